Background: an optimization exercise with open tools, aiming at small area, a short achievable clock period and few clock cycles per item. Do not read the settings as production practice.
Where RTL was checked, it was by simulation tests only, not by an equivalence proof against the original.
Runs are listed by start time; runs that overlapped did not see each other's results, and the first one shown may already differ from the original design.
Some runs may be left out. An edit can pass the tests and still lose a function that they never use.
The RTL of run 3 was laid out without a check of its function.
Power figures rest on the tool's default switching activity, not on a simulated workload.

**design.v**
```verilog
package mrtd_pkg;
  localparam int AddrW    = 64;
  localparam int HandlerW = 8;
  localparam int SlotW    = 4;
  localparam int InDataW  = 144;
  localparam int OutDataW = 16;
  localparam int RegionW  = 2 * AddrW + HandlerW + 2;
  localparam logic [1:0] OP_REGISTER = 2'd0;
  localparam logic [1:0] OP_READ     = 2'd1;
  localparam logic [1:0] OP_WRITE    = 2'd2;
  localparam logic [2:0] ST_SUCCESS     = 3'd0;
  localparam logic [2:0] ST_OVERLAP     = 3'd1;
  localparam logic [2:0] ST_NOT_HANDLED = 3'd2;
  localparam logic [2:0] ST_DENIED      = 3'd3;
  localparam logic [2:0] ST_FULL        = 3'd4;
endpackage
module mrtd_cell #(
  parameter int AddrW    = 64,
  parameter int HandlerW = 8,
  parameter int RegionW  = 2 * AddrW + HandlerW + 2
) (
  input  logic               clk_i,
  input  logic               capture_i,   
  input  logic               cmp_le_i,    
  input  logic               shift_i,     
  input  logic               load_i,      
  input  logic [AddrW-1:0]   key_i,
  input  logic [AddrW-1:0]   new_end_i,
  input  logic [RegionW-1:0] left_i,
  input  logic [RegionW-1:0] new_i,
  output logic [RegionW-1:0] region_o,
  output logic               below_o,             
  output logic               key_lt_end_o,        
  output logic               base_lt_new_end_o    
);
  logic [RegionW-1:0] region_q, region_d;
  logic               below_q, key_lt_end_q, base_lt_new_end_q;
  logic [AddrW-1:0]   base, lim;
  assign base = region_q[RegionW-1 -: AddrW];
  assign lim  = region_q[RegionW-1-AddrW -: AddrW];
  always_comb begin
    region_d = region_q;
    if (load_i) begin
      region_d = new_i;
    end else if (shift_i) begin
      region_d = left_i;
    end
  end
  always_ff @(posedge clk_i) begin
    region_q <= region_d;
    if (capture_i) begin
      below_q           <= cmp_le_i ? (base <= key_i) : (base < key_i);
      key_lt_end_q      <= key_i < lim;
      base_lt_new_end_q <= base < new_end_i;
    end
  end
  assign region_o          = region_q;
  assign below_o           = below_q;
  assign key_lt_end_o      = key_lt_end_q;
  assign base_lt_new_end_o = base_lt_new_end_q;
endmodule
import mrtd_pkg::*;
module mmio_region_table_decoder_core #(
  parameter int MAX_REGIONS = 16
) (
  input  logic                clk_i,
  input  logic                rst_ni,
  input  logic                s_axis_tvalid_i,
  output logic                s_axis_tready_o,
  input  logic [InDataW-1:0]  s_axis_tdata_i,
  output logic                m_axis_tvalid_o,
  input  logic                m_axis_tready_i,
  output logic [OutDataW-1:0] m_axis_tdata_o
);
  localparam int IdxW = (MAX_REGIONS > 1) ? $clog2(MAX_REGIONS) : 1;
  localparam int CntW = $clog2(MAX_REGIONS + 1);
  localparam logic S_IDLE    = 1'b0;
  localparam logic S_RESOLVE = 1'b1;
  logic                state_q;
  logic [CntW-1:0]     count_q;
  logic [1:0]          op_q;
  logic [RegionW-1:0]  new_q;
  logic                out_valid_q;
  logic [2:0]          out_status_q;
  logic [HandlerW-1:0] out_handler_q;
  logic [SlotW-1:0]    out_slot_q;
  logic [1:0]         in_opcode;
  logic [AddrW-1:0]   in_address;
  logic [AddrW-1:0]   in_end;
  logic [RegionW-1:0] in_region;
  assign in_opcode  = s_axis_tdata_i[1:0];
  assign in_address = s_axis_tdata_i[65:2];
  assign in_end     = s_axis_tdata_i[129:66];
  assign in_region  = {in_address, in_end, s_axis_tdata_i[137:130],
                       s_axis_tdata_i[138], s_axis_tdata_i[139]};
  logic in_accept;
  logic resolve_go;
  assign s_axis_tready_o = (state_q == S_IDLE);
  assign in_accept       = s_axis_tvalid_i && s_axis_tready_o;
  assign resolve_go      = (state_q == S_RESOLVE) && (!out_valid_q || m_axis_tready_i);
  logic [RegionW-1:0]     region [MAX_REGIONS];
  logic [MAX_REGIONS-1:0] f_below;
  logic [MAX_REGIONS-1:0] f_key_lt_end;
  logic [MAX_REGIONS-1:0] f_base_lt_new_end;
  logic            do_insert;
  logic [CntW-1:0] ins_pos;
  for (genvar g = 0; g < MAX_REGIONS; g++) begin : g_cell
    logic [RegionW-1:0] left;
    if (g == 0) begin : g_first
      assign left = new_q;
    end else begin : g_rest
      assign left = region[g-1];
    end
    mrtd_cell #(
      .AddrW    (AddrW),
      .HandlerW (HandlerW),
      .RegionW  (RegionW)
    ) u_cell (
      .clk_i             (clk_i),
      .capture_i         (in_accept),
      .cmp_le_i          (in_opcode != OP_REGISTER),
      .shift_i           (do_insert && (CntW'(g) > ins_pos)),
      .load_i            (do_insert && (CntW'(g) == ins_pos)),
      .key_i             (in_address),
      .new_end_i         (in_end),
      .left_i            (left),
      .new_i             (new_q),
      .region_o          (region[g]),
      .below_o           (f_below[g]),
      .key_lt_end_o      (f_key_lt_end[g]),
      .base_lt_new_end_o (f_base_lt_new_end[g])
    );
  end
  logic [MAX_REGIONS-1:0] hit;
  logic [MAX_REGIONS-1:0] last_oh;
  logic [MAX_REGIONS-1:0] next_oh;
  always_comb begin
    for (int i = 0; i < MAX_REGIONS; i++) begin
      hit[i] = f_below[i] && (CntW'(i) < count_q);
    end
    for (int i = 0; i < MAX_REGIONS; i++) begin
      if (i == MAX_REGIONS - 1) begin
        last_oh[i] = hit[i];
      end else begin
        last_oh[i] = hit[i] && !hit[i+1];
      end
      if (i == 0) begin
        next_oh[i] = !hit[i] && (CntW'(i) < count_q);
      end else begin
        next_oh[i] = !hit[i] && hit[i-1] && (CntW'(i) < count_q);
      end
    end
  end
  logic                any_hit;
  logic [IdxW-1:0]     last_idx;
  logic                last_key_lt_end;
  logic                last_rd_ok;
  logic                last_wr_ok;
  logic [HandlerW-1:0] last_handler;
  logic                next_base_lt_end;
  always_comb begin
    last_idx         = '0;
    last_key_lt_end  = 1'b0;
    last_rd_ok       = 1'b0;
    last_wr_ok       = 1'b0;
    last_handler     = '0;
    next_base_lt_end = 1'b0;
    for (int i = 0; i < MAX_REGIONS; i++) begin
      last_idx         |= last_oh[i] ? IdxW'(i) : '0;
      last_key_lt_end  |= last_oh[i] && f_key_lt_end[i];
      last_rd_ok       |= last_oh[i] && region[i][1];
      last_wr_ok       |= last_oh[i] && region[i][0];
      last_handler     |= last_oh[i] ? region[i][HandlerW+1:2] : '0;
      next_base_lt_end |= next_oh[i] && f_base_lt_new_end[i];
    end
  end
  assign any_hit = |hit;
  assign ins_pos = any_hit ? (CntW'(last_idx) + CntW'(1)) : '0;
  logic                table_full;
  logic                overlap;
  logic [2:0]          res_status;
  logic [HandlerW-1:0] res_handler;
  logic [SlotW-1:0]    res_slot;
  logic                perm_ok;
  assign table_full = (count_q == CntW'(MAX_REGIONS));
  assign overlap    = (any_hit && last_key_lt_end) || next_base_lt_end;
  assign perm_ok    = (op_q == OP_WRITE) ? last_wr_ok : last_rd_ok;
  always_comb begin
    res_status  = ST_NOT_HANDLED;
    res_handler = '0;
    res_slot    = '0;
    do_insert   = 1'b0;
    case (op_q)
      OP_REGISTER: begin
        if (table_full) begin
          res_status = ST_FULL;
        end else if (overlap) begin
          res_status = ST_OVERLAP;
        end else begin
          res_status = ST_SUCCESS;
          res_slot   = SlotW'(ins_pos);
          do_insert  = resolve_go;
        end
      end
      OP_READ, OP_WRITE: begin
        if (any_hit && last_key_lt_end) begin
          res_slot = SlotW'(last_idx);
          if (perm_ok) begin
            res_status  = ST_SUCCESS;
            res_handler = last_handler;
          end else begin
            res_status  = ST_DENIED;
          end
        end
      end
      default: begin
        res_status = ST_NOT_HANDLED;
      end
    endcase
  end
  always_ff @(posedge clk_i or negedge rst_ni) begin
    if (!rst_ni) begin
      state_q       <= S_IDLE;
      count_q       <= '0;
      out_valid_q   <= 1'b0;
      out_status_q  <= '0;
      out_handler_q <= '0;
      out_slot_q    <= '0;
    end else begin
      case (state_q)
        S_IDLE: begin
          if (in_accept) begin
            state_q <= S_RESOLVE;
          end
        end
        default: begin
          if (resolve_go) begin
            state_q <= S_IDLE;
            if (do_insert) begin
              count_q <= count_q + CntW'(1);
            end
          end
        end
      endcase
      if (resolve_go) begin
        out_valid_q   <= 1'b1;
        out_status_q  <= res_status;
        out_handler_q <= res_handler;
        out_slot_q    <= res_slot;
      end else if (m_axis_tready_i) begin
        out_valid_q <= 1'b0;
      end
    end
  end
  always_ff @(posedge clk_i) begin
    if (in_accept) begin
      op_q  <= in_opcode;
      new_q <= in_region;
    end
  end
  assign m_axis_tvalid_o = out_valid_q;
  assign m_axis_tdata_o  = {1'b0, out_slot_q, out_handler_q, out_status_q};
endmodule
```
**run.sh**
```bash
#!/bin/bash
# synth_recipe.tcl (not shown) runs the flow's synth.tcl, then flattens the netlist and writes it again
# the make line also repeats each setting of config.mk as NAME=value (left out here)
make -C /OpenROAD-flow-scripts/flow DESIGN_CONFIG=/design/flow/config.mk WORK_HOME=/design/flow/orfs CLKGATE_MAP_FILE= SYNTH_SCRIPT=/design/flow/synth_recipe.tcl finish
```
**config.mk**
```make
export PLATFORM = sky130hd
export DESIGN_NAME = mmio_region_table_decoder_core
export DESIGN_NICKNAME = mmio_region_table_decoder_core
export VERILOG_FILES = /design/flow/design.v
export SDC_FILE = /design/flow/constraint.sdc
export NUM_CORES = 4
export LEC_CHECK = 0
export CAP_MARGIN = 20
export CORE_MARGIN = 2
export CORE_UTILIZATION = 40
export SLEW_MARGIN = 20
```
**constraint.sdc**
```tcl
create_clock -name core_clock -period 7.0 [get_ports {clk_i}]
set_input_delay 1.4000 -clock core_clock [delete_from_list [all_inputs] [get_ports {clk_i}]]
set_output_delay 1.4000 -clock core_clock [all_outputs]
set_load 0.01 [all_outputs]
```
==> results of run 1 <==
metrics by stage:
stage	setup slack, ps	util [%]
2_1_floorplan	-3358	-
3_3_place_gp	887.3	42.94
3_5_place_dp	902.9	42.95
4_1_cts	910.7	45.20
5_1_grt	500.1	45.22
6_report	709.3	45.23
layout make-up:
cell class / count / area [µm²]
multi-input combinational: 10060 / 90730
tap: 5640 / 7057
fill: 38300 / 230400
sequential: 2418 / 72500
antenna: 38 / 95.09
clock buffer: 361 / 7906
clock inverter: 167 / 1538
inverter: 1192 / 4489
timing repair buffer: 633 / 6012
logic make-up (layout without fill, tap and decap cells):
| logic type | after synthesis | count (layout) |
|---|---|---|
| adder cells (fa/ha/maj) | 3047 | 3047 |
| AO/OA/AOI/OAI | 2822 | 2822 |
| flip-flops | 2418 | 2418 |
| AND/OR/NAND/NOR | 2176 | 2176 |
| multiplexers | 2011 | 2011 |
| buffers and inverters | 1606 | 2353 |
| XOR/XNOR | 6 | 6 |
| other | 1 | 39 |
report_power, final:
part	total [mW]	switching [mW]	internal [mW]
clock	15.5	6.56	8.98
combinational	9.29	5.70	3.58
sequential	18.8	1.25	17.6
total	43.6	13.5	30.1
worst min-delay path by stage:
stage                           from                            to  slack (ps)  depth (start not counted)
floorplan                   new_q[0]  g_cell[0].u_cell.region_q[0]         510                          0
global placement    out_handler_q[2]              out_handler_q[2]         470                          1
detailed placement  out_handler_q[2]              out_handler_q[2]         470                          1
CTS                 out_handler_q[2]              out_handler_q[2]         480                          1
global route        out_handler_q[7]              out_handler_q[7]         510                          1
finish              out_handler_q[2]              out_handler_q[2]         480                          1
per-layer routing:
metal  part of all wire (%)  GRT usage [%]  wire length, µm  vias up
li1                       -              -                -    55540
met1                     43          35.70           248100    60180
met2                     44          40.71           251900     4365
met3                    7.4          4.128            42880      979
met4                    6.2          14.17            35970       18
met5                  0.020              0              116        -
cell usage after synthesis (25+ instances only):
cell,instances,area [µm²]
sky130_fd_sc_hd__a2111oi_0,55,481.7
sky130_fd_sc_hd__a211oi_1,134,1006
sky130_fd_sc_hd__a21o_1,774,5811
sky130_fd_sc_hd__a21oi_1,775,3879
sky130_fd_sc_hd__a221oi_1,45,394.1
sky130_fd_sc_hd__a222oi_1,29,290.3
sky130_fd_sc_hd__a31oi_1,40,250.2
sky130_fd_sc_hd__and3_1,25,156.4
sky130_fd_sc_hd__buf_2,194,970.9
sky130_fd_sc_hd__clkbuf_1,195,732.0
sky130_fd_sc_hd__edfxtp_1,2396,71950
sky130_fd_sc_hd__ha_1,3046,38110
sky130_fd_sc_hd__inv_1,1192,4474
sky130_fd_sc_hd__mux2_1,494,5563
sky130_fd_sc_hd__mux2_2,1514,17050
sky130_fd_sc_hd__nand2_1,417,1565
sky130_fd_sc_hd__nand2b_1,113,706.9
sky130_fd_sc_hd__nand3_1,201,1006
sky130_fd_sc_hd__nand4_1,550,3441
sky130_fd_sc_hd__nor2_1,346,1299
sky130_fd_sc_hd__nor2b_1,202,1264
sky130_fd_sc_hd__nor3_1,149,745.7
sky130_fd_sc_hd__nor4_1,63,394.1
sky130_fd_sc_hd__o211ai_1,60,450.4
sky130_fd_sc_hd__o21a_1,85,638.1
sky130_fd_sc_hd__o21ai_0,589,2948
sky130_fd_sc_hd__o31ai_1,25,187.7
sky130_fd_sc_hd__or3_1,31,193.9
state kept, by name, summed over array words and instances (netlist names):
signal / count
g_cell.u_cell.key_lt_end_q: 16
op_q: 2
out_slot_q: 4
g_cell.u_cell.region_q: 2208
count_q: 5
state_q: 1
out_status_q: 3
out_handler_q: 8
g_cell.u_cell.below_q: 16
new_q: 138
out_valid_q: 1
g_cell.u_cell.base_lt_new_end_q: 16
placed cells by master, fill, tap and decap left out, types with 201 or more instances in the layout:
cell type	count
sky130_fd_sc_hd__nor2b_1	201
sky130_fd_sc_hd__buf_4	403
sky130_fd_sc_hd__clkbuf_16	308
sky130_fd_sc_hd__ha_1	3046
sky130_fd_sc_hd__o21ai_0	586
sky130_fd_sc_hd__inv_1	1190
sky130_fd_sc_hd__mux2_2	1514
sky130_fd_sc_hd__nand3_1	201
sky130_fd_sc_hd__nand4_1	550
sky130_fd_sc_hd__mux2_1	494
sky130_fd_sc_hd__nand2_1	405
sky130_fd_sc_hd__nor2_1	343
sky130_fd_sc_hd__a21oi_1	772
sky130_fd_sc_hd__edfxtp_1	2396
sky130_fd_sc_hd__a21o_1	774
==> reports/summary.txt, run 1 <==
Register bit count reported by yosys -> 2418
Dpl cell area -> 0.1807 mm²
Via count of the first global-routing pass -> 118900
Number of buffers inserted by hold repair at cts -> 0
Type of the worst min-delay path -> reg -> reg
Worst IR Drop VDD -> 220.2 µV
Wire length of the first global-routing pass -> 825500 µm
Post-route minimum period -> 6291 ps
Critical Path Start Type -> register
Library cell contributing the largest single delay on the critical path -> sky130_fd_sc_hd__nor3_2
Cell variety after synth -> 88
Worst flop-to-flop path startpoint -> count_q[2]
Initial standard-cell utilization of the core -> 40.23%
Clock sink total -> 2418
Per-instance average area after synthesis -> 12.02 µm²
Clock-pin transition on the worst setup and hold timing paths -> 60 ps
Final hold viol count -> 0
Power density over cell area -> 229.3 mW/mm²
DR iter-0 viols -> 11730
Chain of cells forming the critical path -> a311oi_1, nor3_2, buf_4, nor3_1, and3b_1, nor3_2, mux2i_4, nor2_4, buf_4, nand2_4, buf_4, mux2_2
Setup-violating endpoint count in the final report -> 0
Avg WL per Cell -> 28.23 µm
TNS Setup -> 0 ps
# IOs -> 166
Area of the die -> 0.4284 mm²
Setup repair after global routing missed its margin -> false
Clock latency on the worst-skew pair -> 950 ps
Synthesized-area fraction occupied by adder cells -> 22.52%
Floorplan core area -> 0.4208 mm²
Post CTS Setup Buffer Count -> 0
Vias after detailed routing -> 121100
Critical path peak fanout -> 64
Residual antenna-violating net count after detailed routing -> 0
Cell type with the highest occurrence count on the critical path -> sky130_fd_sc_hd__buf_4
Crit share post-route -> 89.87%
Total clock buffers created by CTS -> 298
Launch point of the worst path -> count_q[2]
Detailed-route DRC error count -> 0
Floorplan row count -> 238
Detail-routed via count per cell -> 5.903
Flop-to-flop setup slack -> 710 ps
Total iterations of the first detailed-routing run -> 6
Outcome -> complete, no violations
Total number of H-tree levels -> 5
Gpl congestion -> 0.9908
CP arrival -> 6970 ps
GRT Residual Overflow -> 0
Port buffer count -> 160
Cells after DPL -> 19940
Worst-case headroom to the max-slew limit -> 13.79%
Count of mapped cells out of synthesis -> 14090
Max-cap violation count -> 0
Hold Worst Slack -> 482.9 ps
EDFF count, synth -> 2396
Share of layout cells above drive strength 1 -> 16.65%
Fraction of synthesized area in multiplexers -> 13.38%
Initial antenna violation count -> 54
Wirelength, routed -> 579000 µm
Dominant combinational cell family by area after synthesis -> adder cells
Required time worst endpoint -> 7680 ps
Floorplan die width -> 654.5 µm
Final net count -> 17800
Top FF cell, synth -> sky130_fd_sc_hd__edfxtp_1
Worst clock skew -> 49.64 ps
Compound-Gate Fraction of Synth Area -> 10.72%
Detailed placement HPWL -> 441300 µm
Kind of critical path -> reg -> reg
Peak clock frequency supported by timing -> 159.0 MHz
Pin count of the biggest net entering global routing -> 128
Layout overhead on the synthesized area -> 12.44%
Die outline height -> 654.5 µm
Crit path depth -> 12
End point of the critical path -> g_cell[5].u_cell.region_q[122]
Total buffers and inverters traversed by the critical path -> 3
Post-synthesis share of cell area spent on and, or, nand and nor gates -> 6.747%
Mapped Nets -> 17280
Largest stage delay, worst path -> 1030 ps
Leakage power -> 80.84 nW
Area of the mapped netlist -> 0.1693 mm²
Overall power -> 43.64 mW
Cells on worst reg2reg path -> 12
Number of buffers on the longest clock path -> 4
Final cell count without fillers -> 20510
Cell family with the largest share of critical-path delay -> simple AND/OR/NAND/NOR gates
Share of the yosys chip area belonging to registers -> 42.83%
Actual transition at the worst max-transition pin -> 1293 ps
Nature of the critical path endpoint -> register
All-Layer GR Usage -> 26.45%
Ys async rst share -> 0.9098%
Number of slew-limit violations in the final report -> 0
Total of cells resized after clock tree synthesis -> 0
Total number of yosys warnings -> 3
Xor/xnor share of the synthesized area -> 0.03105%
Reg-to-Reg End -> g_cell[5].u_cell.region_q[122]
Clock Root Buffer -> sky130_fd_sc_hd__clkbuf_16
CTS tree -> built
Post-layout instance area -> 0.1903 mm²
Testbench counts, summed over its fixed seeds: cycles 9,864, items 4,928.
==> run 2, diff against run 1 <==
==> design.v (replaced) <==
package mrtd_pkg;
  localparam int AddrW    = 64;
  localparam int HandlerW = 8;
  localparam int SlotW    = 4;
  localparam int InDataW  = 144;
  localparam int OutDataW = 16;
  localparam int RegionW  = 2 * AddrW + HandlerW + 2;
  localparam logic [1:0] OP_REGISTER = 2'd0;
  localparam logic [1:0] OP_READ     = 2'd1;
  localparam logic [1:0] OP_WRITE    = 2'd2;
  localparam logic [2:0] ST_SUCCESS     = 3'd0;
  localparam logic [2:0] ST_OVERLAP     = 3'd1;
  localparam logic [2:0] ST_NOT_HANDLED = 3'd2;
  localparam logic [2:0] ST_DENIED      = 3'd3;
  localparam logic [2:0] ST_FULL        = 3'd4;
endpackage
module mrtd_cell #(
  parameter int AddrW    = 64,
  parameter int HandlerW = 8,
  parameter int RegionW  = 2 * AddrW + HandlerW + 2
) (
  input  logic               clk_i,
  input  logic               we_i,        
  input  logic [RegionW-1:0] wdata_i,
  input  logic               cmp_le_i,    
  input  logic [AddrW-1:0]   opd_i,       
  input  logic [AddrW-1:0]   key_i,
  output logic [RegionW-1:0] region_o,
  output logic               below_o,             
  output logic               key_lt_end_o         
);
  logic [RegionW-1:0] region_q;
  logic [AddrW-1:0]   base, lim;
  assign base = region_q[RegionW-1 -: AddrW];
  assign lim  = region_q[RegionW-1-AddrW -: AddrW];
  always_ff @(posedge clk_i) begin
    if (we_i) begin
      region_q <= wdata_i;
    end
  end
  assign region_o          = region_q;
  mrtd_lt #(.W(AddrW)) u_below (.a_i(base), .b_i(opd_i), .eq_i(cmp_le_i), .lt_o(below_o));
  mrtd_lt #(.W(AddrW)) u_ltend (.a_i(key_i), .b_i(lim), .eq_i(1'b0), .lt_o(key_lt_end_o));
endmodule
module mrtd_lt #(
  parameter int W = 64
) (
  input  logic [W-1:0] a_i,
  input  logic [W-1:0] b_i,
  input  logic         eq_i,
  output logic         lt_o
);
  localparam int L = $clog2(W);
  logic [W-1:0] g [L+1];
  logic [W-1:0] p [L+1];
  always_comb begin
    for (int l = 0; l <= L; l++) begin
      g[l] = '0;
      p[l] = '0;
    end
    for (int i = 0; i < W; i++) begin
      g[0][i] = b_i[i] & ~a_i[i];
      p[0][i] = b_i[i] | ~a_i[i];
    end
    for (int l = 1; l <= L; l++) begin
      for (int i = 0; i < (W >> l); i++) begin
        g[l][i] = g[l-1][2*i+1] | (p[l-1][2*i+1] & g[l-1][2*i]);
        p[l][i] = p[l-1][2*i+1] & p[l-1][2*i];
      end
    end
    lt_o = g[L][0] | (p[L][0] & eq_i);
  end
endmodule
import mrtd_pkg::*;
module mmio_region_table_decoder_core #(
  parameter int MAX_REGIONS = 16
) (
  input  logic                clk_i,
  input  logic                rst_ni,
  input  logic                s_axis_tvalid_i,
  output logic                s_axis_tready_o,
  input  logic [InDataW-1:0]  s_axis_tdata_i,
  output logic                m_axis_tvalid_o,
  input  logic                m_axis_tready_i,
  output logic [OutDataW-1:0] m_axis_tdata_o
);
  localparam int N    = MAX_REGIONS;
  localparam int CntW = $clog2(MAX_REGIONS + 1);
  localparam int ResW = OutDataW - 1;
  logic         b_valid_q, c_valid_q;
  logic         oh_valid_q, ot_valid_q;    
  logic [N-1:0] valid_q;                   
  logic [1:0]   c_op_q;
  logic         c_adv;                     
  logic         b2c;                       
  logic         b_first;                   
  logic         b_reg;                     
  logic         s_ready_q;                 
  assign c_adv           = c_valid_q && !ot_valid_q;
  assign b2c             = b_valid_q && !b_first && (!c_valid_q || (!ot_valid_q && !b_reg));
  assign s_axis_tready_o = s_ready_q;
  logic [1:0]          b_op_q;
  logic [AddrW-1:0]    b_opd_q;    
  logic [AddrW-1:0]    b_oth_q;    
  logic [HandlerW-1:0] b_hdl_q;
  logic                b_rd_q, b_wr_q;
  logic                b_ph_q;     
  logic                in_reg;
  assign in_reg = (s_axis_tdata_i[1:0] == OP_REGISTER);
  always_ff @(posedge clk_i) begin
    if (s_axis_tready_o) begin
      b_ph_q  <= 1'b0;
      b_op_q  <= s_axis_tdata_i[1:0];
      b_opd_q <= in_reg ? s_axis_tdata_i[129:66] : s_axis_tdata_i[65:2];
      b_oth_q <= in_reg ? s_axis_tdata_i[65:2] : s_axis_tdata_i[129:66];
      b_hdl_q <= s_axis_tdata_i[137:130];
      b_rd_q  <= s_axis_tdata_i[138];
      b_wr_q  <= s_axis_tdata_i[139];
    end else begin
      b_ph_q  <= 1'b1;
      if (b_first) begin
        b_opd_q <= b_oth_q;
        b_oth_q <= b_opd_q;
      end
    end
  end
  assign b_reg   = (b_op_q == OP_REGISTER);
  assign b_first = b_reg && !b_ph_q;
  logic [N-1:0] new_slot;
  logic         table_full;
  assign table_full = &valid_q;
  always_comb begin
    for (int i = 0; i < N; i++) begin
      new_slot[i] = !valid_q[i];
      for (int j = 0; j < i; j++) begin
        new_slot[i] &= valid_q[j];
      end
    end
  end
  logic [RegionW-1:0] region [N];
  logic [N-1:0]       cmp_below, cmp_ltend;
  for (genvar g = 0; g < N; g++) begin : g_cell
    mrtd_cell #(
      .AddrW    (AddrW),
      .HandlerW (HandlerW),
      .RegionW  (RegionW)
    ) u_cell (
      .clk_i             (clk_i),
      .we_i              (b2c && b_reg && new_slot[g]),
      .wdata_i           ({b_opd_q, b_oth_q, b_hdl_q, b_rd_q, b_wr_q}),
      .cmp_le_i          (!b_reg),
      .opd_i             (b_opd_q),
      .key_i             (b_opd_q),
      .region_o          (region[g]),
      .below_o           (cmp_below[g]),
      .key_lt_end_o      (cmp_ltend[g])
    );
  end
  logic [N-1:0] f_below_q, f_ltend_q, f_blne_q;
  logic [N-1:0] t_blne_q;          
  always_ff @(posedge clk_i) begin
    if (b_valid_q && b_first) begin
      t_blne_q <= cmp_below;
    end
    if (b2c) begin
      c_op_q    <= b_op_q;
      f_blne_q  <= t_blne_q;
      f_below_q <= cmp_below;
      f_ltend_q <= cmp_ltend;
    end
  end
  logic [N-1:0] above_q [N];
  logic [N-1:0] bl;                
  logic [N-1:0] nb;                
  logic [N-1:0] is_left;           
  logic [N-1:0] is_right;          
  assign bl = f_below_q & valid_q;
  assign nb = ~f_below_q & valid_q;
  always_comb begin
    for (int i = 0; i < N; i++) begin
      logic hi_bl, lo_nb;
      hi_bl = 1'b0;
      lo_nb = 1'b0;
      for (int j = 0; j < N; j++) begin
        if (j > i) begin
          hi_bl |= above_q[i][j] && bl[j];
          lo_nb |= !above_q[i][j] && nb[j];
        end else if (j < i) begin
          hi_bl |= !above_q[j][i] && bl[j];
          lo_nb |= above_q[j][i] && nb[j];
        end
      end
      is_left[i]  = bl[i] && !hi_bl;
      is_right[i] = nb[i] && !lo_nb;
    end
  end
  always_ff @(posedge clk_i) begin
    if (c_adv && c_op_q == OP_REGISTER) begin
      for (int i = 0; i < N; i++) begin
        for (int j = i + 1; j < N; j++) begin
          if (new_slot[j]) begin
            above_q[i][j] <= bl[i];
          end else if (new_slot[i]) begin
            above_q[i][j] <= !bl[j];
          end
        end
      end
    end
  end
  logic [SlotW-1:0] rank_q [N];
  logic [SlotW-1:0] ins_pos;
  logic             do_insert;
  always_ff @(posedge clk_i) begin
    if (c_adv && do_insert) begin
      for (int i = 0; i < N; i++) begin
        if (new_slot[i]) begin
          rank_q[i] <= ins_pos;
        end else if (nb[i]) begin
          rank_q[i] <= rank_q[i] + SlotW'(1);
        end
      end
    end
  end
  logic                any_left;   
  logic [SlotW-1:0]    l_rank;     
  logic                left_hit;   
  logic                right_hit;  
  logic                l_rd, l_wr;
  logic [HandlerW-1:0] l_hdl;
  always_comb begin
    l_rank    = '0;
    left_hit  = 1'b0;
    right_hit = 1'b0;
    l_rd      = 1'b0;
    l_wr      = 1'b0;
    l_hdl     = '0;
    for (int i = 0; i < N; i++) begin
      l_rank    |= is_left[i] ? rank_q[i] : '0;
      left_hit  |= is_left[i] && f_ltend_q[i];
      right_hit |= is_right[i] && f_blne_q[i];
      l_rd      |= is_left[i] && region[i][1];
      l_wr      |= is_left[i] && region[i][0];
      l_hdl     |= is_left[i] ? region[i][HandlerW+1:2] : '0;
    end
  end
  logic [2:0]          res_status;
  logic [HandlerW-1:0] res_handler;
  logic [SlotW-1:0]    res_slot;
  logic                perm_ok;
  assign any_left = |bl;
  assign ins_pos  = any_left ? (l_rank + SlotW'(1)) : '0;
  assign perm_ok  = (c_op_q == OP_WRITE) ? l_wr : l_rd;
  always_comb begin
    res_status  = ST_NOT_HANDLED;
    res_handler = '0;
    res_slot    = '0;
    do_insert   = 1'b0;
    case (c_op_q)
      OP_REGISTER: begin
        if (table_full) begin
          res_status = ST_FULL;
        end else if (left_hit || right_hit) begin
          res_status = ST_OVERLAP;
        end else begin
          res_status = ST_SUCCESS;
          res_slot   = ins_pos;
          do_insert  = 1'b1;
        end
      end
      OP_READ, OP_WRITE: begin
        if (left_hit) begin
          res_slot = l_rank;
          if (perm_ok) begin
            res_status  = ST_SUCCESS;
            res_handler = l_hdl;
          end else begin
            res_status  = ST_DENIED;
          end
        end
      end
      default: begin
        res_status = ST_NOT_HANDLED;
      end
    endcase
  end
  logic [ResW-1:0] res;
  assign res = {res_slot, res_handler, res_status};
  logic [ResW-1:0] oh_q, ot_q;
  logic            pop;
  assign pop = oh_valid_q && m_axis_tready_i;
  always_ff @(posedge clk_i) begin
    if (!oh_valid_q || pop) begin
      oh_q <= ot_valid_q ? ot_q : res;
    end
    if (c_adv) begin
      ot_q <= res;
    end
  end
  logic b_valid_n, b_reg_n, b_first_n, c_valid_n, ot_valid_n, s_ready_n;
  assign b_valid_n  = s_ready_q ? s_axis_tvalid_i : b_valid_q;
  assign b_reg_n    = s_ready_q ? (s_axis_tdata_i[1:0] == OP_REGISTER) : b_reg;
  assign b_first_n  = s_ready_q && (s_axis_tdata_i[1:0] == OP_REGISTER);
  assign c_valid_n  = b2c || (c_valid_q && !c_adv);
  assign ot_valid_n = (oh_valid_q && !pop) && (ot_valid_q || c_adv);
  assign s_ready_n  = !b_valid_n || (!b_first_n && (!c_valid_n || (!ot_valid_n && !b_reg_n)));
  always_ff @(posedge clk_i or negedge rst_ni) begin
    if (!rst_ni) begin
      s_ready_q  <= 1'b1;
      b_valid_q  <= 1'b0;
      c_valid_q  <= 1'b0;
      oh_valid_q <= 1'b0;
      ot_valid_q <= 1'b0;
      valid_q    <= '0;
    end else begin
      s_ready_q <= s_ready_n;
      b_valid_q <= b_valid_n;
      if (b2c) begin
        c_valid_q <= 1'b1;
      end else if (c_adv) begin
        c_valid_q <= 1'b0;
      end
      if (c_adv && do_insert) begin
        valid_q <= valid_q | new_slot;
      end
      if (!oh_valid_q || pop) begin
        oh_valid_q <= ot_valid_q || c_adv;
        ot_valid_q <= 1'b0;
      end else if (c_adv) begin
        ot_valid_q <= 1'b1;
      end
    end
  end
  assign m_axis_tvalid_o = oh_valid_q;
  assign m_axis_tdata_o  = {1'b0, oh_q};
endmodule
--- a/config.mk
+++ b/config.mk
@@ -10,2 +10,3 @@
 export CORE_UTILIZATION = 40
+export SETUP_SLACK_MARGIN = 3.5
 export SLEW_MARGIN = 20
==> reports/summary.txt, run 2 <==
Worst IR Drop VDD -> 206.4 µV
DR iter-0 viols -> 12940
Detailed-route DRC error count -> 0
Power dissipated by switching net loads -> 17.68 mW
Most instantiated library cell after synthesis -> sky130_fd_sc_hd__edfxtp_1
Clock Root Buffer -> sky130_fd_sc_hd__clkbuf_16
Mapped Nets -> 9823
CTS tree -> built
Port buffer count -> 160
Final-layout fill cell count -> 26410
Proportion of power drawn by the clock network -> 29.7%
Fraction of power spent switching nets -> 34.37%
Per-instance average area after synthesis -> 12.94 µm²
Critical Path Start Type -> register
All-Layer GR Usage -> 29.38%
Worst-case headroom to the max-slew limit -> 16.29%
Wirelength, routed -> 486700 µm
Wire length on met2 -> 216600 µm
Critical path peak fanout -> 21
Pint -> 33.75 mW
Clock sink total -> 2650
Power share of the combinational group -> 30.9%
Actual transition at the worst max-transition pin -> 1243 ps
Top FF cell, synth -> sky130_fd_sc_hd__edfxtp_1
Type of the worst min-delay path -> reg -> reg
Wire length of the first global-routing pass -> 668900 µm
Die outline height -> 562.9 µm
Metal3 WL -> 49520 µm
Setup repair after global routing missed its margin -> true
Kind of critical path -> reg -> reg
Total iterations of the first detailed-routing run -> 9
Final net count -> 10570
Number of buffers on the longest clock path -> 4
Utilization after layout -> 49.69%
Total number of H-tree levels -> 5
Most frequent cells in the layout -> sky130_fd_sc_hd__edfxtp_1 (2628), sky130_fd_sc_hd__maj3_1 (623), sky130_fd_sc_hd__a21oi_1 (595), sky130_fd_sc_hd__buf_4 (524), sky130_fd_sc_hd__nor2_1 (479)
Cell variety after synth -> 90
Initial standard-cell utilization of the core -> 40.12%
Top cells by instance count after synthesis -> sky130_fd_sc_hd__edfxtp_1 (2628), sky130_fd_sc_hd__maj3_1 (942), sky130_fd_sc_hd__a21oi_1 (645)
Outcome -> complete, no violations
Most area-hungry cell type in the Yosys netlist -> sky130_fd_sc_hd__edfxtp_1
TNS Setup -> 0 ps
Via count of the first global-routing pass -> 89460
CP arrival -> 4490 ps
Synth top area share -> 63.17%
Clock-pin transition on the worst setup and hold timing paths -> 60 ps
Crit share post-route -> 54.76%
Setup-violating endpoint count in the final report -> 0
Share of layout cells above drive strength 1 -> 21.96%
Detailed placement HPWL -> 294300 µm
Sequential cell fraction of total power -> 39.5%
Register bit count reported by yosys -> 2650
Post-route minimum period -> 3833 ps
Number of buffers inserted by hold repair at cts -> 0
Required time worst endpoint -> 7650 ps
Area of the mapped netlist -> 0.1249 mm²
Max-cap violation count -> 0
Largest cells by area after synthesis -> sky130_fd_sc_hd__edfxtp_1 (63%), sky130_fd_sc_hd__maj3_1 (7.5%), sky130_fd_sc_hd__a21oi_1 (2.6%), sky130_fd_sc_hd__nand2b_1 (1.7%), sky130_fd_sc_hd__nor2_1 (1.5%)
Clock latency on the worst-skew pair -> 950 ps
Peak clock frequency supported by timing -> 260.9 MHz
Gpl congestion -> 0.9700
Worst setup timing slack at the placement stage -> 1677 ps
Avg WL per Cell -> 32.93 µm
Layout overhead on the synthesized area -> 23.84%
Leakage power -> 50.55 nW
Vias after detailed routing -> 94160
Worst clock skew -> 51.44 ps
Floorplan core area -> 0.3114 mm²
Routed metal-1 wirelength -> 186500 µm
Share of the yosys chip area belonging to registers -> 63.61%
Total clock buffers created by CTS -> 296
Area of the die -> 0.3168 mm²
Hold Worst Slack -> 418.5 ps
Initial antenna violation count -> 23
Floorplan row count -> 205
Number of slew-limit violations in the final report -> 0
Detail-routed via count per cell -> 6.371
Largest reg by FF count -> g_cell.u_cell.region_q
Nature of the critical path endpoint -> register
Number of flip-flops in the largest register -> 2208
# IOs -> 166
Count of mapped cells out of synthesis -> 9655
Ys async rst share -> 0.7925%
Power density over cell area -> 332.4 mW/mm²
Floorplan die width -> 562.9 µm
EDFF count, synth -> 2628
Total number of yosys warnings -> 10
Residual antenna-violating net count after detailed routing -> 0
Final critical-path setup slack -> 3167 ps
Pin count of the biggest net entering global routing -> 139
Most frequent standard cell in the layout excluding fill and tap cells -> sky130_fd_sc_hd__edfxtp_1
Registers with the highest flip-flop counts -> g_cell.u_cell.region_q x2208, above_q x120
Highest metal layer with signal wires -> met5
Final hold viol count -> 0
GRT Residual Overflow -> 0
==> run 2: changes by cell type in the layout (fill, tap and decap cells not counted), moves of 494 or more <==
cell,previous run,this run
sky130_fd_sc_hd__a21o_1,774,15
sky130_fd_sc_hd__ha_1,3046,20
sky130_fd_sc_hd__inv_1,1190,315
sky130_fd_sc_hd__maj3_1,1,623
sky130_fd_sc_hd__mux2_1,494,0
sky130_fd_sc_hd__mux2_2,1514,10
==> run 2: power groups by stage <==
stage	logic (mW)	clock network, mW	registers (mW)
after floorplan	6.39	0	20.2
after global placement	11.4	0	20.7
after detailed placement	11.5	0	20.8
after CTS	14.5	15.4	20.3
after global routing	16.4	16.0	20.4
final	15.9	15.3	20.3
==> run 2: kinds of logic after synthesis <==
family	Yosys count	share of synthesized area [%]
compound gates	2481	13.76
buf+inv	1027	3.134
fa+ha+maj	1004	8.127
flops	2650	63.61
other cells	1	0.003002
simple gates	2318	9.995
xor+xnor	34	0.2384
mux	140	1.134
==> run 2: path summary, 6_finish.rpt <==
kind	depth (start not counted)	slack [ps]	endpoint	startpoint
max in group asynchronous	2	5800	s_ready_q	rst_ni
setup / recovery	13	3170	f_ltend_q[0]	b_opd_q[57]
min in group asynchronous	2	860	oh_valid_q	rst_ni
hold / removal	0	420	f_blne_q[12]	t_blne_q[12]
setup reg to reg	13	3170	f_ltend_q[0]	b_opd_q[57]
hold reg to reg	0	420	f_blne_q[12]	t_blne_q[12]
==> run 2: critical path, stage by stage (launching register included) <==
cell	delay, ps
sky130_fd_sc_hd__edfxtp_1	370
sky130_fd_sc_hd__buf_4	200
sky130_fd_sc_hd__buf_4	420
sky130_fd_sc_hd__nand2b_1	140
sky130_fd_sc_hd__o2111ai_1	140
sky130_fd_sc_hd__nor3_1	90
sky130_fd_sc_hd__buf_4	190
sky130_fd_sc_hd__o2111ai_1	340
sky130_fd_sc_hd__nor3b_1	300
sky130_fd_sc_hd__a21oi_2	380
sky130_fd_sc_hd__o21ai_0	140
sky130_fd_sc_hd__a221oi_1	220
sky130_fd_sc_hd__nand3_1	110
sky130_fd_sc_hd__or3_4	430
==> run 2: area by class of cell <==
type / instances / area (µm²) / area share [%]
inverters: 375 / 1669 / 1.079
well taps: 4140 / 5180 / 3.348
clock inverters: 159 / 1503 / 0.9713
repair inverters: 8 / 55.05 / 0.03558
flip-flops and latches: 2650 / 79510 / 51.39
repair buffers: 1089 / 12800 / 8.275
clock buffers: 364 / 7735 / 4.999
multi-input cells: 5982 / 46240 / 29.88
diodes: 11 / 27.53 / 0.01779
==> run 2: metal layers <==
layer / global-route usage [%] / vias up
met2: 45.36 / 5605
li1: - / 39460
met1: 38.65 / 47840
met4: 17.29 / 20
met3: 5.548 / 1233
met5: 0.1506 / -
==> run 2: timing repair <==
| item | in CTS | in global routing |
|---|---|---|
| pin swaps | 371 | 240 |
| resized for setup | 1173 | 438 |
| gates cloned | 49 | 20 |
| setup buffers | 367 | 130 |
| setup endpoints to repair | 2475 | 476 |
==> run 2: stage by stage <==
step                cell area, µm²  total power [mW]  instances
detailed placement          132900             32.29      13680
CTS                         151300             50.15      14620
floorplan                   125200             26.60       9655
finish                      154700             51.43      14780
global placement            132800             32.13      13680
global route                154700             52.72      14770
Testbench counts for the RTL of run 2, summed over its fixed seeds: cycles 5,224, items 4,928.
==> run 3, diff against run 2 <==
--- a/design.v
+++ b/design.v
@@ -130,11 +130,4 @@
   logic         table_full;
-  assign table_full = &valid_q;
-  always_comb begin
-    for (int i = 0; i < N; i++) begin
-      new_slot[i] = !valid_q[i];
-      for (int j = 0; j < i; j++) begin
-        new_slot[i] &= valid_q[j];
-      end
-    end
-  end
+  assign table_full = valid_q[N-1];
+  assign new_slot   = ~valid_q & {valid_q[N-2:0], 1'b1};
   logic [RegionW-1:0] region [N];
@@ -197,10 +190,6 @@
   always_ff @(posedge clk_i) begin
-    if (c_adv && c_op_q == OP_REGISTER) begin
-      for (int i = 0; i < N; i++) begin
-        for (int j = i + 1; j < N; j++) begin
-          if (new_slot[j]) begin
-            above_q[i][j] <= bl[i];
-          end else if (new_slot[i]) begin
-            above_q[i][j] <= !bl[j];
-          end
+    for (int j = 1; j < N; j++) begin
+      if (c_adv && c_op_q == OP_REGISTER && new_slot[j]) begin
+        for (int i = 0; i < j; i++) begin
+          above_q[i][j] <= bl[i];
         end
@@ -322,3 +311,3 @@
       if (c_adv && do_insert) begin
-        valid_q <= valid_q | new_slot;
+        valid_q <= {valid_q[N-2:0], 1'b1};
       end
--- a/config.mk
+++ b/config.mk
@@ -9,3 +9,3 @@
 export CORE_MARGIN = 2
-export CORE_UTILIZATION = 40
+export CORE_UTILIZATION = 60
 export SETUP_SLACK_MARGIN = 3.5
==> reports/summary.txt, run 3 <==
Outcome -> complete, no violations
Cells after DPL -> 12170
Required time worst endpoint -> 7580 ps
Total clock buffers created by CTS -> 292
Total iterations of the first detailed-routing run -> 9
Area of the mapped netlist -> 0.1242 mm²
Post-route minimum period -> 3751 ps
Layout overhead on the synthesized area -> 18.22%
Most instantiated library cell after synthesis -> sky130_fd_sc_hd__edfxtp_1
Floorplan core area -> 0.2052 mm²
Total number of yosys warnings -> 10
Hold Worst Slack -> 410.9 ps
Pin count of the biggest net entering global routing -> 187
Final net count -> 10310
Register bit count reported by yosys -> 2650
Detail-routed via count per cell -> 7.109
Worst-case headroom to the max-slew limit -> 19.71%
Final critical-path setup slack -> 3249 ps
Ys async rst share -> 0.7925%
Detailed-route DRC error count -> 0
Peak clock frequency supported by timing -> 266.6 MHz
Top FF cell, synth -> sky130_fd_sc_hd__edfxtp_1
GRT Residual Overflow -> 0
Avg WL per Cell -> 33.92 µm
Nature of the critical path endpoint -> register
Synth top area share -> 63.56%
Initial antenna violation count -> 14
Top cells by instance count after synthesis -> sky130_fd_sc_hd__edfxtp_1 (2628), sky130_fd_sc_hd__maj3_1 (730), sky130_fd_sc_hd__nor2_1 (492)
Most area-hungry cell type in the Yosys netlist -> sky130_fd_sc_hd__edfxtp_1
Clock latency on the worst-skew pair -> 950 ps
Largest cells by area after synthesis -> sky130_fd_sc_hd__edfxtp_1 (64%), sky130_fd_sc_hd__maj3_1 (5.9%), sky130_fd_sc_hd__nand2b_1 (2.0%), sky130_fd_sc_hd__nor2b_1 (1.9%), sky130_fd_sc_hd__a21oi_1 (1.9%)
# IOs -> 166
Port buffer count -> 160
Floorplan row count -> 166
Critical Path Start Type -> register
Setup repair after global routing missed its margin -> true
Setup-violating endpoint count in the final report -> 0
Largest reg by FF count -> g_cell.u_cell.region_q
Clock-pin transition on the worst setup and hold timing paths -> 60 ps
Leakage power -> 48.40 nW
DR iter-0 viols -> 12820
Cells on worst reg2reg path -> 9
Floorplan die width -> 458.9 µm
Share of layout cells above drive strength 1 -> 15.81%
Share of the yosys chip area belonging to registers -> 64.00%
Worst setup timing slack at the placement stage -> 1926 ps
Mapped Nets -> 9751
Final cell count without fillers -> 13040
Vias after detailed routing -> 92730
Total number of H-tree levels -> 5
Residual antenna-violating net count after detailed routing -> 0
Wire length of the first global-routing pass -> 613600 µm
Hold-critical path depth -> 0
TNS Setup -> 0 ps
Cell variety after synth -> 104
Most frequent cells in the layout -> sky130_fd_sc_hd__edfxtp_1 (2628), sky130_fd_sc_hd__maj3_1 (694), sky130_fd_sc_hd__nor2_1 (453), sky130_fd_sc_hd__a21oi_1 (442), sky130_fd_sc_hd__nand2_1 (404)
Proportion of power drawn by the clock network -> 28.9%
Wirelength, routed -> 442500 µm
Crit share post-route -> 53.59%
Number of buffers on the longest clock path -> 4
Most frequent standard cell in the layout excluding fill and tap cells -> sky130_fd_sc_hd__edfxtp_1
Clock Root Buffer -> sky130_fd_sc_hd__clkbuf_16
Gpl congestion -> 1.033
Number of buffers inserted by hold repair at cts -> 0
EDFF count, synth -> 2628
Sequential cell fraction of total power -> 41.3%
Count of mapped cells out of synthesis -> 9583
Power density over cell area -> 338.5 mW/mm²
Per-instance average area after synthesis -> 12.96 µm²
Number of flip-flops in the largest register -> 2208
Fraction of power spent switching nets -> 33.99%
Max-cap violation count -> 0
Registers with the highest flip-flop counts -> g_cell.u_cell.region_q x2208, above_q x120
All-Layer GR Usage -> 40.50%
Type of the worst min-delay path -> reg -> reg
CP arrival -> 4330 ps
Area of the die -> 0.2106 mm²
Worst clock skew -> 59.95 ps
Via count of the first global-routing pass -> 87710
Actual transition at the worst max-transition pin -> 1204 ps
Worst IR Drop VDD -> 286.4 µV
Detailed placement HPWL -> 271400 µm
Kind of critical path -> reg -> reg
Overall power -> 49.69 mW
Power share of the combinational group -> 29.7%
Number of slew-limit violations in the final report -> 0
CTS tree -> built
Die outline height -> 458.9 µm
Pint -> 32.80 mW
Final hold viol count -> 0
Clock sink total -> 2650
Initial standard-cell utilization of the core -> 60.51%
Critical path peak fanout -> 22
Power dissipated by switching net loads -> 16.89 mW
[run 3: metrics by stage]
step | area [µm²] | utilization (%)
6_report | 146800 | 71.53
3_5_place_dp | 129900 | 63.30
2_1_floorplan | 124400 | -
3_3_place_gp | 129800 | 63.27
4_1_cts | 143500 | 69.94
5_1_grt | 146800 | 71.53
[run 3: cells by family after synthesis]
logic type / count (synthesis) / synth area share [%]
flip-flops: 2650 / 64.00
AO/OA/AOI/OAI: 2509 / 14.33
AND/OR/NAND/NOR: 2413 / 10.46
buffers and inverters: 1033 / 3.231
adder cells (fa/ha/maj): 791 / 6.458
multiplexers: 153 / 1.291
XOR/XNOR: 33 / 0.2328
other: 1 / 0.003020
[run 3: path summary, 6_finish.rpt]
check / from / end / slack, ps
hold / removal: t_blne_q[6] / f_blne_q[6] / 410
setup / recovery: b_opd_q[30] / f_ltend_q[15] / 3250
max in group asynchronous: rst_ni / valid_q[13] / 6120
setup reg to reg: b_opd_q[30] / f_ltend_q[15] / 3250
hold reg to reg: t_blne_q[6] / f_blne_q[6] / 410
min in group asynchronous: rst_ni / b_valid_q / 440
[run 3: layer usage]
| layer | GRT usage [%] | part of all wire, % |
|---|---|---|
| met1 | 53.14 | 36 |
| met2 | 60.66 | 44 |
| met3 | 9.552 | 12 |
| met4 | 26.65 | 7.9 |
| met5 | 0 | 0.016 |
[run 3: layout make-up]
cell class              instances  area (µm²)
flip-flops and latches       2650       79490
well taps                    2688        3363
repair inverters                4       31.28
clock inverters               139       923.4
fillers                     13550       58420
diodes                         10       25.02
repair buffers                840        9692
inverters                     447        1922
multi-input cells            5905       43610
clock buffers                 360        7732
[run 3: power groups by stage]
stage | combinational [mW] | sequential, mW | clock [mW]
floorplan | 6.56 | 20.4 | 0
global placement | 11.0 | 20.9 | 0
detailed placement | 11.3 | 20.9 | 0
CTS | 13.2 | 20.5 | 14.4
global route | 15.2 | 20.6 | 15.0
finish | 14.8 | 20.5 | 14.4
[run 3: what timing repair did]
action,in CTS,in global routing
setup buffers,181,132
hold endpoints to repair,0,0
resized for setup,595,365
gates cloned,27,22
endpoints found under the setup margin,307,205
pin swaps,76,161
[run 3: worst max-delay path, stage by stage (launching register included)]
cell and delay, ps:
sky130_fd_sc_hd__edfxtp_1 360, sky130_fd_sc_hd__buf_4 340, sky130_fd_sc_hd__buf_4 420, sky130_fd_sc_hd__nor2b_1 100, sky130_fd_sc_hd__maj3_1 370, sky130_fd_sc_hd__o21ba_2 260, sky130_fd_sc_hd__o221a_2 220, sky130_fd_sc_hd__o2111ai_4 150
sky130_fd_sc_hd__o211ai_1 830, sky130_fd_sc_hd__nand3_2 310
==> run 4, diff against run 3 <==
--- a/design.v
+++ b/design.v
@@ -134,2 +134,4 @@
   logic [N-1:0]       cmp_below, cmp_ltend;
+  logic               slot_we;
+  assign slot_we = !(c_valid_q && c_op_q == OP_REGISTER);
   for (genvar g = 0; g < N; g++) begin : g_cell
@@ -141,3 +143,3 @@
       .clk_i             (clk_i),
-      .we_i              (b2c && b_reg && new_slot[g]),
+      .we_i              (slot_we && new_slot[g]),
       .wdata_i           ({b_opd_q, b_oth_q, b_hdl_q, b_rd_q, b_wr_q}),
@@ -191,3 +193,3 @@
     for (int j = 1; j < N; j++) begin
-      if (c_adv && c_op_q == OP_REGISTER && new_slot[j]) begin
+      if (new_slot[j]) begin
         for (int i = 0; i < j; i++) begin
@@ -202,9 +204,7 @@
   always_ff @(posedge clk_i) begin
-    if (c_adv && do_insert) begin
-      for (int i = 0; i < N; i++) begin
-        if (new_slot[i]) begin
-          rank_q[i] <= ins_pos;
-        end else if (nb[i]) begin
-          rank_q[i] <= rank_q[i] + SlotW'(1);
-        end
+    for (int i = 0; i < N; i++) begin
+      if (new_slot[i]) begin
+        rank_q[i] <= ins_pos;
+      end else if (c_adv && do_insert && nb[i]) begin
+        rank_q[i] <= rank_q[i] + SlotW'(1);
       end
--- a/config.mk
+++ b/config.mk
@@ -9,3 +9,5 @@
 export CORE_MARGIN = 2
-export CORE_UTILIZATION = 60
+export CORE_UTILIZATION = 65
+export CTS_CLUSTER_DIAMETER = 100
+export CTS_CLUSTER_SIZE = 30
 export SETUP_SLACK_MARGIN = 3.5
==> reports/summary.txt, run 4 <==
Total clock buffers created by CTS -> 103
Largest reg by FF count -> g_cell.u_cell.region_q
Hold Worst Slack -> 430.0 ps
Total iterations of the first detailed-routing run -> 9
Share of the yosys chip area belonging to registers -> 64.14%
Detail-routed via count per cell -> 7.379
Number of flip-flops in the largest register -> 2208
Utilization after layout -> 74.14%
Worst flop-to-flop path startpoint -> b_opd_q[8]
Via count of the first global-routing pass -> 85570
Worst IR Drop VDD -> 443.3 µV
Number of buffers on the longest clock path -> 3
Required time worst endpoint -> 7570 ps
Registers with the highest flip-flop counts -> g_cell.u_cell.region_q x2208, above_q x120
Synth top area share -> 63.70%
Worst setup timing slack at the placement stage -> 1947 ps
Number of slew-limit violations in the final report -> 0
Cell variety after synth -> 96
Initial standard-cell utilization of the core -> 65.28%
Area of the mapped netlist -> 0.1239 mm²
Leakage power -> 45.87 nW
Clock-pin transition on the worst setup and hold timing paths -> 110 ps
Port buffer count -> 160
Area of the die -> 0.1941 mm²
Hold Crit Start -> t_blne_q[2]
Final net count -> 10080
Final-layout fill cell count -> 11990
Clock Root Buffer -> sky130_fd_sc_hd__clkbuf_16
Residual antenna-violating net count after detailed routing -> 0
Peak clock frequency supported by timing -> 267.5 MHz
Max-cap violation count -> 0
Register bit count reported by yosys -> 2650
Outcome -> complete, no violations
GRT Residual Overflow -> 0
Largest stage delay, worst path -> 660 ps
Pin count of the biggest net entering global routing -> 139
Most area-hungry cell type in the Yosys netlist -> sky130_fd_sc_hd__edfxtp_1
CTS tree -> built
Hold-critical path depth -> 0
Most frequent cells in the layout -> sky130_fd_sc_hd__edfxtp_1 (2628), sky130_fd_sc_hd__maj3_1 (708), sky130_fd_sc_hd__a21oi_1 (439), sky130_fd_sc_hd__nor2_1 (431), sky130_fd_sc_hd__buf_4 (426)
Critical path peak fanout -> 7
Worst clock skew -> 37.54 ps
Floorplan core area -> 0.1898 mm²
Cells on worst reg2reg path -> 12
Reg-to-Reg End -> f_below_q[10]
Dpl cell area -> 0.1294 mm²
Final critical-path setup slack -> 3262 ps
Detailed placement HPWL -> 267100 µm
Per-instance average area after synthesis -> 13.00 µm²
Total number of H-tree levels -> 3
Share of layout cells above drive strength 1 -> 15.08%
Flop-to-flop setup slack -> 3260 ps
Clock sink total -> 2650
Cell family with the largest share of critical-path delay -> compound AO/OA/AOI/OAI gates
Layout overhead on the synthesized area -> 13.58%
Top FF cell, synth -> sky130_fd_sc_hd__edfxtp_1
Vias after detailed routing -> 91960
Final hold viol count -> 0
Setup repair after global routing missed its margin -> true
Post-layout instance area -> 0.1407 mm²
Power density over cell area -> 365.7 mW/mm²
Post-route minimum period -> 3738 ps
Gpl congestion -> 1.041
Largest cells by area after synthesis -> sky130_fd_sc_hd__edfxtp_1 (64%), sky130_fd_sc_hd__maj3_1 (6.6%), sky130_fd_sc_hd__nor2b_1 (1.9%), sky130_fd_sc_hd__a21oi_1 (1.9%), sky130_fd_sc_hd__nand2b_1 (1.8%)
Mapped Nets -> 9698
EDFF count, synth -> 2628
Hold Path End -> f_blne_q[2]
Clock latency on the worst-skew pair -> 840 ps
Die outline height -> 440.6 µm
Library cell contributing the largest single delay on the critical path -> sky130_fd_sc_hd__nor3_4
Total area of sequential cells -> 0.07948 mm²
Overall power -> 51.45 mW
Kind of critical path -> reg -> reg
Wire length of the first global-routing pass -> 602900 µm
Initial antenna violation count -> 27
Detailed-route DRC error count -> 0
Total number of yosys warnings -> 10
Count of mapped cells out of synthesis -> 9530
Final cell count without fillers -> 12460
Floorplan die width -> 440.6 µm
Most frequent standard cell in the layout excluding fill and tap cells -> sky130_fd_sc_hd__edfxtp_1
Setup-violating endpoint count in the final report -> 0
Wirelength, routed -> 436400 µm
Most instantiated library cell after synthesis -> sky130_fd_sc_hd__edfxtp_1
DR iter-0 viols -> 15540
TNS Setup -> 0 ps
Ys async rst share -> 0.7925%
Total buffers and inverters traversed by the critical path -> 3
Avg WL per Cell -> 35.02 µm
Chain of cells forming the critical path -> buf_12, buf_16, nand2b_4, maj3_1, nor2_1, o21a_1, a2111o_1, a211oi_4, o221ai_2, nor3_4, o31ai_2, buf_4
All-Layer GR Usage -> 43.53%
Crit path depth -> 12
Cells after DPL -> 11940
Number of buffers inserted by hold repair at cts -> 0
CP arrival -> 4300 ps
Crit share post-route -> 53.40%
Nature of the critical path endpoint -> register
Type of the worst min-delay path -> reg -> reg
Floorplan row count -> 160
Worst-case headroom to the max-slew limit -> 17.78%
Actual transition at the worst max-transition pin -> 1233 ps
Critical Path Start Type -> register
# IOs -> 166
Combined area of the multi-input logic cells -> 0.04342 mm²
Top cells by instance count after synthesis -> sky130_fd_sc_hd__edfxtp_1 (2628), sky130_fd_sc_hd__maj3_1 (813), sky130_fd_sc_hd__a21oi_1 (460)
-- run 4: cell types whose count changed after synthesis, moves of 25 or more --
cell / change
sky130_fd_sc_hd__o221ai_1: -34
sky130_fd_sc_hd__nand2b_1: -53
sky130_fd_sc_hd__nand2_1: -82
sky130_fd_sc_hd__nand3b_1: +71
sky130_fd_sc_hd__nor2_1: -37
sky130_fd_sc_hd__nor4_1: +31
sky130_fd_sc_hd__clkbuf_1: +48
sky130_fd_sc_hd__inv_1: +28
sky130_fd_sc_hd__maj3_1: +83
sky130_fd_sc_hd__or3b_2: +35
sky130_fd_sc_hd__o21bai_1: +25
sky130_fd_sc_hd__o2111ai_1: +41
-- run 4: layout make-up --
type / count / share of cell area [%]
Sequential cell: 2650 / 56.48
Multi-Input combinational cell: 5806 / 30.86
Timing Repair Buffer: 869 / 6.881
Tap cell: 2511 / 2.233
Clock buffer: 113 / 1.904
Inverter: 474 / 1.413
Clock inverter: 21 / 0.1787
Antenna cell: 15 / 0.02668
Timing Repair inverter: 3 / 0.01867
-- run 4: logic make-up after synthesis --
group | synth area share [%]
adders and majority gates | 6.925
xor gates and xnor gates | 0.2333
AOI/OAI and AO/OA | 13.92
DFF | 64.14
other | 0.003027
and+or+nand+nor | 10.20
muxes | 1.260
buffers and inverters | 3.320
-- run 4: report_power, final --
part | switching, mW | internal (mW) | leakage [nW]
logic | 12.8 | 6.98 | 20.1
registers | 2.26 | 21.7 | 24.4
clock network | 4.89 | 2.82 | 1.43
total | 19.9 | 31.5 | 45.9
-- run 4: worst max-delay path by stage --
| stage | slack (ps) | end | startpoint |
|---|---|---|---|
| 2_1_floorplan | 3260 | g_cell[1].u_cell.region_q[0] | valid_q[0] |
| 3_3_place_gp | 2000 | rank_q[12][2] | f_below_q[2] |
| 3_5_place_dp | 1950 | rank_q[12][2] | f_below_q[2] |
| 4_1_cts | 3300 | rank_q[12][2] | f_below_q[4] |
| 5_1_grt | 3230 | f_below_q[10] | b_opd_q[10] |
| 6_report | 3260 | f_below_q[10] | b_opd_q[8] |
-- run 4: layer usage --
layer | vias up | routed length [µm] | GRT usage [%] | part of all wire, %
met5 | - | 129 | 0 | 0.030
met4 | 18 | 32170 | 26.03 | 7.4
met3 | 1368 | 61800 | 11.19 | 14
met2 | 7325 | 192300 | 65.06 | 44
met1 | 45330 | 150000 | 57.83 | 34
li1 | 37920 | - | - | -
-- run 4: what timing repair did --
action / 4_1_cts / 5_1_grt
cloned: 29 / 17
setup endpoints to repair: 217 / 184
setup buffers: 191 / 135
pin swaps: 134 / 190
resized for setup: 635 / 453
Testbench counts for the RTL of run 4, summed over its fixed seeds: cycles 5,224, items 4,928.
==> run 5, diff against run 4 <==
--- a/config.mk
+++ b/config.mk
@@ -9,5 +9,3 @@
 export CORE_MARGIN = 2
-export CORE_UTILIZATION = 65
-export CTS_CLUSTER_DIAMETER = 100
-export CTS_CLUSTER_SIZE = 30
+export CORE_UTILIZATION = 60
 export SETUP_SLACK_MARGIN = 3.5
==> reports/summary.txt, run 5 <==
# IOs -> 166
Worst flop-to-flop path startpoint -> b_opd_q[16]
Clock-pin transition on the worst setup and hold timing paths -> 60 ps
Layout overhead on the synthesized area -> 19.20%
Total clock buffers created by CTS -> 293
GRT Residual Overflow -> 0
Synth top area share -> 63.70%
All-Layer GR Usage -> 41.49%
Worst clock skew -> 53.06 ps
Post-layout instance area -> 0.1477 mm²
Setup repair after global routing missed its margin -> true
Kind of critical path -> reg -> reg
Total iterations of the first detailed-routing run -> 7
Largest cells by area after synthesis -> sky130_fd_sc_hd__edfxtp_1 (64%), sky130_fd_sc_hd__maj3_1 (6.6%), sky130_fd_sc_hd__nor2b_1 (1.9%), sky130_fd_sc_hd__a21oi_1 (1.9%), sky130_fd_sc_hd__nand2b_1 (1.8%)
Vias after detailed routing -> 92550
TNS Setup -> 0 ps
Clock latency on the worst-skew pair -> 950 ps
Leakage power -> 48.86 nW
Number of buffers on the longest clock path -> 4
Port buffer count -> 160
Flop-to-flop setup slack -> 3250 ps
Mapped Nets -> 9698
Die outline height -> 458.4 µm
Post-route minimum period -> 3746 ps
Ys async rst share -> 0.7925%
Critical path peak fanout -> 6
CTS tree -> built
Most frequent cells in the layout -> sky130_fd_sc_hd__edfxtp_1 (2628), sky130_fd_sc_hd__maj3_1 (706), sky130_fd_sc_hd__a21oi_1 (438), sky130_fd_sc_hd__nor2_1 (429), sky130_fd_sc_hd__inv_1 (412)
Detail-routed via count per cell -> 7.122
Per-instance average area after synthesis -> 13.00 µm²
EDFF count, synth -> 2628
Top FF cell, synth -> sky130_fd_sc_hd__edfxtp_1
Type of the worst min-delay path -> reg -> reg
Crit share post-route -> 53.51%
Worst-case headroom to the max-slew limit -> 14.45%
Final net count -> 10260
Total number of H-tree levels -> 5
Detailed-route DRC error count -> 0
Area of the die -> 0.2101 mm²
Most instantiated library cell after synthesis -> sky130_fd_sc_hd__edfxtp_1
Power density over cell area -> 397.5 mW/mm²
Wirelength, routed -> 450200 µm
Register bit count reported by yosys -> 2650
Number of flip-flops in the largest register -> 2208
Final hold viol count -> 0
Setup-violating endpoint count in the final report -> 0
Cell variety after synth -> 96
Cells on worst reg2reg path -> 11
Clock sink total -> 2650
Clock Root Buffer -> sky130_fd_sc_hd__clkbuf_16
Total number of yosys warnings -> 10
Dpl cell area -> 0.1294 mm²
Most frequent standard cell in the layout excluding fill and tap cells -> sky130_fd_sc_hd__edfxtp_1
Residual antenna-violating net count after detailed routing -> 0
Via count of the first global-routing pass -> 87720
Pin count of the biggest net entering global routing -> 139
Registers with the highest flip-flop counts -> g_cell.u_cell.region_q x2208, above_q x120
Hold Crit Start -> t_blne_q[6]
Overall power -> 58.70 mW
Final-layout fill cell count -> 13400
CP arrival -> 4490 ps
Largest stage delay, worst path -> 1010 ps
Library cell contributing the largest single delay on the critical path -> sky130_fd_sc_hd__o211ai_1
Wire length of the first global-routing pass -> 624200 µm
Peak clock frequency supported by timing -> 267.0 MHz
Initial standard-cell utilization of the core -> 60.43%
Hold Path End -> f_blne_q[6]
Top cells by instance count after synthesis -> sky130_fd_sc_hd__edfxtp_1 (2628), sky130_fd_sc_hd__maj3_1 (813), sky130_fd_sc_hd__a21oi_1 (460)
Utilization after layout -> 72.04%
Share of layout cells above drive strength 1 -> 17.34%
Reg-to-Reg End -> f_ltend_q[11]
Worst IR Drop VDD -> 406.8 µV
Detailed placement HPWL -> 270000 µm
Cell type with the highest occurrence count on the critical path -> sky130_fd_sc_hd__maj3_2
Largest reg by FF count -> g_cell.u_cell.region_q
Most area-hungry cell type in the Yosys netlist -> sky130_fd_sc_hd__edfxtp_1
Nature of the critical path endpoint -> register
Floorplan die width -> 458.4 µm
Critical Path Start Type -> register
Share of the yosys chip area belonging to registers -> 64.14%
Cells after DPL -> 12090
Floorplan row count -> 166
Number of slew-limit violations in the final report -> 0
Final cell count without fillers -> 13000
Number of buffers inserted by hold repair at cts -> 0
Count of mapped cells out of synthesis -> 9530
Required time worst endpoint -> 7740 ps
DR iter-0 viols -> 13470
Initial antenna violation count -> 21
Gpl congestion -> 1.007
Avg WL per Cell -> 34.64 µm
Actual transition at the worst max-transition pin -> 1278 ps
Hold-critical path depth -> 0
Max-cap violation count -> 0
Area of the mapped netlist -> 0.1239 mm²
Floorplan core area -> 0.2050 mm²
Outcome -> complete, no violations
Chain of cells forming the critical path -> buf_12, nand2b_4, maj3_2, maj3_2, maj3_2, o221ai_2, a21oi_2, o211ai_1, a311oi_1, buf_4, o221ai_4
## run 5: worst max path at each step
stage / start / to / slack [ps] / cells after the start
after floorplan: valid_q[0] / g_cell[1].u_cell.region_q[0] / 3260 / 5
after global placement: b_opd_q[45] / f_below_q[11] / 1590 / 9
after detailed placement: b_opd_q[45] / f_below_q[11] / 1520 / 9
after CTS: b_opd_q[16] / f_ltend_q[11] / 3370 / 11
after global routing: b_opd_q[12] / t_blne_q[0] / 3320 / 11
final: b_opd_q[16] / f_ltend_q[11] / 3250 / 11
## run 5: stage by stage
step	setup WS (ps)	hold WS, ps
finish	3254	417.4
global route	3318	423.1
CTS	3375	417.7
detailed placement	1517	405.2
global placement	1585	402.3
floorplan	3258	400.3
## run 5: repair_timing
action                                  CTS  global route
setup buffers                           254            97
gates resized for setup                 757           466
gates cloned                             28            17
endpoints found under the setup margin  217           181
pin swaps                               145           197
## run 5: layer usage
layer / GRT usage, % / share of wire [%]
met1: 54.18 / 36
met2: 62.12 / 44
met3: 11.01 / 13
met4: 25.92 / 7.5
met5: 0 / 0.078
## run 5: power breakdown
group	total, mW	switching, mW	leakage [nW]	internal, mW
Combinational	20.0	12.9	20.2	7.05
Sequential	24.0	2.22	24.4	21.8
Clock	14.7	6.25	4.31	8.46
Total	58.7	21.4	48.9	37.3
## run 5: cell type report
| type | instances | area, µm² | share of cell area (%) |
|---|---|---|---|
| Inverter | 474 | 2017 | 1.366 |
| Timing Repair Buffer | 860 | 9764 | 6.612 |
| Timing Repair inverter | 7 | 47.55 | 0.03220 |
| Sequential cell | 2650 | 79490 | 53.83 |
| Clock inverter | 132 | 1046 | 0.7083 |
| Antenna cell | 12 | 30.03 | 0.02033 |
| Clock buffer | 367 | 7811 | 5.289 |
| Multi-Input combinational cell | 5805 | 44110 | 29.87 |
| Tap cell | 2688 | 3363 | 2.277 |
## run 5: critical path, delay by kind of cell, from the launching register on
| kind | cells | cell delay, ps |
|---|---|---|
| AND/OR/NAND/NOR | 1 | 140 |
| AO/OA/AOI/OAI | 5 | 1600 |
| flip-flops | 1 | 470 |
| adder cells (fa/ha/maj) | 3 | 880 |
| buffers and inverters | 2 | 450 |
## run 5: logic make-up after synthesis
kind of cell	share of synthesized area, %
AOI/OAI and AO/OA	13.92
xor gates and xnor gates	0.2333
adders and majority gates	6.925
buffers and inverters	3.320
DFF	64.14
muxes	1.260
other	0.003027
and+or+nand+nor	10.20
==> run 6, diff against run 5 <==
--- a/design.v
+++ b/design.v
@@ -104,2 +104,3 @@
   logic [AddrW-1:0]    b_oth_q;    
+  logic [AddrW-1:0]    b_key_q;    
   logic [HandlerW-1:0] b_hdl_q;
@@ -115,2 +116,3 @@
       b_oth_q <= in_reg ? s_axis_tdata_i[65:2] : s_axis_tdata_i[129:66];
+      b_key_q <= s_axis_tdata_i[65:2];
       b_hdl_q <= s_axis_tdata_i[137:130];
@@ -144,6 +146,6 @@
       .we_i              (slot_we && new_slot[g]),
-      .wdata_i           ({b_opd_q, b_oth_q, b_hdl_q, b_rd_q, b_wr_q}),
+      .wdata_i           ({b_key_q, b_oth_q, b_hdl_q, b_rd_q, b_wr_q}),
       .cmp_le_i          (!b_reg),
       .opd_i             (b_opd_q),
-      .key_i             (b_opd_q),
+      .key_i             (b_key_q),
       .region_o          (region[g]),
--- a/config.mk
+++ b/config.mk
@@ -9,3 +9,5 @@
 export CORE_MARGIN = 2
-export CORE_UTILIZATION = 60
+export CORE_UTILIZATION = 65
+export CTS_CLUSTER_DIAMETER = 100
+export CTS_CLUSTER_SIZE = 24
 export SETUP_SLACK_MARGIN = 3.5
==> reports/summary.txt, run 6 <==
Most frequent standard cell in the layout excluding fill and tap cells -> sky130_fd_sc_hd__edfxtp_1
Nature of the critical path endpoint -> register
CTS tree -> built
Post-route minimum period -> 3560 ps
Final hold viol count -> 0
Top cells by instance count after synthesis -> sky130_fd_sc_hd__edfxtp_1 (2692), sky130_fd_sc_hd__maj3_1 (707), sky130_fd_sc_hd__nor2_1 (530)
Detail-routed via count per cell -> 7.332
Wirelength, routed -> 433400 µm
Share of the yosys chip area belonging to registers -> 64.37%
Peak clock frequency supported by timing -> 280.9 MHz
Floorplan row count -> 161
Detailed placement HPWL -> 269700 µm
Largest reg by FF count -> g_cell.u_cell.region_q
GRT Residual Overflow -> 0
Critical Path Start Type -> register
Actual transition at the worst max-transition pin -> 1355 ps
Post-layout instance area -> 0.1411 mm²
Crit share post-route -> 50.86%
Area of the die -> 0.1981 mm²
Detailed-route DRC error count -> 0
Wire length of the first global-routing pass -> 606800 µm
Via count of the first global-routing pass -> 88020
Total number of H-tree levels -> 4
Clock sink total -> 2714
Clock latency on the worst-skew pair -> 850 ps
Worst IR Drop VDD -> 345.8 µV
Overall power -> 48.00 mW
Area of the mapped netlist -> 0.1264 mm²
Type of the worst min-delay path -> reg -> reg
Max-cap violation count -> 0
Final-layout fill cell count -> 12430
Vias after detailed routing -> 92610
Number of flip-flops in the largest register -> 2208
Utilization after layout -> 73.10%
Worst setup timing slack at the placement stage -> 2015 ps
Final net count -> 10230
EDFF count, synth -> 2692
Floorplan die width -> 445.0 µm
Gpl congestion -> 1.034
Total clock buffers created by CTS -> 132
Residual antenna-violating net count after detailed routing -> 0
# IOs -> 166
Most area-hungry cell type in the Yosys netlist -> sky130_fd_sc_hd__edfxtp_1
Port buffer count -> 160
Final cell count without fillers -> 12630
Dpl cell area -> 0.1319 mm²
Die outline height -> 445.0 µm
Synth top area share -> 63.94%
Most instantiated library cell after synthesis -> sky130_fd_sc_hd__edfxtp_1
Required time worst endpoint -> 7500 ps
CP arrival -> 4060 ps
Cell variety after synth -> 100
Layout overhead on the synthesized area -> 11.58%
Total number of yosys warnings -> 10
DR iter-0 viols -> 14720
Worst clock skew -> 36.83 ps
Avg WL per Cell -> 34.31 µm
Kind of critical path -> reg -> reg
Outcome -> complete, no violations
Per-instance average area after synthesis -> 13.01 µm²
Register bit count reported by yosys -> 2714
Worst-case headroom to the max-slew limit -> 9.671%
Top FF cell, synth -> sky130_fd_sc_hd__edfxtp_1
Cells after DPL -> 12170
Clock Root Buffer -> sky130_fd_sc_hd__clkbuf_16
Hold Worst Slack -> 419.4 ps
Ys async rst share -> 0.7738%
Number of buffers on the longest clock path -> 3
Registers with the highest flip-flop counts -> g_cell.u_cell.region_q x2208, above_q x120
Initial antenna violation count -> 22
Critical path peak fanout -> 8
Final critical-path setup slack -> 3440 ps
Mapped Nets -> 9885
Setup repair after global routing missed its margin -> true
Largest cells by area after synthesis -> sky130_fd_sc_hd__edfxtp_1 (64%), sky130_fd_sc_hd__maj3_1 (5.6%), sky130_fd_sc_hd__nand2b_1 (2.1%), sky130_fd_sc_hd__nor2b_1 (1.8%), sky130_fd_sc_hd__a21oi_1 (1.8%)
Floorplan core area -> 0.1930 mm²
Share of layout cells above drive strength 1 -> 12.45%
Count of mapped cells out of synthesis -> 9717
Number of slew-limit violations in the final report -> 0
Pin count of the biggest net entering global routing -> 168
Clock-pin transition on the worst setup and hold timing paths -> 100 ps
Leakage power -> 45.96 nW
Most frequent cells in the layout -> sky130_fd_sc_hd__edfxtp_1 (2692), sky130_fd_sc_hd__maj3_1 (688), sky130_fd_sc_hd__nor2_1 (510), sky130_fd_sc_hd__inv_1 (443), sky130_fd_sc_hd__a21oi_1 (442)
All-Layer GR Usage -> 42.74%
Total iterations of the first detailed-routing run -> 9
Initial standard-cell utilization of the core -> 65.51%
TNS Setup -> 0 ps
Power density over cell area -> 340.3 mW/mm²
Number of buffers inserted by hold repair at cts -> 0
Setup-violating endpoint count in the final report -> 0
[run 6: what timing repair did]
item	CTS	global route
setup endpoints to repair	217	171
pin swaps	48	86
gates cloned	12	8
gates resized for setup	418	300
setup buffers	155	93
[run 6: path summary, 6_finish.rpt]
check | to | cells after the start | slack (ps) | startpoint
setup / recovery | t_blne_q[14] | 11 | 3440 | b_opd_q[0]
hold / removal | f_blne_q[10] | 0 | 420 | t_blne_q[10]
setup reg to reg | t_blne_q[14] | 11 | 3440 | b_opd_q[0]
hold reg to reg | f_blne_q[10] | 0 | 420 | t_blne_q[10]
max in group asynchronous | valid_q[9] | 1 | 6040 | rst_ni
min in group asynchronous | valid_q[15] | 1 | 540 | rst_ni
[run 6: per-layer routing]
metal	vias up	track usage (%)	routed length, µm
li1	38570	-	-
met1	45480	57.09	151500
met2	7201	63.52	189500
met3	1358	9.963	59350
met4	4	27.41	33020
met5	-	0	31
[run 6: final cells by class]
cell class | count | area [µm²] | area share, %
Clock inverter | 18 | 175.2 | 0.1242
Multi-Input combinational cell | 5954 | 43350 | 30.73
Inverter | 529 | 2203 | 1.562
Antenna cell | 13 | 32.53 | 0.02306
Tap cell | 2526 | 3161 | 2.240
Clock buffer | 148 | 3491 | 2.475
Timing Repair inverter | 9 | 56.30 | 0.03991
Timing Repair Buffer | 719 | 7194 | 5.100
Sequential cell | 2714 | 81410 | 57.71
[run 6: kinds of logic (layout without fill, tap and decap cells)]
kind of cell	count (synthesis)	count (layout)	share of synthesized area (%)
compound gates	2468	2468	13.85
simple gates	2516	2517	10.84
buf+inv	1050	1423	3.185
fa+ha+maj	790	790	6.356
xor+xnor	34	34	0.2415
flops	2714	2714	64.37
mux	144	144	1.156
other cells	1	14	0.002966
[run 6: report_power, final]
group | internal [mW] | total (mW) | switching, mW
sequential | 21.9 | 24.2 | 2.30
clock | 3.60 | 8.68 | 5.07
combinational | 5.10 | 15.1 | 10.0
[run 6: worst max-delay path, cell delays in order, from the launching register on]
cell,delay [ps]
sky130_fd_sc_hd__edfxtp_1,390
sky130_fd_sc_hd__buf_6,190
sky130_fd_sc_hd__inv_1,270
sky130_fd_sc_hd__maj3_1,220
sky130_fd_sc_hd__maj3_1,160
sky130_fd_sc_hd__a21oi_1,60
sky130_fd_sc_hd__maj3_1,440
sky130_fd_sc_hd__a2111oi_1,470
sky130_fd_sc_hd__buf_4,270
sky130_fd_sc_hd__o22ai_1,190
sky130_fd_sc_hd__o2111ai_1,320
sky130_fd_sc_hd__nand3_2,200
Testbench counts for the RTL of run 6, summed over its fixed seeds: cycles 5,224, items 4,928.
==> run 7, diff against run 6 <==
--- a/config.mk
+++ b/config.mk
@@ -9,3 +9,3 @@
 export CORE_MARGIN = 2
-export CORE_UTILIZATION = 65
+export CORE_UTILIZATION = 70
 export CTS_CLUSTER_DIAMETER = 100
==> reports/summary.txt, run 7 <==
Compound-Gate Fraction of Synth Area -> 13.85%
Total iterations of the first detailed-routing run -> 9
Critical path peak fanout -> 16
Largest cells by area after synthesis -> sky130_fd_sc_hd__edfxtp_1 (64%), sky130_fd_sc_hd__maj3_1 (5.6%), sky130_fd_sc_hd__nand2b_1 (2.1%), sky130_fd_sc_hd__nor2b_1 (1.8%), sky130_fd_sc_hd__a21oi_1 (1.8%)
Post-synthesis share of cell area spent on and, or, nand and nor gates -> 10.84%
Type of the worst min-delay path -> reg -> reg
Area of the die -> 0.1840 mm²
Initial standard-cell utilization of the core -> 70.63%
Critical Path Start Type -> register
Total number of H-tree levels -> 4
Setup-violating endpoint count in the final report -> 0
Fraction of synthesized area in multiplexers -> 1.156%
Outcome -> complete, no violations
Final critical-path setup slack -> 3410 ps
Most area-hungry cell type in the Yosys netlist -> sky130_fd_sc_hd__edfxtp_1
Register bit count reported by yosys -> 2714
Mapped Nets -> 9885
Final-layout fill cell count -> 10040
Crit share post-route -> 51.29%
Number of buffers on the longest clock path -> 3
Wire length of the first global-routing pass -> 614800 µm
Worst-case headroom to the max-slew limit -> 13.13%
Worst setup timing slack at the placement stage -> 1474 ps
Residual antenna-violating net count after detailed routing -> 0
Power dissipated by switching net loads -> 17.62 mW
Leakage power -> 45.96 nW
Wirelength, routed -> 438900 µm
Port buffer count -> 160
Number of slew-limit violations in the final report -> 0
Required time worst endpoint -> 7610 ps
Cell variety after synth -> 100
Routed metal-1 wirelength -> 140600 µm
Count of mapped cells out of synthesis -> 9717
TNS Setup -> 0 ps
GRT Residual Overflow -> 0
Final cell count without fillers -> 12500
Final hold viol count -> 0
Detailed placement HPWL -> 269300 µm
Area of the mapped netlist -> 0.1264 mm²
Cells after DPL -> 11980
Post-route minimum period -> 3590 ps
Peak clock frequency supported by timing -> 278.5 MHz
All-Layer GR Usage -> 46.31%
Most frequent cells in the layout -> sky130_fd_sc_hd__edfxtp_1 (2692), sky130_fd_sc_hd__maj3_1 (691), sky130_fd_sc_hd__nor2_1 (510), sky130_fd_sc_hd__a21oi_1 (441), sky130_fd_sc_hd__inv_1 (440)
Clock latency on the worst-skew pair -> 860 ps
Dominant combinational cell family by area after synthesis -> compound AO/OA/AOI/OAI gates
Proportion of power drawn by the clock network -> 18.1%
Dpl cell area -> 0.1315 mm²
Worst IR Drop VDD -> 386.7 µV
Power share of the combinational group -> 31.6%
Wire length on met2 -> 192000 µm
Total number of yosys warnings -> 10
Largest stage delay, worst path -> 540 ps
EDFF count, synth -> 2692
Xor/xnor share of the synthesized area -> 0.2415%
Floorplan core area -> 0.1790 mm²
Largest reg by FF count -> g_cell.u_cell.region_q
Registers with the highest flip-flop counts -> g_cell.u_cell.region_q x2208, above_q x120
Via count of the first global-routing pass -> 91030
Detailed-route DRC error count -> 0
Post-layout instance area -> 0.1409 mm²
Most frequent standard cell in the layout excluding fill and tap cells -> sky130_fd_sc_hd__edfxtp_1
CP arrival -> 4200 ps
Gpl congestion -> 1.041
Kind of critical path -> reg -> reg
Clock-pin transition on the worst setup and hold timing paths -> 110 ps
Pint -> 30.64 mW
Synth top area share -> 63.94%
Floorplan die width -> 429.0 µm
Setup repair after global routing missed its margin -> true
DR iter-0 viols -> 17850
Number of buffers inserted by hold repair at cts -> 0
Fraction of power spent switching nets -> 36.51%
Layout overhead on the synthesized area -> 11.41%
Vias after detailed routing -> 94880
Most instantiated library cell after synthesis -> sky130_fd_sc_hd__edfxtp_1
Number of flip-flops in the largest register -> 2208
Per-instance average area after synthesis -> 13.01 µm²
Cell family with the largest share of critical-path delay -> compound AO/OA/AOI/OAI gates
Highest metal layer with signal wires -> met5
Final net count -> 10250
Pin count of the biggest net entering global routing -> 220
Die outline height -> 429.0 µm
Clock Root Buffer -> sky130_fd_sc_hd__clkbuf_16
Cell type with the highest occurrence count on the critical path -> sky130_fd_sc_hd__buf_4
Chain of cells forming the critical path -> inv_2, buf_6, a22o_1, nor4_4, nand3_1, o221ai_1, a311oi_4, o21ai_0, buf_4, a31oi_2, o211ai_1, buf_4
# IOs -> 166
Synthesized-area fraction occupied by adder cells -> 6.356%
Nature of the critical path endpoint -> register
Metal3 WL -> 69810 µm
Top cells by instance count after synthesis -> sky130_fd_sc_hd__edfxtp_1 (2692), sky130_fd_sc_hd__maj3_1 (707), sky130_fd_sc_hd__nor2_1 (530)
Sequential cell fraction of total power -> 50.3%
Share of layout cells above drive strength 1 -> 12.38%
Avg WL per Cell -> 35.13 µm
Ys async rst share -> 0.7738%
Actual transition at the worst max-transition pin -> 1302 ps
Initial antenna violation count -> 34
Clock sink total -> 2714
Total buffers and inverters traversed by the critical path -> 4
Detail-routed via count per cell -> 7.594
Power density over cell area -> 342.7 mW/mm²
Max-cap violation count -> 0
Library cell contributing the largest single delay on the critical path -> sky130_fd_sc_hd__edfxtp_1
Worst clock skew -> 31.75 ps
Total clock buffers created by CTS -> 132
CTS tree -> built
Top FF cell, synth -> sky130_fd_sc_hd__edfxtp_1
Share of the yosys chip area belonging to registers -> 64.37%
Floorplan row count -> 155
run 7: cell types whose count changed in the layout (fill, tap and decap cells not counted), moves of 8 or more:
cell,previous run,this run
sky130_fd_sc_hd__o21ai_4,18,5
sky130_fd_sc_hd__diode_2,13,21
sky130_fd_sc_hd__clkbuf_1,10,23
sky130_fd_sc_hd__a2111oi_0,89,80
sky130_fd_sc_hd__o2111ai_1,93,102
sky130_fd_sc_hd__buf_4,401,416
run 7: metal layers:
| layer | vias to the layer above | global-route usage [%] |
|---|---|---|
| met3 | 1789 | 12.94 |
| met4 | 14 | 31.92 |
| met1 | 45780 | 59.56 |
| met2 | 8745 | 68.87 |
| met5 | - | 0 |
| li1 | 38550 | - |
run 7: stage by stage:
step,utilization (%),hold slack (ps),power [mW]
finish,78.69,425.2,48.27
global route,78.68,433.8,49.30
CTS,77.43,422.7,46.55
detailed placement,73.47,404.5,37.18
global placement,73.47,401.5,36.59
floorplan,-,400.3,31.44
run 7: area by class of cell:
cell class | instances | area [µm²] | share of cell area (%)
Clock buffer | 161 | 3540 | 2.513
Clock inverter | 14 | 166.4 | 0.1181
Timing Repair Buffer | 733 | 7276 | 5.165
Timing Repair inverter | 14 | 88.84 | 0.06307
Tap cell | 2355 | 2947 | 2.092
Sequential cell | 2714 | 81420 | 57.80
Inverter | 529 | 2231 | 1.584
Antenna cell | 21 | 52.55 | 0.03731
Multi-Input combinational cell | 5954 | 43140 | 30.63
run 7: worst paths after layout:
path,slack [ps],startpoint,cells after the start,endpoint
max in group asynchronous,6020,rst_ni,1,valid_q[10]
setup / recovery,3410,b_opd_q[15],12,t_blne_q[9]
hold reg to reg,430,t_blne_q[15],0,f_blne_q[15]
setup reg to reg,3410,b_opd_q[15],12,t_blne_q[9]
min in group asynchronous,530,rst_ni,1,valid_q[15]
hold / removal,430,t_blne_q[15],0,f_blne_q[15]
run 7: cell families (layout without fill, tap and decap cells):
family,after synthesis,in the layout
flops,2714,2714
simple gates,2516,2517
compound gates,2468,2468
buf+inv,1050,1451
fa+ha+maj,790,790
mux,144,144
xor+xnor,34,34
other cells,1,22
run 7: power groups by stage:
| stage | logic (mW) | clock network [mW] | registers, mW |
|---|---|---|---|
| 6_report | 15.2 | 8.75 | 24.3 |
| 3_5_place_dp | 12.5 | 0 | 24.7 |
| 3_3_place_gp | 12.1 | 0 | 24.5 |
| 2_1_floorplan | 7.86 | 0 | 23.6 |
| 4_1_cts | 13.8 | 8.62 | 24.1 |
| 5_1_grt | 15.7 | 9.15 | 24.4 |
run 7: what timing repair did:
| action | CTS | global route |
|---|---|---|
| endpoints found under the setup margin | 217 | 184 |
| setup buffers | 194 | 100 |
| resized for setup | 400 | 273 |
| gates cloned | 15 | 8 |
| pin swaps | 50 | 69 |
==> run 8, diff against run 7 <==
--- a/config.mk
+++ b/config.mk
@@ -9,6 +9,6 @@
 export CORE_MARGIN = 2
-export CORE_UTILIZATION = 70
+export CORE_UTILIZATION = 65
 export CTS_CLUSTER_DIAMETER = 100
 export CTS_CLUSTER_SIZE = 24
-export SETUP_SLACK_MARGIN = 3.5
+export SETUP_SLACK_MARGIN = 3.3
 export SLEW_MARGIN = 20
==> reports/summary.txt, run 8 <==
Outcome -> complete, no violations
Type of the worst min-delay path -> reg -> reg
Most area-hungry cell type in the Yosys netlist -> sky130_fd_sc_hd__edfxtp_1
Floorplan row count -> 161
Total area of sequential cells -> 0.08141 mm²
Mapped Nets -> 9885
Pin count of the biggest net entering global routing -> 160
Worst clock skew -> 30.93 ps
Overall power -> 47.23 mW
All-Layer GR Usage -> 42.12%
Setup-violating endpoint count in the final report -> 0
Final net count -> 10160
Most instantiated library cell after synthesis -> sky130_fd_sc_hd__edfxtp_1
Die outline height -> 445.0 µm
DR iter-0 viols -> 14510
Floorplan core area -> 0.1930 mm²
Initial antenna violation count -> 26
Number of buffers on the longest clock path -> 3
Final cell count without fillers -> 12560
Kind of critical path -> reg -> reg
Dpl cell area -> 0.1318 mm²
Max-cap violation count -> 0
Compound-Gate Fraction of Synth Area -> 13.85%
Worst IR Drop VDD -> 462.4 µV
Post-route minimum period -> 3844 ps
Wirelength, routed -> 425600 µm
Detailed placement HPWL -> 271300 µm
Detailed-route DRC error count -> 0
Total number of H-tree levels -> 4
Hold-critical path depth -> 0
Crit share post-route -> 54.91%
Number of slew-limit violations in the final report -> 0
Avg WL per Cell -> 33.87 µm
Clock latency on the worst-skew pair -> 840 ps
Fraction of synthesized area in multiplexers -> 1.156%
Setup repair after global routing missed its margin -> true
EDFF count, synth -> 2692
Floorplan die width -> 445.0 µm
Register bit count reported by yosys -> 2714
Top FF cell, synth -> sky130_fd_sc_hd__edfxtp_1
Peak clock frequency supported by timing -> 260.2 MHz
Power density over cell area -> 340.3 mW/mm²
Dominant combinational cell family by area after synthesis -> compound AO/OA/AOI/OAI gates
Clock sink total -> 2714
GRT Residual Overflow -> 0
Critical path peak fanout -> 13
Synthesized-area fraction occupied by adder cells -> 6.356%
Area of the die -> 0.1981 mm²
CP arrival -> 4560 ps
Actual transition at the worst max-transition pin -> 1326 ps
Top cells by instance count after synthesis -> sky130_fd_sc_hd__edfxtp_1 (2692), sky130_fd_sc_hd__maj3_1 (707), sky130_fd_sc_hd__nor2_1 (530)
Per-instance average area after synthesis -> 13.01 µm²
Post-layout instance area -> 0.1388 mm²
Final critical-path setup slack -> 3156 ps
Clock Root Buffer -> sky130_fd_sc_hd__clkbuf_16
Utilization after layout -> 71.91%
Launch point of the worst path -> b_key_q[16]
CTS tree -> built
Count of mapped cells out of synthesis -> 9717
Most frequent cells in the layout -> sky130_fd_sc_hd__edfxtp_1 (2692), sky130_fd_sc_hd__maj3_1 (705), sky130_fd_sc_hd__nor2_1 (511), sky130_fd_sc_hd__inv_1 (450), sky130_fd_sc_hd__a21oi_1 (447)
Cell variety after synth -> 100
TNS Setup -> 0 ps
Number of flip-flops in the largest register -> 2208
Share of layout cells above drive strength 1 -> 10.26%
Registers with the highest flip-flop counts -> g_cell.u_cell.region_q x2208, above_q x120
Share of the yosys chip area belonging to registers -> 64.37%
Initial standard-cell utilization of the core -> 65.51%
# IOs -> 166
Leakage power -> 45.18 nW
Largest reg by FF count -> g_cell.u_cell.region_q
Total number of yosys warnings -> 10
Via count of the first global-routing pass -> 86530
Clock-pin transition on the worst setup and hold timing paths -> 100 ps
Xor/xnor share of the synthesized area -> 0.2415%
Wire length of the first global-routing pass -> 598600 µm
Post-synthesis share of cell area spent on and, or, nand and nor gates -> 10.84%
Ys async rst share -> 0.7738%
Most frequent standard cell in the layout excluding fill and tap cells -> sky130_fd_sc_hd__edfxtp_1
Port buffer count -> 160
Gpl congestion -> 1.026
Layout overhead on the synthesized area -> 9.767%
Cells after DPL -> 12170
Combined area of the multi-input logic cells -> 0.04224 mm²
Detail-routed via count per cell -> 7.301
Residual antenna-violating net count after detailed routing -> 0
Worst flop-to-flop path startpoint -> b_key_q[16]
Worst setup timing slack at the placement stage -> 2164 ps
Final hold viol count -> 0
Vias after detailed routing -> 91730
Critical Path Start Type -> register
Total clock buffers created by CTS -> 133
Worst-case headroom to the max-slew limit -> 11.58%
Hold Worst Slack -> 427.3 ps
Area of the mapped netlist -> 0.1264 mm²
Synth top area share -> 63.94%
Total iterations of the first detailed-routing run -> 10
Cells on worst reg2reg path -> 12
Required time worst endpoint -> 7710 ps
Hold Crit Start -> t_blne_q[11]
Nature of the critical path endpoint -> register
Final-layout fill cell count -> 12790
Largest cells by area after synthesis -> sky130_fd_sc_hd__edfxtp_1 (64%), sky130_fd_sc_hd__maj3_1 (5.6%), sky130_fd_sc_hd__nand2b_1 (2.1%), sky130_fd_sc_hd__nor2b_1 (1.8%), sky130_fd_sc_hd__a21oi_1 (1.8%)
[run 8: what timing repair did]
| item | CTS | global route |
|---|---|---|
| pin swaps | 26 | 22 |
| endpoints found under the setup margin | 215 | 175 |
| gates cloned | 8 | 2 |
| hold buffers | 0 | 0 |
| endpoints found under the hold margin | 0 | 0 |
| setup buffers | 138 | 69 |
| resized for setup | 249 | 105 |
[run 8: kinds of logic after synthesis]
logic type               after synthesis
AO/OA/AOI/OAI                       2468
XOR/XNOR                              34
adder cells (fa/ha/maj)              790
buffers and inverters               1050
flip-flops                          2714
multiplexers                         144
other                                  1
AND/OR/NAND/NOR                     2516
[run 8: area by class of cell]
type / instances / share of cell area (%)
flip-flops and latches: 2714 / 58.66
inverters: 529 / 1.543
repair buffers: 658 / 4.387
well taps: 2526 / 2.277
clock inverters: 16 / 0.1424
repair inverters: 7 / 0.03065
multi-input cells: 5953 / 30.44
clock buffers: 150 / 2.505
diodes: 11 / 0.01983
[run 8: final timing paths]
kind | end | slack, ps
worst max-delay path | f_ltend_q[1] | 3160
worst min-delay path | f_blne_q[11] | 430
worst max register to register | f_ltend_q[1] | 3160
worst min register to register | f_blne_q[11] | 430
max in group asynchronous | valid_q[7] | 5970
min in group asynchronous | valid_q[0] | 560
[run 8: critical path: stages (launching register included)]
cell,delay (ps)
sky130_fd_sc_hd__edfxtp_1,430
sky130_fd_sc_hd__buf_4,160
sky130_fd_sc_hd__buf_4,180
sky130_fd_sc_hd__clkinvlp_4,110
sky130_fd_sc_hd__buf_4,260
sky130_fd_sc_hd__o21ai_0,120
sky130_fd_sc_hd__or2_2,290
sky130_fd_sc_hd__nor4_1,710
sky130_fd_sc_hd__o21ai_0,190
sky130_fd_sc_hd__a211o_2,420
sky130_fd_sc_hd__a31oi_2,360
sky130_fd_sc_hd__or4_1,280
sky130_fd_sc_hd__a31o_2,180
[run 8: routing by layer]
metal	up-vias	global-route usage, %	wire (µm)
li1	38410	-	-
met1	45250	57.44	150600
met2	6820	62.52	186800
met3	1234	8.636	56580
met4	10	26.41	31560
met5	-	0	58
[run 8: report_power, final]
part | switching, mW | internal, mW | total, mW
registers | 2.31 | 21.9 | 24.2
clock network | 5.10 | 3.60 | 8.70
logic | 9.61 | 4.71 | 14.3

-- re-timing with driven ports --
In the flow no input, the clock included, has a driving cell. The finished layouts below were timed again as built, in two steps. Step 1 (the two cells are an assumption about what drives the block):
set clk [get_ports {clk_i}]
set_driving_cell -lib_cell sky130_fd_sc_hd__clkbuf_16 $clk
set_driving_cell -lib_cell sky130_fd_sc_hd__buf_2 [delete_from_list [all_inputs] $clk]
Step 2 adds t to the input delays and takes it off the output delays; t is the mean of the earliest and latest rising clock arrival at the registers after step 1. Input paths then give back, and output paths get back, about the clock's delay inside the block. Slacks: no drivers / after step 1 / after step 2; pairs: no drivers / after step 1.
| run | t, ns | setup slack, ns | worst setup path after step 2 | worst register clock-pin slew, ns | pins driven straight from the clock port |
|---|---|---|---|---|---|
| run 1 | 1.051 | 0.709 / 0.709 / 0.709 | register to register | 0.07 / 0.07 | 1 |
| run 2 | 1.035 | 3.167 / 3.167 / 2.799 | input to register | 0.07 / 0.07 | 1 |
| run 3 | 1.020 | 3.249 / 3.249 / 2.763 | input to register | 0.07 / 0.07 | 1 |
| run 4 | 0.905 | 3.262 / 3.262 / 2.831 | input to register | 0.12 / 0.12 | 1 |
| run 5 | 1.024 | 3.254 / 3.254 / 2.791 | input to register | 0.07 / 0.07 | 1 |
| run 6 | 0.915 | 3.440 / 3.440 / 3.050 | input to register | 0.11 / 0.11 | 1 |
| run 7 | 0.935 | 3.410 / 3.410 / 2.937 | input to register | 0.11 / 0.11 | 1 |
| run 8 | 0.918 | 3.156 / 3.156 / 2.973 | input to register | 0.11 / 0.11 | 1 |
After both steps setup and hold are still met in every run listed. The setup slack of run 3, which loses most, moves by 0.000 ns with the drivers and by -0.486 ns with both steps.
